This design comes from an exercise in tuning for small area on the open sky130 flow, not from production work.
The RTL was checked by simulation tests, not by an equivalence proof against the original design.
Runs are listed by start time; runs that overlapped did not see each other's results, and the first one shown may already differ from the original design.
The series may have gaps, and a smaller design here may also do less where the tests do not look.
Power figures rest on the tool's default switching activity, not on a simulated workload.

<file path="constraint.sdc">
create_clock -name core_clock -period 7.0 [get_ports {clk}]
set_input_delay 1.4000 -clock core_clock [delete_from_list [all_inputs] [get_ports {clk}]]
set_output_delay 1.4000 -clock core_clock [all_outputs]
set_load 0.01 [all_outputs]
</file>
<file path="config.mk">
export PLATFORM = sky130hd
export DESIGN_NAME = regfile_scoreboard_imm
export DESIGN_NICKNAME = regfile_scoreboard_imm
export VERILOG_FILES = /design/flow/design.v
export SDC_FILE = /design/flow/constraint.sdc
export NUM_CORES = 4
export LEC_CHECK = 0
export CAP_MARGIN = 20
export CORE_MARGIN = 2
export CORE_UTILIZATION = 40
export SETUP_SLACK_MARGIN = 0.3
export SLEW_MARGIN = 20
</file>
<file path="design.v">
package regfile_scoreboard_imm_pkg;
  localparam logic [6:0] OP_R      = 7'b0110011;
  localparam logic [6:0] OP_I      = 7'b0010011;
  localparam logic [6:0] OP_LOAD   = 7'b0000011;
  localparam logic [6:0] OP_STORE  = 7'b0100011;
  localparam logic [6:0] OP_BRANCH = 7'b1100011;
  localparam logic [6:0] OP_JAL    = 7'b1101111;
  localparam logic [6:0] OP_JALR   = 7'b1100111;
  localparam logic [6:0] OP_LUI    = 7'b0110111;
  localparam logic [6:0] OP_AUIPC  = 7'b0010111;
  typedef enum logic [2:0] {
    IMM_NONE,
    IMM_I,
    IMM_S,
    IMM_B,
    IMM_U,
    IMM_J
  } imm_fmt_t;
  function automatic imm_fmt_t imm_format(input logic [6:0] opcode);
    imm_fmt_t fmt;
    fmt = IMM_NONE;
    case (opcode)
      OP_I, OP_LOAD, OP_JALR: fmt = IMM_I;
      OP_STORE:               fmt = IMM_S;
      OP_BRANCH:              fmt = IMM_B;
      OP_LUI, OP_AUIPC:       fmt = IMM_U;
      OP_JAL:                 fmt = IMM_J;
      default:                fmt = IMM_NONE;
    endcase
    imm_format = fmt;
  endfunction
endpackage
import regfile_scoreboard_imm_pkg::*;
module regfile_scoreboard_imm_imm_gen
#(
  parameter int XLEN = 32
) (
  input  logic [31:0]     inst,
  output logic [XLEN-1:0] imm
);
  regfile_scoreboard_imm_pkg::imm_fmt_t fmt;
  assign fmt = regfile_scoreboard_imm_pkg::imm_format(inst[6:0]);
  always_comb begin
    imm = '0;
    case (fmt)
      IMM_I:   imm = XLEN'($signed(inst[31:20]));
      IMM_S:   imm = XLEN'($signed({inst[31:25], inst[11:7]}));
      IMM_B:   imm = XLEN'($signed({inst[31], inst[7], inst[30:25], inst[11:8], 1'b0}));
      IMM_U:   imm = XLEN'($signed({inst[31:12], 12'b0}));
      IMM_J:   imm = XLEN'($signed({inst[31], inst[19:12], inst[20], inst[30:21], 1'b0}));
      default: imm = '0;
    endcase
  end
endmodule
import regfile_scoreboard_imm_pkg::*;
module regfile_scoreboard_imm
#(
  parameter int XLEN   = 32,
  parameter int NREGS  = 32,
  parameter int BYPASS = 1,
  localparam int AW    = $clog2(NREGS)
) (
  input  logic             clk,
  input  logic             rst,
  input  logic [31:0]      inst,
  input  logic             issue_valid,
  input  logic             wb_valid,
  input  logic [AW-1:0]    wb_rd,
  input  logic [XLEN-1:0]  wb_data,
  output logic [XLEN-1:0]  rs1_data,
  output logic [XLEN-1:0]  rs2_data,
  output logic [XLEN-1:0]  imm,
  output logic             stall,
  output logic [NREGS-1:0] busy_vec
);
  logic [XLEN-1:0]  regs [NREGS];
  logic [NREGS-1:0] busy;
  logic [NREGS-1:0] busy_eff;
  logic [AW-1:0]    rs1, rs2, rd;
  logic [6:0]       opcode;
  logic             use_rs1, use_rs2, writes_op, writes_rd;
  logic             rs1_bypass, rs2_bypass, issue_fire;
  assign rs1    = inst[15 +: AW];
  assign rs2    = inst[20 +: AW];
  assign rd     = inst[7 +: AW];
  assign opcode = inst[6:0];
  always_comb begin
    use_rs1   = 1'b0;
    use_rs2   = 1'b0;
    writes_op = 1'b0;
    case (opcode)
      OP_R:                    begin use_rs1 = 1'b1; use_rs2 = 1'b1; writes_op = 1'b1; end
      OP_I, OP_LOAD, OP_JALR:  begin use_rs1 = 1'b1; writes_op = 1'b1; end
      OP_STORE, OP_BRANCH:     begin use_rs1 = 1'b1; use_rs2 = 1'b1; end
      OP_JAL, OP_LUI, OP_AUIPC: writes_op = 1'b1;
      default: ;
    endcase
  end
  assign writes_rd = writes_op && (rd != '0);
  genvar gi;
  generate
    for (gi = 0; gi < NREGS; gi++) begin : g_busy_eff
      assign busy_eff[gi] = busy[gi] && !((BYPASS != 0) && wb_valid && (wb_rd == AW'(gi)));
    end
  endgenerate
  assign stall = issue_valid && ((use_rs1 && busy_eff[rs1]) ||
                                 (use_rs2 && busy_eff[rs2]) ||
                                 (writes_rd && busy_eff[rd]));
  assign issue_fire = issue_valid && !stall && writes_rd;
  assign busy_vec   = busy;
  assign rs1_bypass = (BYPASS != 0) && wb_valid && (wb_rd == rs1);
  assign rs2_bypass = (BYPASS != 0) && wb_valid && (wb_rd == rs2);
  assign rs1_data   = (rs1 == '0) ? '0 : (rs1_bypass ? wb_data : regs[rs1]);
  assign rs2_data   = (rs2 == '0) ? '0 : (rs2_bypass ? wb_data : regs[rs2]);
  always_ff @(posedge clk) begin
    if (!rst) begin
      for (int r = 0; r < NREGS; r++) regs[r] <= '0;
      busy <= '0;
    end else begin
      if (wb_valid && (wb_rd != '0)) regs[wb_rd] <= wb_data;
      if (wb_valid) busy[wb_rd] <= 1'b0;
      if (issue_fire) busy[rd] <= 1'b1;
    end
  end
  regfile_scoreboard_imm_imm_gen #(.XLEN(XLEN)) u_imm_gen (
    .inst (inst),
    .imm  (imm)
  );
endmodule
</file>
<file path="run.sh">
#!/bin/bash
# synth_recipe.tcl (not shown) runs the flow's synth.tcl, then flattens the netlist and writes it again
# the make line also repeats each setting of config.mk as NAME=value (left out here)
make -C /OpenROAD-flow-scripts/flow DESIGN_CONFIG=/design/flow/config.mk WORK_HOME=/design/flow/orfs CLKGATE_MAP_FILE= SYNTH_SCRIPT=/design/flow/synth_recipe.tcl finish
</file>
==> impl_metrics.ini, run 1 <==
[status]
status = complete, no violations

[clock_network]
ctsHtreeMaxLevel = 3
post-cts-setup-buffers = 0
cts_buffers = 115
cts_num_sinks = 1056
cts_resized = 0
path_clk_slew_ns = 0.06
ctsHoldBuffers = 0
clk_latency_ns = 0.74
cts_buffer_depth = 3
root_buffer = clkbuf_16
cts_tree = built

[synthesis]
ys_ff_latch = 1056
ys_warn_count = 2
yosysTopAreaCellShare = 0.5213
synth.distinct_cells = 66
synth_nets = 4151
synth.area.top_cells = edfxtp_1 52%, mux4_2 24%, and3_1 10%
ys.flop_type = edfxtp_1
synth_cells = 4065
yosysMostFrequentCell = edfxtp_1
synth_edf_count = 1024
yosysTopAreaCell = edfxtp_1
synth_area_um2 = 58980
yosysSeqAreaShare = 0.5322
synth_common_cells = 1,024 x edfxtp_1, 960 x and3_1, 626 x mux4_2, 406 x clkbuf_1, 165 x nand2_1
ys_async_sr_fraction = 0
syn_area_per_cell_um2 = 14.51

[pwr]
ir_drop_mv = 0.1964
leakage_nw = 25.02
p_total_mw = 15.57
powerDensity_nw_per_um2 = 233.9

[setup_path]
end_kind = output pin
cpMostUsedCell = clkdlybuf4s50_1
cpMaxStageDelayCell = clkdlybuf4s50_1
worst-endpoint-required_ns = 5.60
crit_fanout = 13
path_cells = clkdlybuf4s50_1 -> buf_4 -> nand3b_1 -> o21ai_0 -> mux4_2 -> nor2_1 -> nor4b_1 -> or4_4 -> o211ai_4 -> and2_1 -> clkdlybuf4s50_1
crit_type = in2out
slowest_delay_ns = 0.78
crit_arrival_ns = 4.91
crit_path_start_kind = primary input

[timing]
tns_ns = 0
setup_violations = 0
rsz0062_at_grt = no
slew_headroom = 0.2289
fin_skew_ns = 0.04145
slew_violations = 0
tightest_slew_ns = 1.157
period_minus_slack_ns = 6.311
clock.fmax_mhz = 158.5
hold_viol = 0
fin_ws_ns = 0.6895
fin_crit_sh = 0.9015

[detailed_routing]
avgViaCountPerCell = 6.732
drtIter0Drc = 5740
drt_pass1_iterations = 6
drc = 0
final_antenna_net_count = 0
wire_per_inst_um = 34.89
dr_total_vias = 40350
wl_um = 209100

[place]
portBuffers = 201
post-dp-hpwl_um = 113400
pre_cts_ws_ns = 0.7617
globalplace.congestion = 0.9008

[global_route]
grt_start_max_net_pins = 168
grt-busiest-layer = met2
grt_pass1_vias = 40210
grt_antenna_before_repair = 4
gr-usage-met2 = 0.4387
grt.overflow.total = 0
grtUsageMet3 = 0.05026
grt_pass1_wl_um = 298900
use_met1 = 0.3790
track_usage = 0.2755

[hold_path]
hp-class = reg2reg

[floorplan]
core.rowCount = 140
fp.dieW_um = 388.0
dieArea_um2 = 150500
start_util = 0.4037
die_h_um = 388.0
ios = 202
fp.coreArea_um2 = 146100

[cells_and_area]
post_route_cells_drive_above_1_share = 0.2479
area.growth.synth_to_final_pct = 12.86
fin_nets = 4068

[flow_run]
maxCapViolCount = 0
state kept, by name (all words and copies together) (netlist names):
| register | count |
|---|---|
| busy | 32 |
| regs | 1024 |
cells by family after synthesis:
family                   synth area share
AND/OR/NAND/NOR                    0.1402
adder cells (fa/ha/maj)          0.002758
flip-flops                         0.5322
buffers and inverters             0.03829
AO/OA/AOI/OAI                     0.03483
XOR/XNOR                         0.002673
multiplexers                       0.2490
path summary, 6_finish.rpt:
path | from | slack (ns) | to | depth (start not counted)
setup / recovery | wb_rd[2] | 0.69 | stall | 11
hold / removal | busy[16] | 0.53 | busy[16] | 2
hold reg to reg | busy[16] | 0.53 | busy[16] | 2
setup reg to reg | busy[11] | 4.31 | busy[28] | 8
metal layers:
layer / share of wire / vias to the layer above / routed length [µm]
met5: 0 / - / 0
met4: 0.040 / 0 / 8366
met3: 0.10 / 443 / 21450
met2: 0.47 / 2638 / 98400
met1: 0.39 / 21020 / 80930
li1: - / 16250 / -
cell usage in the layout (no fill, tap or decap), drive strengths merged, types with 16 or more instances in the layout:
cell type      instances
a211oi                87
a21oi                 31
a311oi                16
and2                  83
and3                 960
buf                  163
clkbuf               139
clkdlybuf4s50        179
clkinv                62
dfxtp                 32
edfxtp              1024
inv                   18
mux2i                 59
mux4                 626
nand2                165
nand3                 49
nor2                 127
o211ai                38
o21ai                 63
where the power goes:
group          switching [mW]  total, mW  internal, mW
registers               0.159       7.42          7.26
clock network            2.64       5.87          3.23
logic                    1.30       2.28         0.974
total                    4.10       15.6          11.5
through the flow:
step	cells	area [µm²]	hold WS [ns]	utilization
2_1_floorplan	4065	58980	0.4881	-
3_3_place_gp	5781	63080	0.5110	0.4318
3_5_place_dp	5782	63090	0.5189	0.4318
4_1_cts	5991	66610	0.5286	0.4559
5_1_grt	5991	66560	0.5414	0.4556
6_report	5994	66560	0.5252	0.4556
area by class of cell:
type                       instances  area, µm²
antenna                            3      7.507
clock buffer                     139       3010
clock inverter                    70      510.5
fill                           12660      79530
inverter                          15      63.81
multi-input combinational       2452      25690
sequential                      1056      31390
tap                             1917       2399
timing repair buffer             342       3490
worst max-delay path, delay by kind of cell:
family | cells | cell delay, ns
compound gates | 2 | 0.29
buf+inv | 3 | 1.60
mux | 1 | 0.50
simple gates | 5 | 1.10
==> run 2, diff against run 1 <==
--- a/design.v
+++ b/design.v
@@ -75,5 +75,7 @@
 );
-  logic [XLEN-1:0]  regs [NREGS];
-  logic [NREGS-1:0] busy;
-  logic [NREGS-1:0] busy_eff;
+  localparam int NT = NREGS;
+  localparam int NG = (NT + 2) / 3;
+  logic [NREGS-1:1][XLEN-1:0] regs;
+  logic [NREGS-1:1][XLEN-1:0] regs_d;
+  logic [NREGS-1:1] busy;
   logic [AW-1:0]    rs1, rs2, rd;
@@ -81,6 +83,9 @@
   logic             use_rs1, use_rs2, writes_op, writes_rd;
-  logic             rs1_bypass, rs2_bypass, issue_fire;
-  assign rs1    = inst[15 +: AW];
-  assign rs2    = inst[20 +: AW];
-  assign rd     = inst[7 +: AW];
+  logic             rs1_byp, rs2_byp, rd_wb, issue_fire;
+  logic [NREGS-1:1] dec_rs1, dec_rs2, dec_rd, dec_wb;
+  logic [NREGS-1:1] wr_en, wr_hold;
+  logic [NT-1:0]    sel1, sel2;
+  assign rs1    = inst[19:15];
+  assign rs2    = inst[24:20];
+  assign rd     = inst[11:7];
   assign opcode = inst[6:0];
@@ -99,25 +104,69 @@
   assign writes_rd = writes_op && (rd != '0);
-  genvar gi;
+  genvar gi, gb;
   generate
-    for (gi = 0; gi < NREGS; gi++) begin : g_busy_eff
-      assign busy_eff[gi] = busy[gi] && !((BYPASS != 0) && wb_valid && (wb_rd == AW'(gi)));
+    for (gi = 1; gi < NREGS; gi++) begin : g_dec
+      assign dec_rs1[gi] = (rs1 == AW'(gi));
+      assign dec_rs2[gi] = (rs2 == AW'(gi));
+      assign dec_rd[gi]  = (rd == AW'(gi));
+      assign dec_wb[gi]  = wb_valid && (wb_rd == AW'(gi));
     end
   endgenerate
-  assign stall = issue_valid && ((use_rs1 && busy_eff[rs1]) ||
-                                 (use_rs2 && busy_eff[rs2]) ||
-                                 (writes_rd && busy_eff[rd]));
-  assign issue_fire = issue_valid && !stall && writes_rd;
-  assign busy_vec   = busy;
-  assign rs1_bypass = (BYPASS != 0) && wb_valid && (wb_rd == rs1);
-  assign rs2_bypass = (BYPASS != 0) && wb_valid && (wb_rd == rs2);
-  assign rs1_data   = (rs1 == '0) ? '0 : (rs1_bypass ? wb_data : regs[rs1]);
-  assign rs2_data   = (rs2 == '0) ? '0 : (rs2_bypass ? wb_data : regs[rs2]);
+  assign rs1_byp = |(dec_rs1 & dec_wb);
+  assign rs2_byp = |(dec_rs2 & dec_wb);
+  assign rd_wb   = |(dec_rd & dec_wb);
+  assign stall = issue_valid && ((use_rs1 && |(dec_rs1 & busy) && !rs1_byp) ||
+                                 (use_rs2 && |(dec_rs2 & busy) && !rs2_byp) ||
+                                 (writes_rd && |(dec_rd & busy) && !rd_wb));
+  assign issue_fire = issue_valid && !stall && writes_op;
+  assign busy_vec   = {busy, 1'b0};
+  assign sel1 = {dec_rs1 & {(NREGS-1){!rs1_byp}}, rs1_byp};
+  assign sel2 = {dec_rs2 & {(NREGS-1){!rs2_byp}}, rs2_byp};
+  generate
+    for (gb = 0; gb < XLEN; gb++) begin : g_rd
+      logic [NT-1:0] t;
+      logic [NG-1:0] n1, n2;
+      assign t[0] = wb_data[gb];
+      for (gi = 1; gi < NREGS; gi++) begin : g_t
+        assign t[gi] = regs[gi][gb];
+      end
+      for (gi = 0; gi < NG; gi++) begin : g_aoi
+        if (3*gi + 2 < NT) begin : g3
+          regfile_scoreboard_imm_aoi222 u1 (
+            .a1(sel1[3*gi]), .a2(t[3*gi]), .b1(sel1[3*gi+1]), .b2(t[3*gi+1]),
+            .c1(sel1[3*gi+2]), .c2(t[3*gi+2]), .y(n1[gi]));
+          regfile_scoreboard_imm_aoi222 u2 (
+            .a1(sel2[3*gi]), .a2(t[3*gi]), .b1(sel2[3*gi+1]), .b2(t[3*gi+1]),
+            .c1(sel2[3*gi+2]), .c2(t[3*gi+2]), .y(n2[gi]));
+        end else begin : g2
+          regfile_scoreboard_imm_aoi22 u1 (
+            .a1(sel1[3*gi]), .a2(t[3*gi]), .b1(sel1[3*gi+1]), .b2(t[3*gi+1]),
+            .y(n1[gi]));
+          regfile_scoreboard_imm_aoi22 u2 (
+            .a1(sel2[3*gi]), .a2(t[3*gi]), .b1(sel2[3*gi+1]), .b2(t[3*gi+1]),
+            .y(n2[gi]));
+        end
+      end
+      assign rs1_data[gb] = ~&n1;
+      assign rs2_data[gb] = ~&n2;
+    end
+  endgenerate
+  assign wr_en   = dec_wb & {(NREGS-1){rst}};
+  assign wr_hold = ~dec_wb & {(NREGS-1){rst}};
+  generate
+    for (gi = 1; gi < NREGS; gi++) begin : g_wr
+      for (gb = 0; gb < XLEN; gb++) begin : g_b
+        regfile_scoreboard_imm_ao22 u (
+          .a1(wr_en[gi]), .a2(wb_data[gb]), .b1(wr_hold[gi]), .b2(regs[gi][gb]),
+          .y(regs_d[gi][gb]));
+      end
+    end
+  endgenerate
   always_ff @(posedge clk) begin
-    if (!rst) begin
-      for (int r = 0; r < NREGS; r++) regs[r] <= '0;
-      busy <= '0;
-    end else begin
-      if (wb_valid && (wb_rd != '0)) regs[wb_rd] <= wb_data;
-      if (wb_valid) busy[wb_rd] <= 1'b0;
-      if (issue_fire) busy[rd] <= 1'b1;
+    for (int r = 1; r < NREGS; r++) regs[r] <= regs_d[r];
+  end
+  always_ff @(posedge clk) begin
+    for (int r = 1; r < NREGS; r++) begin
+      if (!rst)                         busy[r] <= 1'b0;
+      else if (issue_fire && dec_rd[r]) busy[r] <= 1'b1;
+      else if (dec_wb[r])               busy[r] <= 1'b0;
     end
@@ -129 +178,19 @@
 endmodule
+module regfile_scoreboard_imm_aoi222 (
+  input  logic a1, a2, b1, b2, c1, c2,
+  output logic y
+);
+  assign y = ~((a1 & a2) | (b1 & b2) | (c1 & c2));
+endmodule
+module regfile_scoreboard_imm_aoi22 (
+  input  logic a1, a2, b1, b2,
+  output logic y
+);
+  assign y = ~((a1 & a2) | (b1 & b2));
+endmodule
+module regfile_scoreboard_imm_ao22 (
+  input  logic a1, a2, b1, b2,
+  output logic y
+);
+  assign y = (a1 & a2) | (b1 & b2);
+endmodule
--- a/config.mk
+++ b/config.mk
@@ -12 +12,3 @@
 export SLEW_MARGIN = 20
+export SYNTH_HIERARCHICAL = 1
+export SYNTH_MINIMUM_KEEP_SIZE = 0
==> run 2 against run 1 <==
Effect of this change:
- worst setup slack lost 0.61 ns
- sequential power shrank about 20%
- highest routed layer is now met5
- utilization grew 9.6 points
- area after synthesis shrank 28%
- critical path depth grew 6
- largest power group is now the clock network
- non-clock buffer count grew 589
- die area shrank 27%
==> impl_metrics.ini, run 2 <==
[synthesis]
synth_cells = 3750
yosysMostFrequentCell = dfxtp_1
synth_common_cells = 1,023 x dfxtp_1, 999 x a22o_1, 640 x a222oi_1, 212 x nand4_1, 159 x nor2_1
ys_ff_latch = 1023
syn_area_per_cell_um2 = 11.40
synth.distinct_cells = 87
yosysSeqAreaShare = 0.4790
synth_nets = 3823
synth.area.top_cells = dfxtp_1 48%, a22o_1 20%, a222oi_1 15%
yosysTopAreaCell = dfxtp_1
yosysTopAreaCellShare = 0.4790
ys.flop_type = dfxtp_1
synth_area_um2 = 42750
ys_async_sr_fraction = 0
synth_edf_count = 0
ys_warn_count = 8

[global_route]
track_usage = 0.3962
grt_start_max_net_pins = 34
grt-busiest-layer = met2
grtUsageMet3 = 0.1309
grt_antenna_before_repair = 4
grt_pass1_wl_um = 319500
gr-usage-met2 = 0.5504
grt_pass1_vias = 44340
use_met1 = 0.5220
grt.overflow.total = 0

[clock_network]
ctsHtreeMaxLevel = 3
root_buffer = clkbuf_16
ctsHoldBuffers = 0
clk_latency_ns = 0.71
cts_buffers = 107
cts_num_sinks = 1023
cts_buffer_depth = 3
path_clk_slew_ns = 0.06
cts_tree = built

[hold_path]
hold_end = regs[694]
min_from = regs[694]
hp-class = reg2reg
hold_path_depth = 1

[floorplan]
dieArea_um2 = 109500
start_util = 0.4044
fp.coreArea_um2 = 105700
core.rowCount = 119
ios = 202
die_h_um = 330.9
fp.dieW_um = 330.9

[cells_and_area]
final_core_util = 0.5517
top_register = regs
fin_nets = 4787
post_route_cells_drive_above_1_share = 0.2674
stdcell_count = 6198
layout_common_cells = 1,023 x dfxtp_1, 999 x a22o_1, 640 x a222oi_1
final_common_cell = dfxtp_1
final_cell_area_um2 = 58320
reg_top3 = regs (992), busy (31)
area.growth.synth_to_final_pct = 36.42
fill_cells = 9017
largest_reg_flops = 992
multi_input_area_um2 = 23110
ff_latch_area_um2 = 20480

[flow_run]
maxCapViolCount = 0

[detailed_routing]
wl_um = 227100
drt_pass1_iterations = 15
drc = 0
avgViaCountPerCell = 7.626
dr_total_vias = 47260
drtIter0Drc = 11340
wire_per_inst_um = 36.64
final_antenna_net_count = 0

[setup_path]
path_cells = buf_8 -> or4_4 -> a2111oi_4 -> buf_4 -> o21ai_2 -> a311o_1 -> nand4_4 -> or3_4 -> buf_12 -> nor2_4 -> a222oi_1 -> nand4_1 -> nor2_1 -> buf_4 -> nand4_1 -> buf_4 -> buf_6
crit_type = in2out
crit_fanout = 6
rr_worst_depth = 8
cpMaxStageDelayCell = a222oi_1
crit_path_start_kind = primary input
crit_family = compound AO/OA/AOI/OAI gates
r2r-end = busy[24]
end_kind = output pin
worst-endpoint-required_ns = 5.60
crit_arrival_ns = 5.52
rrSetupSlack_ns = 4.16
reg2reg_from = busy[16]
crit_buf_inv = 6
cpMostUsedCell = buf_4
slowest_delay_ns = 0.91

[timing]
slew_headroom = 0.1672
period_minus_slack_ns = 6.923
slew_violations = 0
clock.fmax_mhz = 144.5
hold_viol = 0
fin_crit_sh = 0.9889
fin_ws_ns = 0.07742
fin_skew_ns = 0.007076
rsz0062_at_grt = yes
tightest_slew_ns = 1.249
tns_ns = 0
worst_hold_slack_ns = 0.4932
setup_violations = 0

[status]
status = complete, no violations

[place]
place_inst = 5792
globalplace.congestion = 0.9809
place_area_um2 = 52270
post-dp-hpwl_um = 141000
portBuffers = 200
pre_cts_ws_ns = -0.4585

[pwr]
p_total_mw = 13.21
swShare = 0.2537
leakage_nw = 21.76
powerDensity_nw_per_um2 = 226.5
pwr-share-seq = 0.447
ir_drop_mv = 0.1808
p_int_mw = 9.857
power_switching_mw = 3.350
combPwrFrac = 0.088
pwr-share-clk = 0.465
-- run 2: cell count changes after synthesis, moves of 208 or more --
cell,change
a22o_1,+999
clkbuf_1,-363
nand4_1,+208
and3_1,-930
edfxtp_1,-1024
a222oi_1,+640
mux4_2,-624
dfxtp_1,+991
-- run 2: power groups by stage --
stage,Combinational (mW),Sequential [mW],Clock [mW]
detailed placement,1.03,6.03,0
global route,1.16,5.90,6.39
finish,1.16,5.90,6.15
floorplan,0.330,6.02,0
CTS,1.07,5.90,6.15
global placement,1.03,6.03,0
-- run 2: repair_timing --
item | CTS | global route
setup buffers | 107 | 76
endpoints found under the setup margin | 64 | 64
cloned | 18 | 2
resized for setup | 224 | 86
pin swaps | 145 | 74
-- run 2: worst max path at each step --
stage                         from      endpoint  cells after the start
after floorplan           wb_rd[4]   rs2_data[0]                     13
after global placement    wb_rd[0]  rs1_data[28]                     18
after detailed placement  wb_rd[0]  rs1_data[10]                     19
after CTS                 wb_rd[0]  rs2_data[10]                     18
after global routing      wb_rd[0]  rs1_data[25]                     17
final                     wb_rd[0]  rs1_data[25]                     17
-- run 2: modules after synthesis, one instance, submodules excluded, excerpt --
module / cells / cell area (µm²) / copies in the design / flip-flops and latches
regfile_scoreboard_imm_aoi22: 1 / 12.51 / 64 / 0
regfile_scoreboard_imm_ao22: 1 / 8.758 / 992 / 0
regfile_scoreboard_imm_aoi222: 1 / 10.01 / 640 / 0
regfile_scoreboard_imm: 1987 / 26380 / 1 / 1023
-- run 2: area by class of cell --
cell class / instances / area share
Inverter: 13 / 0.0009011
Antenna cell: 1 / 0.00004291
Tap cell: 1391 / 0.02984
Multi-Input combinational cell: 2638 / 0.3962
Clock inverter: 45 / 0.01032
Timing Repair Buffer: 931 / 0.1571
Sequential cell: 1023 / 0.3512
Clock buffer: 156 / 0.05441
-- run 2: layer usage --
metal,vias up,share of wire
li1,19060,-
met1,22860,0.37
met2,4348,0.40
met3,991,0.15
met4,2,0.079
met5,-,0.000048
-- run 2: cell families after synthesis --
logic type | share of synthesized area
other | 0.00008772
and+or+nand+nor | 0.09301
muxes | 0.003980
DFF | 0.4790
xor gates and xnor gates | 0.002049
buffers and inverters | 0.01223
AOI/OAI and AO/OA | 0.4096
==> run 3, diff against run 2 <==
--- a/design.v
+++ b/design.v
@@ -113,5 +113,5 @@
   endgenerate
-  assign rs1_byp = |(dec_rs1 & dec_wb);
-  assign rs2_byp = |(dec_rs2 & dec_wb);
-  assign rd_wb   = |(dec_rd & dec_wb);
+  assign rs1_byp = wb_valid && (wb_rd == rs1) && (rs1 != '0);
+  assign rs2_byp = wb_valid && (wb_rd == rs2) && (rs2 != '0);
+  assign rd_wb   = wb_valid && (wb_rd == rd);
   assign stall = issue_valid && ((use_rs1 && |(dec_rs1 & busy) && !rs1_byp) ||
@@ -121,4 +121,4 @@
   assign busy_vec   = {busy, 1'b0};
-  assign sel1 = {dec_rs1 & {(NREGS-1){!rs1_byp}}, rs1_byp};
-  assign sel2 = {dec_rs2 & {(NREGS-1){!rs2_byp}}, rs2_byp};
+  assign sel1 = {dec_rs1 & ~dec_wb, rs1_byp};
+  assign sel2 = {dec_rs2 & ~dec_wb, rs2_byp};
   generate
--- a/config.mk
+++ b/config.mk
@@ -9,4 +9,5 @@
 export CORE_MARGIN = 2
-export CORE_UTILIZATION = 40
-export SETUP_SLACK_MARGIN = 0.3
+export CORE_UTILIZATION = 50
+export CTS_BUF_LIST = sky130_fd_sc_hd__clkbuf_4 sky130_fd_sc_hd__clkbuf_8
+export SETUP_SLACK_MARGIN = 0
 export SLEW_MARGIN = 20
==> run 3 against run 2 <==
Effect of this change:
- now fails the layout checks on setup timing
- critical path depth decreased by 7
- via count decreased by 4.0%
- utilization increased by 6.9 points
- hold slack improved by 0.0031 ns
- count of clock-buffer cells in the layout increased by 97
- area after synthesis decreased by 2.5%
- routed wire length decreased by 0.72%
- clock power decreased by 8.5%
==> impl_metrics.ini, run 3 <==
[status]
status = finished with violations
so_faults = setup timing

[clock_network]
ctsHtreeMaxLevel = 4
cts_tree = built
clk_latency_ns = 0.86
cts_buffer_depth = 3
post-cts-setup-buffers = 0
cts_buffers = 167
ctsHoldBuffers = 0
cts_num_sinks = 1023
root_buffer = clkbuf_8
cts_resized = 0
path_clk_slew_ns = 0.06

[hold_path]
hp-class = reg2reg
hold_end = regs[601]
min_from = regs[601]
hold_path_depth = 1

[global_route]
grt_pass1_wl_um = 314700
grt.overflow.total = 0
grt_start_max_net_pins = 64
grt_pass1_vias = 43890
grt_antenna_before_repair = 20
track_usage = 0.5029

[detailed_routing]
final_antenna_net_count = 0
drt_pass1_iterations = 14
wire_per_inst_um = 42.16
wl_um = 225400
drc = 0
avgViaCountPerCell = 8.487
dr_total_vias = 45390
drtIter0Drc = 11080

[cells_and_area]
ff_latch_area_um2 = 20480
layout_common_cells = 1,023 x dfxtp_1, 996 x a22o_1, 640 x a222oi_1
top_register = regs
post_route_cells_drive_above_1_share = 0.1741
stdcell_count = 5348
multi_input_area_um2 = 21440
area.growth.synth_to_final_pct = 22.58
reg_top3 = regs (992), busy (31)
fill_cells = 6605
largest_reg_flops = 992
fin_nets = 4222
final_common_cell = dfxtp_1

[floorplan]
ios = 202
start_util = 0.5061
die_h_um = 292.8
fp.coreArea_um2 = 82370
dieArea_um2 = 85700
fp.dieW_um = 292.8
core.rowCount = 105

[setup_path]
rrSetupSlack_ns = 4.34
worst-endpoint-required_ns = 5.60
crit_fanout = 26
crit_type = in2out
crit_start = wb_rd[3]
reg2reg_from = busy[1]
crit_arrival_ns = 5.69
rr_worst_depth = 7
end_kind = output pin
r2r-end = busy[30]
crit_path_start_kind = primary input

[pwr]
leakage_nw = 18.30
ir_drop_mv = 0.2273
powerDensity_nw_per_um2 = 242.4

[timing]
fin_crit_sh = 1.012
clock.fmax_mhz = 141.1
slew_headroom = 0.1406
tns_ns = -0.1315
tightest_slew_ns = 1.282
hold_viol = 0
slew_violations = 0
fin_ws_ns = -0.08726
setup_violations = 2
rsz0062_at_grt = no
fin_skew_ns = 0.03446
period_minus_slack_ns = 7.087

[synthesis]
synth_common_cells = 1,023 x dfxtp_1, 996 x a22o_1, 640 x a222oi_1, 223 x nand4_1, 121 x nor2_1
yosysSeqAreaShare = 0.4913
synth_area_um2 = 41690
synth_xor_area_frac = 0.002521
ys_async_sr_fraction = 0
yosysMostFrequentCell = dfxtp_1
synth_fa_ha_area_frac = 0
ys.flop_type = dfxtp_1
yosysTopAreaCell = dfxtp_1
synthSimpleGateAreaFrac = 0.08839
synth_comb_area_leader = compound AO/OA/AOI/OAI gates
ys_warn_count = 8
synth.area.top_cells = dfxtp_1 49%, a22o_1 21%, a222oi_1 15%
synth_edf_count = 0
synth_compound_area_frac = 0.4040
synth.area.mux_share = 0.004742
synth_nets = 3690
syn_area_per_cell_um2 = 11.53
synth.distinct_cells = 71
synth_cells = 3617
ys_ff_latch = 1023
yosysTopAreaCellShare = 0.4913

[place]
place_inst = 5048
globalplace.congestion = 0.9929
portBuffers = 200
post-dp-hpwl_um = 128900

[flow_run]
maxCapViolCount = 0
## run 3: cell count changes in the layout (fill, tap and decap cells not counted), sizes merged, moves of 22 or more
cell           change
dlygate4sd2       -36
or3               -22
and3              -25
nor2              -57
o21ai             +23
o31ai             -28
clkdlybuf4s50     +78
clkbuf            +88
nor3              +62
buf              -520
## run 3: power breakdown
| group | total (mW) | switching, mW | internal (mW) |
|---|---|---|---|
| sequential | 5.90 | 0.0362 | 5.87 |
| combinational | 0.856 | 0.653 | 0.203 |
| clock | 5.63 | 2.56 | 3.07 |
## run 3: how the worst max path moves through the flow
stage / end / slack (ns) / depth (start not counted)
3_3_place_gp: rs1_data[6] / 0.25 / 12
3_5_place_dp: rs1_data[6] / 0.28 / 12
2_1_floorplan: rs1_data[0] / 0.16 / 8
4_1_cts: rs1_data[6] / 0.26 / 12
6_report: rs1_data[31] / -0.09 / 10
5_1_grt: rs1_data[4] / 0.002 / 11
## run 3: modules after synthesis, one instance, submodules excluded, a selection
module,cells inside,times used,cell area (µm²)
regfile_scoreboard_imm,1854,1,25320
regfile_scoreboard_imm_ao22,1,992,8.758
regfile_scoreboard_imm_aoi22,1,64,12.51
regfile_scoreboard_imm_aoi222,1,640,10.01
## run 3: through the flow
stage	instance area [µm²]	utilization	hold slack (ns)	setup slack [ns]	power (mW)
after floorplan	41700	-	0.4599	0.1643	6.282
final	51100	0.6204	0.4964	-0.08726	12.39
after CTS	51040	0.6196	0.4955	0.2590	12.29
after global placement	47420	0.5756	0.4723	0.2474	6.793
after global routing	51090	0.6202	0.5094	0.002035	12.61
after detailed placement	47470	0.5763	0.4754	0.2794	6.812
## run 3: layout make-up
type                            count  area share
Multi-Input combinational cell   2515      0.4196
Sequential cell                  1023      0.4008
Timing Repair Buffer              431     0.08251
Clock buffer                      253     0.06251
Tap cell                         1070     0.02620
Clock inverter                     40    0.007321
Inverter                           11   0.0008080
Antenna cell                        5   0.0002448
## run 3: worst max-delay path, stage by stage
cell and delay (ns):
clkdlybuf4s50_1 0.60, or2_2 0.44, nor2_1 0.40, nor3_2 0.30
buf_12 0.28, a222oi_1 0.33, nand4_1 0.43, nor2_1 0.70
nand4_1 0.25, clkdlybuf4s50_1 0.54
## run 3: routing by layer
layer	wire, µm	track usage	vias up	share of wire
li1	-	-	17560	-
met1	74660	0.5928	21810	0.33
met4	21270	0.3827	16	0.094
met3	40080	0.2409	1264	0.18
met5	402	0.01305	-	0.0018
met2	89040	0.7004	4743	0.39
## run 3: logic make-up (layout without fill, tap and decap cells)
family | count (synthesis) | count (layout)
AO/OA/AOI/OAI | 1820 | 1820
flip-flops | 1023 | 1023
AND/OR/NAND/NOR | 665 | 665
buffers and inverters | 79 | 735
multiplexers | 17 | 17
XOR/XNOR | 12 | 12
other | 1 | 6
==> run 4, diff against run 3 <==
==> flow/run.sh (new file) <==
#!/bin/bash
# Standard layout with smaller port buffers and a clock tree built from
# sink clusters without dummy loads.
set -euo pipefail
export BUFFER_PORTS_ARGS="-buffer_cell sky130_fd_sc_hd__buf_2"
export CTS_ARGS="-sink_clustering_enable -repair_clock_nets -dont_use_dummy_load -buf_list {sky130_fd_sc_hd__clkbuf_8 sky130_fd_sc_hd__clkbuf_16} -sink_clustering_size 20 -sink_clustering_max_diameter 50"
bash standard.sh > flow_make.log 2>&1
==> standard.sh (new file) <==
#!/bin/bash
# synth_recipe.tcl (not shown) runs the flow's synth.tcl, then flattens the netlist and writes it again
# the make line also repeats each setting of config.mk as NAME=value (left out here)
make -C /OpenROAD-flow-scripts/flow DESIGN_CONFIG=/design/flow/config.mk WORK_HOME=/design/flow/orfs CLKGATE_MAP_FILE= SYNTH_SCRIPT=/design/flow/synth_recipe.tcl "${@:-finish}"
--- a/config.mk
+++ b/config.mk
@@ -10,3 +10,2 @@
 export CORE_UTILIZATION = 50
-export CTS_BUF_LIST = sky130_fd_sc_hd__clkbuf_4 sky130_fd_sc_hd__clkbuf_8
 export SETUP_SLACK_MARGIN = 0
removed: run.sh
==> run 4 against run 3 <==
Effect of this change:
- the run now finishes clean
- routed wire length decreased by 5.0%
- critical path depth increased by 1
- non-clock buffer count decreased by 78
- first-iteration DRC count decreased by 8.2%
- maximum frequency increased by 5.7%
- global-route usage decreased by 2.8 points
- critical endpoint is now rs1_data[8]
==> impl_metrics.ini, run 4 <==
[synthesis]
ys_ff_latch = 1023
synth_compound_area_frac = 0.4040
yosysTopAreaCellShare = 0.4913
synth.area.top_cells = dfxtp_1 49%, a22o_1 21%, a222oi_1 15%
yosysSeqAreaShare = 0.4913
syn_area_per_cell_um2 = 11.53
synth_area_um2 = 41690
synthSimpleGateAreaFrac = 0.08839
synth_cells = 3617
synth.distinct_cells = 71
synth_comb_area_leader = compound AO/OA/AOI/OAI gates
synth_nets = 3690
synth.area.mux_share = 0.004742
ys.flop_type = dfxtp_1
synth_fa_ha_area_frac = 0
synth_edf_count = 0
ys_warn_count = 8
synth_xor_area_frac = 0.002521
yosysTopAreaCell = dfxtp_1
synth_common_cells = 1,023 x dfxtp_1, 996 x a22o_1, 640 x a222oi_1, 223 x nand4_1, 121 x nor2_1
yosysMostFrequentCell = dfxtp_1
ys_async_sr_fraction = 0

[setup_path]
end_kind = output pin
path_cells = buf_2 -> nor2_1 -> a211oi_1 -> a21oi_1 -> or3_1 -> inv_1 -> a222oi_1 -> nand4_1 -> nor2_1 -> nand4_1 -> buf_2
crit_arrival_ns = 5.31
worst-endpoint-required_ns = 5.60
crit_start = inst[16]
slowest_delay_ns = 0.92
crit_path_start_kind = primary input
crit_fanout = 23
crit_type = in2out
worstSetupEndpoint = rs1_data[8]
cpMaxStageDelayCell = nor2_1
rr_worst_depth = 7
rrSetupSlack_ns = 4.15
r2r-end = busy[28]
reg2reg_from = busy[1]

[timing]
tightest_slew_ns = 1.224
slew_violations = 0
setup_violations = 0
fin_crit_sh = 0.9582
slew_headroom = 0.1793
tns_ns = 0
rsz0062_at_grt = no
clock.fmax_mhz = 149.1
hold_viol = 0
period_minus_slack_ns = 6.707
worst_hold_slack_ns = 0.4955
fin_skew_ns = 0.03472

[clock_network]
path_clk_slew_ns = 0.05
clk_latency_ns = 0.63
cts_buffers = 101
ctsHoldBuffers = 0
root_buffer = clkbuf_16
cts_resized = 0
post-cts-setup-buffers = 0
cts_tree = built
cts_num_sinks = 1023
cts_buffer_depth = 3
ctsHtreeMaxLevel = 3

[floorplan]
core.rowCount = 105
start_util = 0.5061
fp.coreArea_um2 = 82370
dieArea_um2 = 85700
ios = 202
fp.dieW_um = 292.8
die_h_um = 292.8

[cells_and_area]
final_cell_area_um2 = 48100
fill_cells = 6814
largest_reg_flops = 992
fin_nets = 4078
top_register = regs
layout_common_cells = 1,023 x dfxtp_1, 996 x a22o_1, 640 x a222oi_1
post_route_cells_drive_above_1_share = 0.1669
final_common_cell = dfxtp_1
reg_top3 = regs (992), busy (31)
final_core_util = 0.5839
stdcell_count = 5079
area.growth.synth_to_final_pct = 15.37

[global_route]
grt_antenna_before_repair = 16
grt_pass1_vias = 42760
grt.overflow.total = 0
grt_start_max_net_pins = 64
grt_pass1_wl_um = 301300
track_usage = 0.4750

[pwr]
power_switching_mw = 2.837
p_int_mw = 8.527
combPwrFrac = 0.068
ir_drop_mv = 0.1987
pwr-share-clk = 0.413
powerDensity_nw_per_um2 = 236.3
swShare = 0.2496
leakage_nw = 17.52
pwr-share-seq = 0.519

[place]
portBuffers = 200
post-dp-hpwl_um = 124200
place_inst = 4968
place_area_um2 = 45450
globalplace.congestion = 0.9650

[flow_run]
maxCapViolCount = 0

[detailed_routing]
avgViaCountPerCell = 8.688
final_antenna_net_count = 0
drc = 0
drtIter0Drc = 10180
drt_pass1_iterations = 17
wire_per_inst_um = 42.15
dr_total_vias = 44130
wl_um = 214100

[hold_path]
hp-class = reg2reg

[status]
status = complete, no violations
-- run 4: cell types whose count changed in the layout (fill, tap and decap cells not counted), sizes merged --
cell	before	now
buf	233	353
bufinv	4	0
clkbuf	253	101
clkdlybuf4s50	198	0
clkinv	19	0
clkinvlp	11	0
diode	5	6
inv	17	11
-- run 4: cell families (layout without fill, tap and decap cells) --
group	Yosys count	after routing
muxes	17	17
and+or+nand+nor	665	665
DFF	1023	1023
xor gates and xnor gates	12	12
other	1	7
buffers and inverters	79	465
AOI/OAI and AO/OA	1820	1820
-- run 4: critical path, delay by kind of cell --
family	cells	cell delay, ns
and+or+nand+nor	5	2.16
AOI/OAI and AO/OA	3	0.74
buffers and inverters	3	0.95
-- run 4: how the worst min path moves through the flow --
stage / from / end / slack, ns / depth (start not counted)
global placement: regs[849] / regs[849] / 0.47 / 1
floorplan: regs[160] / regs[160] / 0.46 / 1
finish: regs[866] / regs[866] / 0.50 / 1
global route: regs[877] / regs[877] / 0.50 / 1
CTS: regs[191] / regs[191] / 0.50 / 1
detailed placement: regs[850] / regs[850] / 0.48 / 1
-- run 4: final cells by class --
| type | instances | area [µm²] | share of cell area |
|---|---|---|---|
| multi-input combinational | 2515 | 21420 | 0.4454 |
| sequential | 1023 | 20480 | 0.4258 |
| clock buffer | 101 | 2527 | 0.05255 |
| timing repair buffer | 353 | 2272 | 0.04724 |
| tap | 1070 | 1339 | 0.02783 |
| inverter | 11 | 41.29 | 0.0008585 |
| antenna | 6 | 15.01 | 0.0003122 |
-- run 4: Yosys stat by module (local to each module, per instance), excerpt --
module / flip-flops and latches / copies in the design / area, µm² / cells
regfile_scoreboard_imm_aoi222: 0 / 640 / 10.01 / 1
regfile_scoreboard_imm: 1023 / 1 / 25320 / 1854
regfile_scoreboard_imm_ao22: 0 / 992 / 8.758 / 1
regfile_scoreboard_imm_aoi22: 0 / 64 / 12.51 / 1
-- run 4: through the flow --
step	setup WS [ns]	power (mW)
after global routing	0.3568	11.56
after detailed placement	0.8607	6.733
after CTS	0.8470	11.28
final	0.2927	11.36
after floorplan	0.1643	6.282
after global placement	0.9200	6.716
-- run 4: per-layer routing --
layer | up-vias | share of wire | track usage
met1 | 21310 | 0.34 | 0.5669
met5 | - | 0.00064 | 0.003971
met3 | 1185 | 0.15 | 0.1628
met2 | 4439 | 0.41 | 0.6958
li1 | 17180 | - | -
met4 | 22 | 0.097 | 0.3782
-- run 4: power groups by stage --
stage                     registers, mW  clock network, mW  logic [mW]
final                              5.90               4.69       0.772
after detailed placement           6.03                  0       0.707
after global routing               5.90               4.90       0.757
after CTS                          5.90               4.68       0.708
after floorplan                    6.02                  0       0.265
after global placement             6.02                  0       0.692
==> run 5, diff against run 4 <==
--- a/design.v
+++ b/design.v
@@ -41,13 +41,21 @@
   regfile_scoreboard_imm_pkg::imm_fmt_t fmt;
+  logic is_i, is_s, is_b, is_u, is_j;
+  logic sgn_isb, sgn_isbj;
   assign fmt = regfile_scoreboard_imm_pkg::imm_format(inst[6:0]);
+  assign is_i = (fmt == IMM_I);
+  assign is_s = (fmt == IMM_S);
+  assign is_b = (fmt == IMM_B);
+  assign is_u = (fmt == IMM_U);
+  assign is_j = (fmt == IMM_J);
+  assign sgn_isb  = inst[31] & (is_i | is_s | is_b);
+  assign sgn_isbj = inst[31] & (is_i | is_s | is_b | is_j);
   always_comb begin
     imm = '0;
-    case (fmt)
-      IMM_I:   imm = XLEN'($signed(inst[31:20]));
-      IMM_S:   imm = XLEN'($signed({inst[31:25], inst[11:7]}));
-      IMM_B:   imm = XLEN'($signed({inst[31], inst[7], inst[30:25], inst[11:8], 1'b0}));
-      IMM_U:   imm = XLEN'($signed({inst[31:12], 12'b0}));
-      IMM_J:   imm = XLEN'($signed({inst[31], inst[19:12], inst[20], inst[30:21], 1'b0}));
-      default: imm = '0;
-    endcase
+    imm[0]     = (is_i & inst[20]) | (is_s & inst[7]);
+    imm[4:1]   = ({4{is_i | is_j}} & inst[24:21]) | ({4{is_s | is_b}} & inst[11:8]);
+    imm[10:5]  = {6{is_i | is_s | is_b | is_j}} & inst[30:25];
+    imm[11]    = ((is_i | is_s) & inst[31]) | (is_b & inst[7]) | (is_j & inst[20]);
+    imm[19:12] = ({8{is_u | is_j}} & inst[19:12]) | {8{sgn_isb}};
+    imm[30:20] = ({11{is_u}} & inst[30:20]) | {11{sgn_isbj}};
+    imm[31]    = (is_i | is_s | is_b | is_u | is_j) & inst[31];
   end
@@ -148,4 +156,4 @@
       end
-      assign rs1_data[gb] = ~&n1;
-      assign rs2_data[gb] = ~&n2;
+      regfile_scoreboard_imm_nand11or u_or1 (.n(n1), .y(rs1_data[gb]));
+      regfile_scoreboard_imm_nand11or u_or2 (.n(n2), .y(rs2_data[gb]));
     end
@@ -196 +204,29 @@
 endmodule
+module regfile_scoreboard_imm_nand11or (
+  input  logic [10:0] n,
+  output logic        y
+);
+  logic p0, p1, p2;
+  regfile_scoreboard_imm_nand4 u0 (.a(n[0]), .b(n[1]), .c(n[2]),  .d(n[3]), .y(p0));
+  regfile_scoreboard_imm_nand4 u1 (.a(n[4]), .b(n[5]), .c(n[6]),  .d(n[7]), .y(p1));
+  regfile_scoreboard_imm_nand3 u2 (.a(n[8]), .b(n[9]), .c(n[10]), .y(p2));
+  regfile_scoreboard_imm_or3   u3 (.a(p0), .b(p1), .c(p2), .y(y));
+endmodule
+module regfile_scoreboard_imm_nand4 (
+  input  logic a, b, c, d,
+  output logic y
+);
+  assign y = ~(a & b & c & d);
+endmodule
+module regfile_scoreboard_imm_nand3 (
+  input  logic a, b, c,
+  output logic y
+);
+  assign y = ~(a & b & c);
+endmodule
+module regfile_scoreboard_imm_or3 (
+  input  logic a, b, c,
+  output logic y
+);
+  assign y = a | b | c;
+endmodule
==> flow/run.sh (replaced) <==
#!/bin/bash
# Standard layout with smaller port buffers and a clock tree built from
# small sink clusters of mid-size clock buffers, without dummy loads.
set -euo pipefail
export BUFFER_PORTS_ARGS="-buffer_cell sky130_fd_sc_hd__buf_2"
export CTS_ARGS="-sink_clustering_enable -repair_clock_nets -dont_use_dummy_load -buf_list {sky130_fd_sc_hd__clkbuf_8} -sink_clustering_size 20 -sink_clustering_max_diameter 50"
bash standard.sh > flow_make.log 2>&1
==> run 5 against run 4 <==
Effect of this change:
- clock power fell by 27%
- highest routed layer unchanged
- critical path type unchanged
- sequential share of layout area rose by 0.90 points
- non-clock buffer count rose by 5
- count of clock-buffer cells in the layout rose by 7
- register-to-register slack improved by 0.17 ns
==> impl_metrics.ini, run 5 <==
[floorplan]
fp.dieW_um = 292.9
ios = 202
start_util = 0.5067
core.rowCount = 105
fp.coreArea_um2 = 82370
dieArea_um2 = 85800
die_h_um = 292.9

[setup_path]
crit_arrival_ns = 4.86
crit_family = simple AND/OR/NAND/NOR gates
slowest_delay_ns = 0.65
cpMostUsedCell = buf_2
crit_type = in2out
end_kind = output pin
path_cells = buf_2 -> nor2b_1 -> nand2_1 -> nor2_1 -> nor3_2 -> buf_4 -> a222oi_1 -> nand4_1 -> or3_1 -> buf_2
cpMaxStageDelayCell = nand4_1
crit_path_start_kind = primary input
crit_buf_inv = 3
worst-endpoint-required_ns = 5.60
crit_fanout = 32

[global_route]
track_usage = 0.4891
grt_pass1_vias = 42490
grt_antenna_before_repair = 15
grt_start_max_net_pins = 64
grt.overflow.total = 0
grt_pass1_wl_um = 307000

[place]
portBuffers = 200
globalplace.congestion = 0.9879
post-dp-hpwl_um = 130400

[cells_and_area]
final_common_cell = dfxtp_1
post_route_cells_drive_above_1_share = 0.1728
final_core_util = 0.5718
fin_nets = 4086
largest_reg_flops = 992
reg_top3 = regs (992), busy (31)
area.growth.synth_to_final_pct = 12.86
top_register = regs
layout_common_cells = 1,023 x dfxtp_1, 996 x a22o_1, 640 x a222oi_1

[synthesis]
yosysTopAreaCellShare = 0.4907
synth_edf_count = 0
synth_area_um2 = 41740
synth_common_cells = 1,023 x dfxtp_1, 996 x a22o_1, 640 x a222oi_1, 159 x nand4_1, 84 x nand3_1
synth.area.top_cells = dfxtp_1 49%, a22o_1 21%, a222oi_1 15%
ys.flop_type = dfxtp_1
ys_async_sr_fraction = 0
ys_warn_count = 8
yosysTopAreaCell = dfxtp_1
synth_cells = 3612
yosysMostFrequentCell = dfxtp_1
synth_nets = 3685
yosysSeqAreaShare = 0.4907
syn_area_per_cell_um2 = 11.55
synth.distinct_cells = 70
ys_ff_latch = 1023

[timing]
tns_ns = 0
tightest_slew_ns = 1.294
fin_skew_ns = 0.05098
rsz0062_at_grt = no
slew_headroom = 0.1372
period_minus_slack_ns = 6.260
hold_viol = 0
slew_violations = 0
clock.fmax_mhz = 159.7
setup_violations = 0
fin_crit_sh = 0.8943

[detailed_routing]
dr_total_vias = 44700
drc = 0
wire_per_inst_um = 43.40
wl_um = 220800
drt_pass1_iterations = 15
drtIter0Drc = 11420
avgViaCountPerCell = 8.786
final_antenna_net_count = 0

[pwr]
ir_drop_mv = 0.1599
powerDensity_nw_per_um2 = 214.0
leakage_nw = 17.47

[clock_network]
path_clk_slew_ns = 0.06
clk_latency_ns = 0.78
cts_resized = 0
post-cts-setup-buffers = 0
cts_tree = built
ctsHtreeMaxLevel = 3
root_buffer = clkbuf_8
ctsHoldBuffers = 0
cts_num_sinks = 1023
cts_buffers = 108
cts_buffer_depth = 3

[hold_path]
hp-class = reg2reg

[status]
status = complete, no violations

[flow_run]
maxCapViolCount = 0
## run 5: final cells by class
type                            instances  area (µm²)
Clock buffer                          108        1486
Tap cell                             1070        1339
Sequential cell                      1023       20480
Multi-Input combinational cell       2512       21540
Timing Repair Buffer                  358        2203
Antenna cell                            6       15.01
Fill cell                            7053       35270
Inverter                               10       37.54
## run 5: final timing paths
check                 start           end  slack (ns)  depth (start not counted)
setup / recovery   wb_valid  rs1_data[22]        0.74                         10
hold reg to reg   regs[861]     regs[861]        0.50                          1
hold / removal    regs[861]     regs[861]        0.50                          1
setup reg to reg    busy[1]      busy[27]        4.32                          7
## run 5: power breakdown
group          internal (mW)  leakage (nW)  switching (mW)
Clock                   1.36         0.777            2.05
Combinational          0.140          8.45           0.628
Sequential              5.86          8.25          0.0366
## run 5: cells by family after synthesis
kind of cell              share of synthesized area
buffers and inverters                      0.008544
muxes                                      0.004737
AOI/OAI and AO/OA                            0.4044
other                                    0.00008985
DFF                                          0.4907
xor gates and xnor gates                   0.002518
and+or+nand+nor                             0.08898
## run 5: metal layers
layer  track usage  up-vias  routed length, µm
met5      0.002836        -                124
met4        0.3528       16              19940
met3        0.2067     1345              38610
met2        0.6888     4820              87900
met1        0.5963    21360              74200
li1              -    17160                  -
## run 5: per-stage QoR
stage / total power, mW / setup slack (ns) / cell area, µm² / hold slack (ns) / cells
global route: 10.26 / 0.7622 / 47090 / 0.5070 / 5083
floorplan: 6.277 / 0.004689 / 41740 / 0.4599 / 3612
detailed placement: 6.732 / 0.8524 / 45560 / 0.4765 / 4971
global placement: 6.717 / 0.9950 / 45530 / 0.4719 / 4971
finish: 10.08 / 0.7401 / 47100 / 0.4993 / 5087
CTS: 9.981 / 0.8419 / 47050 / 0.4956 / 5079
## run 5: modules after synthesis (local to each module, per instance), a selection
module	area, µm²	flip-flops and latches	copies in the design
regfile_scoreboard_imm_or3	6.256	0	64
regfile_scoreboard_imm	23880	1023	1
regfile_scoreboard_imm_nand4	6.256	0	128
regfile_scoreboard_imm_aoi22	12.51	0	64
regfile_scoreboard_imm_ao22	8.758	0	992
regfile_scoreboard_imm_aoi222	10.01	0	640
regfile_scoreboard_imm_nand3	5.005	0	64
## run 5: worst reg2reg max path, delay by kind of cell, from the launching register on
family / cells / cell delay [ns]
AOI/OAI and AO/OA: 4 / 0.97
DFF: 1 / 0.45
and+or+nand+nor: 3 / 1.14
==> run 6, diff against run 5 <==
--- a/config.mk
+++ b/config.mk
@@ -7,3 +7,3 @@
 export LEC_CHECK = 0
-export CAP_MARGIN = 20
+export CAP_MARGIN = 5
 export CORE_MARGIN = 2
@@ -11,3 +11,3 @@
 export SETUP_SLACK_MARGIN = 0
-export SLEW_MARGIN = 20
+export SLEW_MARGIN = 5
 export SYNTH_HIERARCHICAL = 1
==> run 6 against run 5 <==
Effect of this change:
- the layout now fails its checks (capacitance limit, slew limit)
- register-to-register slack better by 0.04 ns
- power is 0.58% lower
- clock skew decreased by 0.012 ns
- maximum frequency shrank 1.6%
- worst setup slack worse by 0.099 ns
- largest power group unchanged
- highest routed layer unchanged
==> impl_metrics.ini, run 6 <==
[status]
status = finished with violations
so_faults = capacitance limit, slew limit

[pwr]
power_switching_mw = 2.698
pwr-share-clk = 0.335
powerDensity_nw_per_um2 = 213.0
leakage_nw = 17.44
swShare = 0.2692
p_int_mw = 7.324
pwr-share-seq = 0.588
combPwrFrac = 0.076
ir_drop_mv = 0.1489

[cells_and_area]
post_route_cells_drive_above_1_share = 0.1717
top_register = regs
fin_nets = 4081
area.growth.synth_to_final_pct = 12.73
layout_common_cells = 1,023 x dfxtp_1, 996 x a22o_1, 640 x a222oi_1
final_common_cell = dfxtp_1
final_cell_area_um2 = 47050
reg_top3 = regs (992), busy (31)
largest_reg_flops = 992
final_core_util = 0.5711

[timing]
fin_skew_ns = 0.03859
fin_crit_sh = 0.9084
fin_ws_ns = 0.6410
clock.fmax_mhz = 157.3
hold_viol = 0
rsz0062_at_grt = no
setup_violations = 0
period_minus_slack_ns = 6.359
tightest_slew_ns = 1.506
tns_ns = 0
slew_headroom = -0.009498
slew_violations = 13

[place]
globalplace.congestion = 0.9879
place_area_um2 = 45530
post-dp-hpwl_um = 130500
pre_cts_ws_ns = 0.9126
portBuffers = 200

[synthesis]
ys_warn_count = 8
syn_area_per_cell_um2 = 11.55
synth_edf_count = 0
synth.area.top_cells = dfxtp_1 49%, a22o_1 21%, a222oi_1 15%
synth_compound_area_frac = 0.4044
ys_ff_latch = 1023
synth_cells = 3612
yosysSeqAreaShare = 0.4907
synthSimpleGateAreaFrac = 0.08898
synth_comb_area_leader = compound AO/OA/AOI/OAI gates
yosysMostFrequentCell = dfxtp_1
synth_fa_ha_area_frac = 0
ys.flop_type = dfxtp_1
yosysTopAreaCellShare = 0.4907
ys_async_sr_fraction = 0
synth_area_um2 = 41740
synth.area.mux_share = 0.004737
yosysTopAreaCell = dfxtp_1
synth_common_cells = 1,023 x dfxtp_1, 996 x a22o_1, 640 x a222oi_1, 159 x nand4_1, 84 x nand3_1
synth_xor_area_frac = 0.002518
synth.distinct_cells = 70
synth_nets = 3685

[clock_network]
post-cts-setup-buffers = 0
cts_buffers = 105
cts_buffer_depth = 3
cts_resized = 0
ctsHoldBuffers = 0
ctsHtreeMaxLevel = 3
root_buffer = clkbuf_8
cts_tree = built
path_clk_slew_ns = 0.06
cts_num_sinks = 1023
clk_latency_ns = 0.78

[global_route]
track_usage = 0.4898
grt.overflow.total = 0
grt_start_max_net_pins = 64
grt_antenna_before_repair = 16
grt_pass1_vias = 42460
grt_pass1_wl_um = 306900

[detailed_routing]
wl_um = 220200
drtIter0Drc = 11270
dr_total_vias = 44700
final_antenna_net_count = 0
wire_per_inst_um = 43.24
drt_pass1_iterations = 14
drc = 0
avgViaCountPerCell = 8.776

[hold_path]
hp-class = reg2reg

[flow_run]
maxCapViolCount = 1

[floorplan]
ios = 202
fp.coreArea_um2 = 82370
die_h_um = 292.9
core.rowCount = 105
start_util = 0.5067
dieArea_um2 = 85800
fp.dieW_um = 292.9

[setup_path]
crit_type = in2out
worst-endpoint-required_ns = 5.60
crit_path_start_kind = primary input
crit_arrival_ns = 4.96
cpMaxStageDelayCell = a211oi_4
rrSetupSlack_ns = 4.36
cpMostUsedCell = buf_2
crit_family = compound AO/OA/AOI/OAI gates
crit_fanout = 23
end_kind = output pin
path_cells = buf_2 -> or2_1 -> o31ai_1 -> a211oi_4 -> buf_4 -> a222oi_1 -> nand4_1 -> or3_1 -> buf_2
slowest_delay_ns = 1.08
crit_buf_inv = 3
run 6: metal layers:
metal / GRT usage / vias up / routed length [µm]
met2: 0.6871 / 4721 / 87720
met1: 0.5993 / 21460 / 74850
li1: - / 17160 / -
met3: 0.2005 / 1337 / 37100
met5: 0.002269 / - / 279
met4: 0.3645 / 16 / 20250
run 6: cell type report:
class                           instances  area, µm²
Antenna cell                           17      42.54
Fill cell                            7018      35330
Sequential cell                      1023      20480
Clock buffer                          105       1445
Timing Repair Buffer                  356       2185
Multi-Input combinational cell       2512      21520
Inverter                               10      37.54
Tap cell                             1070       1339
run 6: kinds of logic (layout without fill, tap and decap cells):
group                     count (synthesis)  in the layout
AOI/OAI and AO/OA                      1824           1824
DFF                                    1023           1023
and+or+nand+nor                         658            658
buffers and inverters                    77            471
muxes                                    17             17
xor gates and xnor gates                 12             12
other                                     1             18
run 6: worst paths after layout:
path                  end      start  cells after the start
min             regs[592]  regs[592]                      1
min reg2reg     regs[592]  regs[592]                      1
max reg2reg       busy[4]    busy[1]                      7
max          rs2_data[16]   inst[20]                      9
run 6: stage by stage:
step	total power [mW]	std cells	hold WS (ns)
2_1_floorplan	6.277	3612	0.4599
3_3_place_gp	6.717	4971	0.4719
3_5_place_dp	6.731	4971	0.4766
4_1_cts	9.921	5076	0.4966
5_1_grt	10.19	5081	0.5054
6_report	10.02	5093	0.4959
run 6: Yosys stat by module, one instance, submodules excluded, a selection:
module	area (µm²)	flops+latches
regfile_scoreboard_imm_ao22	8.758	0
regfile_scoreboard_imm_nand3	5.005	0
regfile_scoreboard_imm_aoi222	10.01	0
regfile_scoreboard_imm	23880	1023
regfile_scoreboard_imm_aoi22	12.51	0
regfile_scoreboard_imm_or3	6.256	0
regfile_scoreboard_imm_nand4	6.256	0
run 6: power by group through the flow:
stage          clock network, mW  registers [mW]  logic, mW
2_1_floorplan                  0            6.02      0.260
3_3_place_gp                   0            6.02      0.693
3_5_place_dp                   0            6.03      0.704
4_1_cts                     3.32            5.89      0.706
5_1_grt                     3.55            5.90      0.748
6_report                    3.36            5.90      0.766
==> run 7, diff against run 6 <==
--- a/design.v
+++ b/design.v
@@ -129,4 +129,20 @@
   assign busy_vec   = {busy, 1'b0};
-  assign sel1 = {dec_rs1 & ~dec_wb, rs1_byp};
-  assign sel2 = {dec_rs2 & ~dec_wb, rs2_byp};
+  logic [7:0] hi1, hi2;
+  logic [3:0] lo1, lo2;
+  assign sel1[0] = rs1_byp;
+  assign sel2[0] = rs2_byp;
+  generate
+    for (gi = 0; gi < 8; gi++) begin : g_hi
+      assign hi1[gi] = (rs1[4:2] == 3'(gi));
+      assign hi2[gi] = (rs2[4:2] == 3'(gi));
+    end
+    for (gi = 0; gi < 4; gi++) begin : g_lo
+      assign lo1[gi] = (rs1[1:0] == 2'(gi));
+      assign lo2[gi] = (rs2[1:0] == 2'(gi));
+    end
+    for (gi = 1; gi < NREGS; gi++) begin : g_sel
+      regfile_scoreboard_imm_and3b u1 (.a(hi1[gi/4]), .b(lo1[gi%4]), .c_n(dec_wb[gi]), .y(sel1[gi]));
+      regfile_scoreboard_imm_and3b u2 (.a(hi2[gi/4]), .b(lo2[gi%4]), .c_n(dec_wb[gi]), .y(sel2[gi]));
+    end
+  endgenerate
   generate
@@ -232 +248,7 @@
 endmodule
+module regfile_scoreboard_imm_and3b (
+  input  logic a, b, c_n,
+  output logic y
+);
+  assign y = a & b & ~c_n;
+endmodule
==> flow/run.sh (replaced) <==
#!/bin/bash
# Standard layout with smaller port buffers, a clock tree built from small
# sink clusters of mid-size clock buffers without dummy loads, and
# downsizing of gates that have timing slack after global routing.
set -euo pipefail
export BUFFER_PORTS_ARGS="-buffer_cell sky130_fd_sc_hd__buf_2"
export CTS_ARGS="-sink_clustering_enable -repair_clock_nets -dont_use_dummy_load -buf_list {sky130_fd_sc_hd__clkbuf_8} -sink_clustering_size 16 -sink_clustering_max_diameter 60"
export RECOVER_POWER=100
bash standard.sh > flow_make.log 2>&1
--- a/config.mk
+++ b/config.mk
@@ -7,7 +7,8 @@
 export LEC_CHECK = 0
-export CAP_MARGIN = 5
+export CAP_MARGIN = 20
+export CORE_ASPECT_RATIO = 2
 export CORE_MARGIN = 2
-export CORE_UTILIZATION = 50
+export CORE_UTILIZATION = 40
 export SETUP_SLACK_MARGIN = 0
-export SLEW_MARGIN = 5
+export SLEW_MARGIN = 20
 export SYNTH_HIERARCHICAL = 1
==> run 7 against run 6 <==
Effect of this change:
- maximum frequency decreased by 6.2%
- global-route usage down 12 points
- worst setup slack got worse by 0.42 ns
- still fails the layout checks on capacitance limit, slew limit
- clock power decreased by 13%
- synthesized cell count down 0.28%
- critical path depth down 1
- routed wire length decreased by 5.1%
- register-to-register slack lost 0.38 ns
- cell count grew 3.2%
==> impl_metrics.ini, run 7 <==
[pwr]
powerDensity_nw_per_um2 = 206.7
power_switching_mw = 2.605
p_int_mw = 6.943
pwr-share-clk = 0.307
leakage_nw = 16.58
swShare = 0.2729
p_total_mw = 9.548
ir_drop_mv = 0.1562
combPwrFrac = 0.075
pwr-share-seq = 0.617

[timing]
slew_headroom = -1.587
slew_violations = 1160
tns_ns = 0
clock.fmax_mhz = 147.5
rsz0062_at_grt = no
fin_skew_ns = 0.01456
hold_viol = 0
setup_violations = 0
worst_hold_slack_ns = 0.5019
fin_crit_sh = 0.9686
tightest_slew_ns = 3.872
period_minus_slack_ns = 6.780

[clock_network]
ctsHoldBuffers = 0
clk_latency_ns = 0.80
root_buffer = clkbuf_8
cts_tree = built
cts_buffers = 74
cts_buffer_depth = 3
path_clk_slew_ns = 0.05
ctsHtreeMaxLevel = 3
post-cts-setup-buffers = 0
cts_num_sinks = 1023
cts_resized = 0

[global_route]
grt_antenna_before_repair = 12
grt_pass1_vias = 41550
grt_pass1_wl_um = 294900
track_usage = 0.3695
grt_start_max_net_pins = 64
grt.overflow.total = 0

[synthesis]
ys_async_sr_fraction = 0
yosysSeqAreaShare = 0.4855
synth_fa_ha_area_frac = 0
synth_xor_area_frac = 0.002699
yosysMostFrequentCell = dfxtp_1
ys.flop_type = dfxtp_1
synth_compound_area_frac = 0.4031
synth_nets = 3675
ys_warn_count = 8
synthSimpleGateAreaFrac = 0.09444
synth_cells = 3602
synth_comb_area_leader = compound AO/OA/AOI/OAI gates
synth_common_cells = 1,023 x dfxtp_1, 996 x a22o_1, 642 x a222oi_1, 141 x nand4_1, 85 x nand3_1
ys_ff_latch = 1023
synth.distinct_cells = 72
synth_edf_count = 0
yosysTopAreaCellShare = 0.4855
yosysTopAreaCell = dfxtp_1
syn_area_per_cell_um2 = 11.71
synth_area_um2 = 42180
synth.area.mux_share = 0.005369
synth.area.top_cells = dfxtp_1 49%, a22o_1 21%, a222oi_1 15%

[place]
place_area_um2 = 45420
globalplace.congestion = 0.9277
post-dp-hpwl_um = 126500
portBuffers = 200

[detailed_routing]
avgViaCountPerCell = 8.137
drt_pass1_iterations = 13
drc = 0
dr_total_vias = 42770
drtIter0Drc = 8773
final_antenna_net_count = 0
wl_um = 208900
wire_per_inst_um = 39.74

[floorplan]
die_h_um = 463.3
ios = 202
dieArea_um2 = 108200
start_util = 0.4030
fp.coreArea_um2 = 104700
fp.dieW_um = 233.6
core.rowCount = 168

[cells_and_area]
layout_common_cells = 1,023 x dfxtp_1, 996 x a22o_1, 642 x a222oi_1
area.growth.synth_to_final_pct = 9.521
reg_top3 = regs (992), busy (31)
fin_nets = 3961
post_route_cells_drive_above_1_share = 0.1065
largest_reg_flops = 992
final_common_cell = dfxtp_1
top_register = regs
final_cell_area_um2 = 46200

[setup_path]
crit_arrival_ns = 5.38
slowest_delay_ns = 1.70
end_kind = output pin
cpMaxStageDelayCell = and3b_1
path_cells = buf_2 -> inv_1 -> nor3_1 -> and3b_1 -> a222oi_1 -> nand4_1 -> or3_1 -> clkbuf_1
crit_path_start_kind = primary input
crit_family = simple AND/OR/NAND/NOR gates
crit_fanout = 32
crit_buf_inv = 3
crit_type = in2out
worst-endpoint-required_ns = 5.60

[flow_run]
maxCapViolCount = 35

[status]
status = finished with violations
so_faults = capacitance limit, slew limit

[hold_path]
hp-class = reg2reg
[run 7: per-layer routing]
| metal | GRT usage | up-vias | share of wire |
|---|---|---|---|
| li1 | - | 16940 | - |
| met2 | 0.5875 | 3767 | 0.45 |
| met4 | 0.2841 | 10 | 0.093 |
| met5 | 0 | - | 0.00045 |
| met3 | 0.1058 | 1237 | 0.12 |
| met1 | 0.4129 | 20820 | 0.33 |
[run 7: worst reg2reg max path, delay by kind of cell, from the launching register on]
family / cells / cell delay [ns]
compound gates: 3 / 0.50
buf+inv: 1 / 0.28
flops: 1 / 0.52
simple gates: 3 / 1.60
[run 7: path summary, 6_finish.rpt]
check             depth (start not counted)  startpoint  slack (ns)      endpoint
hold reg to reg                           1   regs[315]        0.50     regs[315]
hold / removal                            1   regs[315]        0.50     regs[315]
setup / recovery                          8    inst[24]        0.22  rs2_data[17]
setup reg to reg                          7    busy[16]        3.98      busy[29]
[run 7: kinds of logic after synthesis]
group / count (synthesis)
AND/OR/NAND/NOR: 661
XOR/XNOR: 13
other: 1
multiplexers: 18
AO/OA/AOI/OAI: 1817
buffers and inverters: 69
flip-flops: 1023
[run 7: final cells by class]
cell class              count  area [µm²]
diodes                     10       25.02
clock buffers              74        1018
fillers                  9866       58480
inverters                  10       37.54
multi-input cells        2510       21550
flip-flops and latches   1023       20480
well taps                1360        1702
repair buffers            269        1391
[run 7: through the flow]
step	instances	setup slack, ns	util
after floorplan	3602	1.020	-
after global placement	5170	1.003	0.4338
after detailed placement	5170	0.9851	0.4339
after CTS	5244	0.9789	0.4436
after global routing	5247	0.3701	0.4411
final	5256	0.2197	0.4413
[run 7: modules after synthesis (local to each module, per instance), excerpt]
module                         flip-flops and latches  copies in the design  cells inside  cell area, µm²
regfile_scoreboard_imm                           1023                     1          1526           23790
regfile_scoreboard_imm_nand3                        0                    64             1           5.005
regfile_scoreboard_imm_and3b                        0                    62             1           8.758
regfile_scoreboard_imm_aoi222                       0                   640             1           10.01
regfile_scoreboard_imm_ao22                         0                   992             1           8.758
regfile_scoreboard_imm_or3                          0                    64             1           6.256
regfile_scoreboard_imm_nand4                        0                   128             1           6.256
regfile_scoreboard_imm_aoi22                        0                    64             1           12.51
[run 7: power groups by stage]
stage	Sequential, mW	Clock, mW	Combinational, mW
6_report	5.90	2.93	0.720
5_1_grt	5.90	3.14	0.714
4_1_cts	5.89	2.95	0.679
3_5_place_dp	6.03	0	0.679
3_3_place_gp	6.03	0	0.677
2_1_floorplan	6.02	0	0.270
==> run 8, diff against run 7 <==
--- a/design.v
+++ b/design.v
@@ -84,3 +84,3 @@
   localparam int NT = NREGS;
-  localparam int NG = (NT + 2) / 3;
+  localparam int NG = (NT - 2) / 3;
   logic [NREGS-1:1][XLEN-1:0] regs;
@@ -94,2 +94,3 @@
   logic [NREGS-1:1] wr_en, wr_hold;
+  logic [NREGS-1:1] nwb;   
   logic [NT-1:0]    sel1, sel2;
@@ -143,4 +144,4 @@
     for (gi = 1; gi < NREGS; gi++) begin : g_sel
-      regfile_scoreboard_imm_and3b u1 (.a(hi1[gi/4]), .b(lo1[gi%4]), .c_n(dec_wb[gi]), .y(sel1[gi]));
-      regfile_scoreboard_imm_and3b u2 (.a(hi2[gi/4]), .b(lo2[gi%4]), .c_n(dec_wb[gi]), .y(sel2[gi]));
+      regfile_scoreboard_imm_and3 u1 (.a(hi1[gi/4]), .b(lo1[gi%4]), .c(nwb[gi]), .y(sel1[gi]));
+      regfile_scoreboard_imm_and3 u2 (.a(hi2[gi/4]), .b(lo2[gi%4]), .c(nwb[gi]), .y(sel2[gi]));
     end
@@ -156,24 +157,32 @@
       for (gi = 0; gi < NG; gi++) begin : g_aoi
-        if (3*gi + 2 < NT) begin : g3
-          regfile_scoreboard_imm_aoi222 u1 (
-            .a1(sel1[3*gi]), .a2(t[3*gi]), .b1(sel1[3*gi+1]), .b2(t[3*gi+1]),
-            .c1(sel1[3*gi+2]), .c2(t[3*gi+2]), .y(n1[gi]));
-          regfile_scoreboard_imm_aoi222 u2 (
-            .a1(sel2[3*gi]), .a2(t[3*gi]), .b1(sel2[3*gi+1]), .b2(t[3*gi+1]),
-            .c1(sel2[3*gi+2]), .c2(t[3*gi+2]), .y(n2[gi]));
-        end else begin : g2
-          regfile_scoreboard_imm_aoi22 u1 (
-            .a1(sel1[3*gi]), .a2(t[3*gi]), .b1(sel1[3*gi+1]), .b2(t[3*gi+1]),
-            .y(n1[gi]));
-          regfile_scoreboard_imm_aoi22 u2 (
-            .a1(sel2[3*gi]), .a2(t[3*gi]), .b1(sel2[3*gi+1]), .b2(t[3*gi+1]),
-            .y(n2[gi]));
-        end
+        regfile_scoreboard_imm_aoi222 u1 (
+          .a1(sel1[3*gi]), .a2(t[3*gi]), .b1(sel1[3*gi+1]), .b2(t[3*gi+1]),
+          .c1(sel1[3*gi+2]), .c2(t[3*gi+2]), .y(n1[gi]));
+        regfile_scoreboard_imm_aoi222 u2 (
+          .a1(sel2[3*gi]), .a2(t[3*gi]), .b1(sel2[3*gi+1]), .b2(t[3*gi+1]),
+          .c1(sel2[3*gi+2]), .c2(t[3*gi+2]), .y(n2[gi]));
       end
-      regfile_scoreboard_imm_nand11or u_or1 (.n(n1), .y(rs1_data[gb]));
-      regfile_scoreboard_imm_nand11or u_or2 (.n(n2), .y(rs2_data[gb]));
-    end
-  endgenerate
-  assign wr_en   = dec_wb & {(NREGS-1){rst}};
-  assign wr_hold = ~dec_wb & {(NREGS-1){rst}};
+      regfile_scoreboard_imm_rdcomb u_or1 (.n(n1), .s({sel1[NT-1], sel1[NT-2]}),
+        .t({t[NT-1], t[NT-2]}), .y(rs1_data[gb]));
+      regfile_scoreboard_imm_rdcomb u_or2 (.n(n2), .s({sel2[NT-1], sel2[NT-2]}),
+        .t({t[NT-1], t[NT-2]}), .y(rs2_data[gb]));
+    end
+  endgenerate
+  logic [7:0] whi;
+  logic [3:0] wlo;
+  generate
+    for (gi = 0; gi < 8; gi++) begin : g_whi
+      assign whi[gi] = wb_valid && (wb_rd[4:2] == 3'(gi));
+    end
+    for (gi = 0; gi < 4; gi++) begin : g_wlo
+      assign wlo[gi] = (wb_rd[1:0] == 2'(gi));
+    end
+    for (gi = 1; gi < NREGS; gi++) begin : g_nwb
+      assign nwb[gi] = ~(whi[gi/4] & wlo[gi%4]);
+    end
+    for (gi = 1; gi < NREGS; gi++) begin : g_wctl
+      regfile_scoreboard_imm_and3  u_en   (.a(whi[gi/4]), .b(wlo[gi%4]), .c(rst), .y(wr_en[gi]));
+      regfile_scoreboard_imm_and2  u_hold (.a(nwb[gi]), .b(rst), .y(wr_hold[gi]));
+    end
+  endgenerate
   generate
@@ -208,8 +217,2 @@
 endmodule
-module regfile_scoreboard_imm_aoi22 (
-  input  logic a1, a2, b1, b2,
-  output logic y
-);
-  assign y = ~((a1 & a2) | (b1 & b2));
-endmodule
 module regfile_scoreboard_imm_ao22 (
@@ -220,11 +223,26 @@
 endmodule
-module regfile_scoreboard_imm_nand11or (
-  input  logic [10:0] n,
-  output logic        y
-);
-  logic p0, p1, p2;
-  regfile_scoreboard_imm_nand4 u0 (.a(n[0]), .b(n[1]), .c(n[2]),  .d(n[3]), .y(p0));
-  regfile_scoreboard_imm_nand4 u1 (.a(n[4]), .b(n[5]), .c(n[6]),  .d(n[7]), .y(p1));
-  regfile_scoreboard_imm_nand3 u2 (.a(n[8]), .b(n[9]), .c(n[10]), .y(p2));
-  regfile_scoreboard_imm_or3   u3 (.a(p0), .b(p1), .c(p2), .y(y));
+module regfile_scoreboard_imm_rdcomb (
+  input  logic [9:0] n,
+  input  logic [1:0] s,
+  input  logic [1:0] t,
+  output logic       y
+);
+  logic p0, p1, p2, x;
+  regfile_scoreboard_imm_nand4 u0 (.a(n[0]), .b(n[1]), .c(n[2]), .d(n[3]), .y(p0));
+  regfile_scoreboard_imm_nand4 u1 (.a(n[4]), .b(n[5]), .c(n[6]), .d(n[7]), .y(p1));
+  regfile_scoreboard_imm_nand2 u2 (.a(n[8]), .b(n[9]), .y(p2));
+  regfile_scoreboard_imm_or3   u3 (.a(p0), .b(p1), .c(p2), .y(x));
+  regfile_scoreboard_imm_ao221 u4 (.a1(s[0]), .a2(t[0]), .b1(s[1]), .b2(t[1]), .c(x), .y(y));
+endmodule
+module regfile_scoreboard_imm_nand2 (
+  input  logic a, b,
+  output logic y
+);
+  assign y = ~(a & b);
+endmodule
+module regfile_scoreboard_imm_ao221 (
+  input  logic a1, a2, b1, b2, c,
+  output logic y
+);
+  assign y = (a1 & a2) | (b1 & b2) | c;
 endmodule
@@ -236,8 +254,2 @@
 endmodule
-module regfile_scoreboard_imm_nand3 (
-  input  logic a, b, c,
-  output logic y
-);
-  assign y = ~(a & b & c);
-endmodule
 module regfile_scoreboard_imm_or3 (
@@ -248,7 +260,13 @@
 endmodule
-module regfile_scoreboard_imm_and3b (
-  input  logic a, b, c_n,
-  output logic y
-);
-  assign y = a & b & ~c_n;
-endmodule
+module regfile_scoreboard_imm_and3 (
+  input  logic a, b, c,
+  output logic y
+);
+  assign y = a & b & c;
+endmodule
+module regfile_scoreboard_imm_and2 (
+  input  logic a, b,
+  output logic y
+);
+  assign y = a & b;
+endmodule
==> flow/run.sh (replaced) <==
#!/bin/bash
# Standard layout with smaller port buffers and a clock tree built from
# small sink clusters of mid-size clock buffers without dummy loads.
set -euo pipefail
export BUFFER_PORTS_ARGS="-buffer_cell sky130_fd_sc_hd__buf_2"
export CTS_ARGS="-sink_clustering_enable -repair_clock_nets -dont_use_dummy_load -buf_list {sky130_fd_sc_hd__clkbuf_8} -sink_clustering_size 16 -sink_clustering_max_diameter 50"
bash standard.sh > flow_make.log 2>&1
==> run 8 against run 7 <==
Effect of this change:
- largest power group unchanged
- sequential share of layout area up 0.32 points
- the run now finishes clean
- non-clock buffer count up 35
- routed wire length up 9.0%
==> impl_metrics.ini, run 8 <==
[pwr]
pwr-share-seq = 0.611
leakage_nw = 17.25
ir_drop_mv = 0.1407
p_int_mw = 6.960
pwr-share-clk = 0.310
combPwrFrac = 0.079
powerDensity_nw_per_um2 = 210.4
swShare = 0.2787
power_switching_mw = 2.690

[timing]
fin_skew_ns = 0.04402
slew_headroom = 0.1208
hold_viol = 0
setup_violations = 0
tightest_slew_ns = 1.319
fin_crit_sh = 0.9555
rsz0062_at_grt = no
tns_ns = 0
clock.fmax_mhz = 149.5
period_minus_slack_ns = 6.688
fin_ws_ns = 0.3118
slew_violations = 0

[flow_run]
maxCapViolCount = 0

[synthesis]
ys_async_sr_fraction = 0
synth_edf_count = 0
synth.distinct_cells = 70
synth_cells = 3544
ys_ff_latch = 1023
synth_common_cells = 1,023 x dfxtp_1, 999 x a22o_1, 640 x a222oi_1, 133 x nand4_1, 128 x nand2_1
ys_warn_count = 8
synth.area.top_cells = dfxtp_1 50%, a22o_1 21%, a222oi_1 16%
yosysTopAreaCellShare = 0.4961
synth_nets = 3617
yosysMostFrequentCell = dfxtp_1
yosysTopAreaCell = dfxtp_1
syn_area_per_cell_um2 = 11.65
synth_area_um2 = 41280
ys.flop_type = dfxtp_1
yosysSeqAreaShare = 0.4961

[cells_and_area]
post_route_cells_drive_above_1_share = 0.1346
largest_reg_flops = 992
fill_cells = 9598
final_common_cell = dfxtp_1
multi_input_area_um2 = 20740
top_register = regs
area.growth.synth_to_final_pct = 11.10
reg_top3 = regs (992), busy (31)
ff_latch_area_um2 = 20480
layout_common_cells = 1,023 x dfxtp_1, 999 x a22o_1, 640 x a222oi_1
fin_nets = 3953

[floorplan]
start_util = 0.4032
ios = 202
core.rowCount = 166
fp.coreArea_um2 = 102400
dieArea_um2 = 106000
fp.dieW_um = 231.2
die_h_um = 458.3

[place]
post-dp-hpwl_um = 132900
portBuffers = 200
pre_cts_ws_ns = 0.6684
globalplace.congestion = 0.9534

[global_route]
grt_pass1_wl_um = 316800
track_usage = 0.4152
grt_start_max_net_pins = 58
grt_pass1_vias = 42720
grt_antenna_before_repair = 24
grt.overflow.total = 0

[setup_path]
crit_arrival_ns = 5.29
rr_worst_depth = 7
worst-endpoint-required_ns = 5.60
crit_fanout = 26
crit_path_start_kind = primary input
end_kind = output pin
crit_type = in2out

[clock_network]
ctsHoldBuffers = 0
ctsHtreeMaxLevel = 3
cts_tree = built
cts_resized = 0
cts_num_sinks = 1023
cts_buffer_depth = 3
clk_latency_ns = 0.83
post-cts-setup-buffers = 0
root_buffer = clkbuf_8
path_clk_slew_ns = 0.09
cts_buffers = 75

[status]
status = complete, no violations

[detailed_routing]
drc = 0
wire_per_inst_um = 43.46
drtIter0Drc = 10430
wl_um = 227600
drt_pass1_iterations = 13
dr_total_vias = 44020
avgViaCountPerCell = 8.406
final_antenna_net_count = 0

[hold_path]
hp-class = reg2reg
hold_path_depth = 1
==> run 8: changes by cell type in the layout (fill, tap and decap cells not counted), moves of 35 or more <==
| cell | previous run | this run |
|---|---|---|
| nor2_1 | 63 | 28 |
| nand2_1 | 60 | 128 |
| a221o_1 | 0 | 64 |
| buf_4 | 60 | 99 |
| nand3_1 | 85 | 47 |
| clkbuf_1 | 126 | 0 |
| and3_2 | 7 | 81 |
| and3b_2 | 59 | 0 |
| a22oi_2 | 64 | 0 |
| buf_2 | 80 | 200 |
==> run 8: through the flow <==
step | utilization | total power, mW | std cells | hold slack [ns] | cell area, µm²
global placement | 0.4365 | 6.720 | 5144 | 0.4724 | 44690
finish | 0.4479 | 9.650 | 5237 | 0.5074 | 45870
detailed placement | 0.4367 | 6.724 | 5145 | 0.4766 | 44720
floorplan | - | 6.277 | 3544 | 0.4599 | 41280
global route | 0.4476 | 9.828 | 5224 | 0.5200 | 45830
CTS | 0.4468 | 9.562 | 5220 | 0.5058 | 45750
==> run 8: Yosys stat by module (local to each module, per instance), excerpt <==
module,copies in the design,flops+latches
regfile_scoreboard_imm,1,1023
regfile_scoreboard_imm_and2,31,0
regfile_scoreboard_imm_and3,93,0
regfile_scoreboard_imm_ao22,992,0
regfile_scoreboard_imm_ao221,64,0
regfile_scoreboard_imm_aoi222,640,0
regfile_scoreboard_imm_nand2,64,0
regfile_scoreboard_imm_nand4,128,0
regfile_scoreboard_imm_or3,64,0
==> run 8: kinds of logic (layout without fill, tap and decap cells) <==
family / Yosys count / after routing / share of synthesized area
AND/OR/NAND/NOR: 602 / 602 / 0.08162
buffers and inverters: 58 / 392 / 0.007062
AO/OA/AOI/OAI: 1829 / 1829 / 0.4070
other: 1 / 16 / 0.00009084
flip-flops: 1023 / 1023 / 0.4961
XOR/XNOR: 12 / 12 / 0.002546
multiplexers: 19 / 19 / 0.005576
==> run 8: power groups by stage <==
stage | Combinational (mW) | Clock [mW] | Sequential [mW]
floorplan | 0.261 | 0 | 6.02
global placement | 0.695 | 0 | 6.03
detailed placement | 0.698 | 0 | 6.03
CTS | 0.699 | 2.97 | 5.89
global route | 0.752 | 3.18 | 5.90
finish | 0.766 | 2.99 | 5.89
==> run 8: path summary, 6_finish.rpt <==
path | startpoint | endpoint | slack (ns)
max | wb_rd[4] | rs1_data[11] | 0.31
min | regs[219] | regs[219] | 0.51
min reg2reg | regs[219] | regs[219] | 0.51
max reg2reg | busy[24] | busy[5] | 4.27
==> run 8: layout make-up <==
type,instances,share of cell area
well taps,1344,0.03666
diodes,15,0.0008184
flip-flops and latches,1023,0.4465
inverters,13,0.001064
clock buffers,75,0.02251
multi-input cells,2463,0.4522
repair buffers,304,0.04021
==> run 8: critical path: stages <==
cell and delay (ns):
buf_2 0.14, nand2b_1 0.20, nor2_1 0.50, nand2_1 0.21, and3_2 0.65, a222oi_1 0.88
nand4_1 0.35, or3_1 0.49, a221o_1 0.27, buf_2 0.14
==> run 8: layer usage <==
layer / GRT usage / vias to the layer above / wire [µm]
li1: - / 16910 / -
met1: 0.4577 / 21260 / 73370
met2: 0.6182 / 4413 / 97810
met3: 0.1690 / 1430 / 32790
met4: 0.3526 / 18 / 23470
met5: 0 / - / 152
==> run 9, diff against run 8 <==
--- a/design.v
+++ b/design.v
@@ -199,8 +199,8 @@
   end
+  logic issue_set;
+  logic [NREGS-1:1] busy_d;
+  assign issue_set = issue_fire && rst;
+  assign busy_d    = ({(NREGS-1){issue_set}} & dec_rd) | (busy & wr_hold);
   always_ff @(posedge clk) begin
-    for (int r = 1; r < NREGS; r++) begin
-      if (!rst)                         busy[r] <= 1'b0;
-      else if (issue_fire && dec_rd[r]) busy[r] <= 1'b1;
-      else if (dec_wb[r])               busy[r] <= 1'b0;
-    end
+    busy <= busy_d;
   end
==> flow/run.sh (replaced) <==
#!/bin/bash
# Standard layout with the smallest port buffers, internal buffers from
# timing-driven global placement removed before the placement repair
# (which re-buffers only nets that still violate slew or capacitance), and
# a clock tree built from small sink clusters of mid-size clock buffers
# without dummy loads.
set -euo pipefail
export BUFFER_PORTS_ARGS="-buffer_cell sky130_fd_sc_hd__buf_1"
export PRE_RESIZE_TCL="$PWD/flow/rmbuf.tcl"
export CTS_ARGS="-sink_clustering_enable -repair_clock_nets -dont_use_dummy_load -buf_list {sky130_fd_sc_hd__clkbuf_8} -sink_clustering_size 16 -sink_clustering_max_diameter 50"
bash standard.sh > flow_make.log 2>&1
==> flow/rmbuf.tcl (new file) <==
# Remove the buffers that timing-driven global placement added inside the
# design (port buffers stay), so that repair_design below re-buffers only
# the nets that still violate slew or capacitance limits.
set rmbuf_block [ord::get_db_block]
set rmbuf_list {}
foreach rmbuf_inst [$rmbuf_block getInsts] {
  set rmbuf_m [[$rmbuf_inst getMaster] getName]
  if {![regexp {^sky130_fd_sc_hd__buf_[0-9]+$} $rmbuf_m]} continue
  set rmbuf_port 0
  foreach rmbuf_it [$rmbuf_inst getITerms] {
    set rmbuf_n [$rmbuf_it getNet]
    if {$rmbuf_n ne "NULL" && [llength [$rmbuf_n getBTerms]] > 0} { set rmbuf_port 1 }
  }
  if {!$rmbuf_port} { lappend rmbuf_list [$rmbuf_inst getName] }
}
puts "Removing [llength $rmbuf_list] internal buffers"
if {[llength $rmbuf_list] > 0} {
  set rmbuf_cells [get_cells $rmbuf_list]
  if {[llength $rmbuf_cells] == [llength $rmbuf_list]} {
    rsz::remove_buffers_cmd $rmbuf_cells
  }
}
--- a/config.mk
+++ b/config.mk
@@ -11,3 +11,3 @@
 export CORE_UTILIZATION = 40
-export SETUP_SLACK_MARGIN = 0
+export SETUP_SLACK_MARGIN = 0.5
 export SLEW_MARGIN = 20
==> run 9 against run 8 <==
Effect of this change:
- hold slack worse by 0.0015 ns
- count of clock-buffer cells in the layout stayed put
- worst setup slack better by 0.082 ns
- critical path depth shrank 1
- critical path type unchanged
- still clean on timing, DRC and antenna
==> impl_metrics.ini, run 9 <==
[global_route]
grt_pass1_wl_um = 292700
track_usage = 0.3792
grt_start_max_net_pins = 64
grt.overflow.total = 0
grt_antenna_before_repair = 8
grt_pass1_vias = 40730

[synthesis]
synth_nets = 3584
yosysTopAreaCellShare = 0.4972
syn_area_per_cell_um2 = 11.73
ys_warn_count = 8
synth.area.top_cells = dfxtp_1 50%, a22o_1 21%, a222oi_1 16%
synth_edf_count = 0
yosysSeqAreaShare = 0.4972
synth_cells = 3511
synth_common_cells = 1,023 x dfxtp_1, 997 x a22o_1, 640 x a222oi_1, 132 x nand2_1, 130 x nand4_1
synth.distinct_cells = 71
ys_ff_latch = 1023
ys.flop_type = dfxtp_1
ys_async_sr_fraction = 0
yosysMostFrequentCell = dfxtp_1
synth_area_um2 = 41190
yosysTopAreaCell = dfxtp_1

[setup_path]
reg2reg_from = busy[19]
rrSetupSlack_ns = 3.98
rr_worst_depth = 7
end_kind = output pin
crit_arrival_ns = 5.21
crit_path_start_kind = primary input
r2r-end = busy[16]
crit_type = in2out
crit_fanout = 32
worst-endpoint-required_ns = 5.60

[floorplan]
dieArea_um2 = 105700
fp.coreArea_um2 = 102200
start_util = 0.4031
ios = 202
fp.dieW_um = 230.9
die_h_um = 457.8
core.rowCount = 166

[pwr]
p_int_mw = 6.942
swShare = 0.2722
ir_drop_mv = 0.1453
pwr-share-seq = 0.618
power_switching_mw = 2.597
powerDensity_nw_per_um2 = 211.7
leakage_nw = 16.16
combPwrFrac = 0.074
pwr-share-clk = 0.308

[cells_and_area]
multi_input_area_um2 = 20800
area.growth.synth_to_final_pct = 9.427
stdcell_count = 5102
layout_common_cells = 1,023 x dfxtp_1, 997 x a22o_1, 640 x a222oi_1
reg_top3 = regs (992), busy (31)
fin_nets = 3830
ff_latch_area_um2 = 20480
top_register = regs
final_common_cell = dfxtp_1
fill_cells = 9638
largest_reg_flops = 992
post_route_cells_drive_above_1_share = 0.07696

[place]
place_inst = 5024
portBuffers = 200
globalplace.congestion = 0.9491
post-dp-hpwl_um = 120400

[detailed_routing]
drt_pass1_iterations = 14
wire_per_inst_um = 41.12
drc = 0
wl_um = 209800
drtIter0Drc = 9359
final_antenna_net_count = 0
avgViaCountPerCell = 8.266
dr_total_vias = 42170

[timing]
period_minus_slack_ns = 6.606
slew_headroom = 0.1204
hold_viol = 0
setup_violations = 0
tns_ns = 0
tightest_slew_ns = 1.319
fin_crit_sh = 0.9438
fin_skew_ns = 0.03346
slew_violations = 0
clock.fmax_mhz = 151.4
rsz0062_at_grt = yes

[hold_path]
min_from = regs[222]
hold_end = regs[222]
hold_path_depth = 1
hp-class = reg2reg

[clock_network]
cts_buffers = 75
root_buffer = clkbuf_8
ctsHoldBuffers = 0
clk_latency_ns = 0.79
cts_buffer_depth = 3
cts_tree = built
path_clk_slew_ns = 0.10
cts_num_sinks = 1023
ctsHtreeMaxLevel = 3

[flow_run]
maxCapViolCount = 0

[status]
status = complete, no violations
## run 9: cell count changes after synthesis, moves of 5 or more
| cell | previous run | this run |
|---|---|---|
| a211oi_1 | 4 | 9 |
| o21ai_0 | 6 | 11 |
| o31ai_2 | 0 | 10 |
| nand3_1 | 47 | 12 |
| a31oi_1 | 6 | 1 |
| buf_2 | 11 | 16 |
| a32o_1 | 3 | 16 |
| inv_1 | 13 | 5 |
| clkbuf_1 | 25 | 19 |
| o41ai_1 | 24 | 0 |
## run 9: cells by family after synthesis
logic type | Yosys count | synth area share
AOI/OAI and AO/OA | 1817 | 0.4064
DFF | 1023 | 0.4972
and+or+nand+nor | 587 | 0.08093
buffers and inverters | 48 | 0.005772
muxes | 22 | 0.006774
xor gates and xnor gates | 13 | 0.002764
other | 1 | 0.00009105
## run 9: worst max-delay path, stage by stage
cell	delay (ns)
buf_1	0.23
nor2_2	0.67
nand2_1	0.17
and3_2	0.63
a222oi_1	0.91
nand4_1	0.31
or3_1	0.45
a221o_1	0.28
buf_1	0.13
## run 9: final cells by class
type | count | share of cell area
inverter | 5 | 0.0004164
timing repair buffer | 212 | 0.02324
multi-input combinational | 2440 | 0.4616
sequential | 1023 | 0.4544
antenna | 3 | 0.0001666
tap | 1344 | 0.03731
clock buffer | 75 | 0.02290
## run 9: stage by stage
stage / hold slack [ns] / util / worst slack, ns / instance area, µm² / power [mW]
finish: 0.5059 / 0.4410 / 0.3936 / 45070 / 9.539
global route: 0.5160 / 0.4410 / 0.4828 / 45060 / 9.732
CTS: 0.4974 / 0.4403 / 0.5103 / 45000 / 9.500
detailed placement: 0.4765 / 0.4298 / 0.2870 / 43920 / 6.683
global placement: 0.4720 / 0.4347 / 0.5625 / 44420 / 6.708
floorplan: 0.4599 / - / 1.073 / 41190 / 6.274
## run 9: per-module statistics from Yosys (local to each module, per instance), excerpt
module | cells | copies in the design | area, µm² | flops+latches
regfile_scoreboard_imm | 1373 | 1 | 22800 | 1023
regfile_scoreboard_imm_and2 | 1 | 31 | 6.256 | 0
regfile_scoreboard_imm_aoi222 | 1 | 640 | 10.01 | 0
regfile_scoreboard_imm_ao221 | 1 | 64 | 10.01 | 0
regfile_scoreboard_imm_nand2 | 1 | 64 | 3.754 | 0
regfile_scoreboard_imm_nand4 | 1 | 128 | 6.256 | 0
regfile_scoreboard_imm_ao22 | 1 | 992 | 8.758 | 0
regfile_scoreboard_imm_or3 | 1 | 64 | 6.256 | 0
regfile_scoreboard_imm_and3 | 1 | 93 | 6.256 | 0
## run 9: repair_timing
item	CTS	global route
gates cloned	0	0
setup buffers	0	0
pin swaps	0	2
resized for setup	12	14
setup endpoints to repair	34	55
## run 9: power groups by stage
stage / logic, mW / clock network [mW] / registers, mW
3_3_place_gp: 0.682 / 0 / 6.03
2_1_floorplan: 0.258 / 0 / 6.02
5_1_grt: 0.698 / 3.13 / 5.90
6_report: 0.707 / 2.94 / 5.89
4_1_cts: 0.659 / 2.95 / 5.89
3_5_place_dp: 0.657 / 0 / 6.03
## run 9: how the worst max path moves through the flow
stage | from | end | slack [ns]
after floorplan | inst[20] | rs2_data[0] | 1.07
after global placement | wb_rd[3] | rs2_data[21] | 0.56
after detailed placement | inst[21] | rs2_data[21] | 0.29
after CTS | inst[20] | rs2_data[21] | 0.51
after global routing | wb_rd[2] | rs1_data[12] | 0.48
final | wb_rd[0] | rs2_data[12] | 0.39
## run 9: routing by layer
layer	global-route usage	routed length [µm]
met2	0.5951	93310
met5	0.002799	138
met3	0.1243	27370
met1	0.4181	69100
met4	0.3032	19890
==> run 10, diff against run 9 <==
--- a/flow/run.sh
+++ b/flow/run.sh
@@ -1,3 +1,3 @@
 #!/bin/bash
-# Standard layout with the smallest port buffers, internal buffers from
+# Standard layout with smaller port buffers, internal buffers from
 # timing-driven global placement removed before the placement repair
@@ -7,3 +7,3 @@
 set -euo pipefail
-export BUFFER_PORTS_ARGS="-buffer_cell sky130_fd_sc_hd__buf_1"
+export BUFFER_PORTS_ARGS="-buffer_cell sky130_fd_sc_hd__buf_2"
 export PRE_RESIZE_TCL="$PWD/flow/rmbuf.tcl"
==> run 10 against run 9 <==
Effect of this change:
- worst setup slack improved by 0.092 ns
- utilization rose by 0.16 points
- area after synthesis did not move
- clock power barely moved
- maximum frequency rose by 1.4%
==> impl_metrics.ini, run 10 <==
[status]
status = complete, no violations

[setup_path]
r2r-end = busy[9]
path_cells = buf_2 -> nor2b_1 -> and3_2 -> a222oi_1 -> nand4_1 -> or3_1 -> a221o_1 -> buf_2
rr_worst_depth = 7
cpMostUsedCell = buf_2
crit_arrival_ns = 5.11
cpMaxStageDelayCell = and3_2
crit_type = in2out
end_kind = output pin
reg2reg_from = busy[27]
rrSetupSlack_ns = 4.03
crit_start = inst[21]
worstSetupEndpoint = rs2_data[17]
crit_path_start_kind = primary input
worst-endpoint-required_ns = 5.60
crit_fanout = 32
slowest_delay_ns = 1.08

[cells_and_area]
final_cell_area_um2 = 45230
fin_nets = 3830
final_common_cell = dfxtp_1
top_register = regs
fill_cells = 9668
layout_common_cells = 1,023 x dfxtp_1, 997 x a22o_1, 640 x a222oi_1
stdcell_count = 5108
reg_top3 = regs (992), busy (31)
largest_reg_flops = 992
area.growth.synth_to_final_pct = 9.818
post_route_cells_drive_above_1_share = 0.1185

[floorplan]
core.rowCount = 166
fp.dieW_um = 230.9
start_util = 0.4031
dieArea_um2 = 105700
ios = 202
fp.coreArea_um2 = 102200
die_h_um = 457.8

[place]
globalplace.congestion = 0.9609
pre_cts_ws_ns = 0.5411
portBuffers = 200
place_inst = 5023
post-dp-hpwl_um = 120600
place_area_um2 = 44090

[synthesis]
ys_warn_count = 8
yosysTopAreaCell = dfxtp_1
synth.area.top_cells = dfxtp_1 50%, a22o_1 21%, a222oi_1 16%
synth_edf_count = 0
synth_comb_area_leader = compound AO/OA/AOI/OAI gates
synth_nets = 3584
syn_area_per_cell_um2 = 11.73
synth_cells = 3511
yosysSeqAreaShare = 0.4972
synth_fa_ha_area_frac = 0
synth.distinct_cells = 71
ys.flop_type = dfxtp_1
synth_compound_area_frac = 0.4064
yosysMostFrequentCell = dfxtp_1
synth.area.mux_share = 0.006774
synth_common_cells = 1,023 x dfxtp_1, 997 x a22o_1, 640 x a222oi_1, 132 x nand2_1, 130 x nand4_1
synthSimpleGateAreaFrac = 0.08093
ys_ff_latch = 1023
synth_area_um2 = 41190
synth_xor_area_frac = 0.002764
ys_async_sr_fraction = 0
yosysTopAreaCellShare = 0.4972

[timing]
tightest_slew_ns = 1.317
period_minus_slack_ns = 6.514
slew_violations = 0
setup_violations = 0
hold_viol = 0
worst_hold_slack_ns = 0.5060
tns_ns = 0
fin_crit_sh = 0.9306
slew_headroom = 0.1220
rsz0062_at_grt = no
clock.fmax_mhz = 153.5
fin_ws_ns = 0.4860
fin_skew_ns = 0.06669

[global_route]
grt_pass1_vias = 41120
grt_start_max_net_pins = 64
grt_antenna_before_repair = 12
grt.overflow.total = 0
grt_pass1_wl_um = 294900
track_usage = 0.3827

[detailed_routing]
drtIter0Drc = 8996
wl_um = 210400
dr_total_vias = 42060
drc = 0
avgViaCountPerCell = 8.234
drt_pass1_iterations = 14
wire_per_inst_um = 41.19
final_antenna_net_count = 0

[hold_path]
hp-class = reg2reg

[clock_network]
cts_buffers = 75
root_buffer = clkbuf_8
path_clk_slew_ns = 0.09
cts_buffer_depth = 3
clk_latency_ns = 0.82
cts_tree = built
cts_num_sinks = 1023
ctsHoldBuffers = 0
ctsHtreeMaxLevel = 3

[pwr]
powerDensity_nw_per_um2 = 211.4
leakage_nw = 16.80
ir_drop_mv = 0.1465

[flow_run]
maxCapViolCount = 0
-- run 10: changes by cell type in the layout (fill, tap and decap cells not counted), moves of 2 or more --
cell / change
nor2_1: +2
buf_8: +2
buf_16: -2
buf_1: -159
and3_4: -4
buf_2: +180
and3_2: +4
clkdlybuf4s15_2: -3
diode_2: +6
clkbuf_2: -18
-- run 10: through the flow --
stage / total power, mW / util
after CTS: 9.516 / 0.4416
after global placement: 6.704 / 0.4349
after floorplan: 6.274 / -
after detailed placement: 6.687 / 0.4315
final: 9.563 / 0.4426
after global routing: 9.749 / 0.4425
-- run 10: kinds of logic (layout without fill, tap and decap cells) --
logic type,Yosys count,count (layout)
buffers and inverters,48,292
multiplexers,22,22
other,1,10
AND/OR/NAND/NOR,587,587
flip-flops,1023,1023
AO/OA/AOI/OAI,1817,1817
XOR/XNOR,13,13
-- run 10: timing repair --
| item | CTS | global route |
|---|---|---|
| setup buffers | 0 | 0 |
| endpoints found under the setup margin | 0 | 45 |
| gates resized for setup | 0 | 7 |
| hold endpoints to repair | 0 | 0 |
-- run 10: layout make-up --
class                           count  area, µm²  share of cell area
Timing Repair Buffer              212       1215             0.02686
Multi-Input combinational cell   2440      20780              0.4594
Sequential cell                  1023      20480              0.4528
Inverter                            5      18.77           0.0004149
Clock buffer                       75       1032             0.02282
Tap cell                         1344       1682             0.03718
Antenna cell                        9      22.52           0.0004979
-- run 10: worst min-delay path by stage --
stage | start | end | slack [ns] | cells after the start
final | regs[870] | regs[870] | 0.51 | 1
after global routing | regs[853] | regs[853] | 0.52 | 1
after CTS | regs[850] | regs[850] | 0.50 | 1
after detailed placement | regs[564] | regs[564] | 0.48 | 1
after global placement | regs[760] | regs[760] | 0.47 | 1
after floorplan | regs[160] | regs[160] | 0.46 | 1
-- run 10: power breakdown --
group | switching [mW] | total (mW) | internal (mW) | leakage [nW]
Combinational | 0.592 | 0.711 | 0.119 | 8.02
Sequential | 0.0354 | 5.89 | 5.86 | 8.25
Clock | 1.99 | 2.96 | 0.965 | 0.539
-- run 10: layer usage --
layer	GRT usage	part of all wire	vias up
li1	-	-	16540
met1	0.4149	0.32	20380
met2	0.5977	0.45	3847
met5	0.003265	0.00046	-
met3	0.1354	0.13	1277
met4	0.3147	0.097	14
-- run 10: modules after synthesis (local to each module, per instance), excerpt --
module | flops+latches | area (µm²)
regfile_scoreboard_imm_or3 | 0 | 6.256
regfile_scoreboard_imm_and3 | 0 | 6.256
regfile_scoreboard_imm_ao221 | 0 | 10.01
regfile_scoreboard_imm_nand2 | 0 | 3.754
regfile_scoreboard_imm | 1023 | 22800
regfile_scoreboard_imm_and2 | 0 | 6.256
regfile_scoreboard_imm_nand4 | 0 | 6.256
regfile_scoreboard_imm_aoi222 | 0 | 10.01
regfile_scoreboard_imm_ao22 | 0 | 8.758
-- run 10: worst max-delay path: cells and delay by family --
| family | cells | cell delay [ns] |
|---|---|---|
| AO/OA/AOI/OAI | 2 | 0.44 |
| buffers and inverters | 2 | 0.55 |
| AND/OR/NAND/NOR | 4 | 2.68 |
==> run 11, diff against run 10 <==
==> flow/run.sh (replaced) <==
#!/bin/bash
# Standard layout with the smallest port buffers, internal buffers from
# timing-driven global placement removed before the placement repair
# (which re-buffers only nets that still violate slew or capacitance), and
# a clock tree built from small sink clusters of mid-size clock buffers
# without dummy loads.
set -euo pipefail
export BUFFER_PORTS_ARGS="-buffer_cell sky130_fd_sc_hd__buf_1"
export PRE_RESIZE_TCL="$PWD/flow/rmbuf.tcl"
export CTS_ARGS="-sink_clustering_enable -repair_clock_nets -dont_use_dummy_load -buf_list {sky130_fd_sc_hd__clkbuf_8} -sink_clustering_size 14 -sink_clustering_max_diameter 50"
bash standard.sh > flow_make.log 2>&1
==> run 11 against run 10 <==
Effect of this change:
- utilization is essentially flat
- largest power group unchanged
- critical path depth is 3 higher
- register-to-register slack got worse by 0.07 ns
- hold slack lost 0.0041 ns
==> impl_metrics.ini, run 11 <==
[cells_and_area]
final_common_cell = dfxtp_1
largest_reg_flops = 992
final_core_util = 0.4426
layout_common_cells = 1,023 x dfxtp_1, 997 x a22o_1, 640 x a222oi_1
area.growth.synth_to_final_pct = 9.809
top_register = regs
reg_top3 = regs (992), busy (31)
ff_latch_area_um2 = 20480
multi_input_area_um2 = 20810
fill_cells = 9639
fin_nets = 3840
post_route_cells_drive_above_1_share = 0.07915

[clock_network]
path_clk_slew_ns = 0.10
cts_tree = built
cts_buffers = 84
cts_buffer_depth = 3
ctsHtreeMaxLevel = 3
root_buffer = clkbuf_8
cts_num_sinks = 1023
post-cts-setup-buffers = 0
clk_latency_ns = 0.79

[synthesis]
synth_area_um2 = 41190
ys_async_sr_fraction = 0
synth_edf_count = 0
ys_warn_count = 8
synth.area.top_cells = dfxtp_1 50%, a22o_1 21%, a222oi_1 16%
synth_nets = 3584
synth_cells = 3511
yosysSeqAreaShare = 0.4972
ys.flop_type = dfxtp_1
yosysTopAreaCell = dfxtp_1
ys_ff_latch = 1023
yosysMostFrequentCell = dfxtp_1
yosysTopAreaCellShare = 0.4972
synth_common_cells = 1,023 x dfxtp_1, 997 x a22o_1, 640 x a222oi_1, 132 x nand2_1, 130 x nand4_1
synth.distinct_cells = 71
syn_area_per_cell_um2 = 11.73

[timing]
fin_crit_sh = 0.9390
slew_violations = 0
tightest_slew_ns = 1.288
rsz0062_at_grt = yes
setup_violations = 0
clock.fmax_mhz = 152.1
period_minus_slack_ns = 6.573
slew_headroom = 0.1416
tns_ns = 0
hold_viol = 0
fin_skew_ns = 0.04801

[floorplan]
core.rowCount = 166
fp.coreArea_um2 = 102200
fp.dieW_um = 230.9
die_h_um = 457.8
ios = 202
dieArea_um2 = 105700
start_util = 0.4031

[status]
status = complete, no violations

[detailed_routing]
wl_um = 209800
drt_pass1_iterations = 12
drtIter0Drc = 8992
dr_total_vias = 42090
avgViaCountPerCell = 8.229
wire_per_inst_um = 41.02
final_antenna_net_count = 0
drc = 0

[place]
globalplace.congestion = 0.9491
post-dp-hpwl_um = 120400
portBuffers = 200

[setup_path]
crit_fanout = 25
crit_path_start_kind = primary input
crit_type = in2out
crit_arrival_ns = 5.17
end_kind = output pin
worst-endpoint-required_ns = 5.60

[pwr]
ir_drop_mv = 0.1417
pwr-share-clk = 0.318
swShare = 0.2717
pwr-share-seq = 0.609
power_switching_mw = 2.630
p_int_mw = 7.049
powerDensity_nw_per_um2 = 214.0
leakage_nw = 16.23
combPwrFrac = 0.073

[global_route]
track_usage = 0.3789
grt_pass1_vias = 40770
grt_start_max_net_pins = 64
grt.overflow.total = 0
grt_antenna_before_repair = 8
grt_pass1_wl_um = 292500

[hold_path]
hp-class = reg2reg

[flow_run]
maxCapViolCount = 0
==> run 11: changes by cell type in the layout (fill, tap and decap cells not counted), sizes merged <==
cell           change
diode              -3
buf               -19
clkbuf            +26
clkdlybuf4s15      +3
==> run 11: cells by family after synthesis <==
| family | after synthesis | synth area share |
|---|---|---|
| AO/OA/AOI/OAI | 1817 | 0.4064 |
| XOR/XNOR | 13 | 0.002764 |
| buffers and inverters | 48 | 0.005772 |
| flip-flops | 1023 | 0.4972 |
| multiplexers | 22 | 0.006774 |
| other | 1 | 0.00009105 |
| AND/OR/NAND/NOR | 587 | 0.08093 |
==> run 11: critical path, stage by stage <==
cell and delay [ns]:
clkdlybuf4s15_2 0.44, nor2_2 0.59, a211o_1 0.26, a211oi_4 0.18, buf_6 0.23, buf_6 0.18
a222oi_1 0.62, nand4_1 0.35, or3_1 0.44, a221o_1 0.31, buf_1 0.14
==> run 11: metrics by stage <==
step	setup WS, ns	hold WS (ns)	std cells	cell area (µm²)	total power, mW
after detailed placement	0.2870	0.4765	5024	43920	6.683
final	0.4268	0.5020	5115	45230	9.679
after floorplan	1.073	0.4599	3511	41190	6.274
after global routing	0.4902	0.5140	5111	45220	9.871
after CTS	0.5103	0.5016	5108	45120	9.631
after global placement	0.5625	0.4720	5118	44420	6.708
==> run 11: routing by layer <==
layer	vias to the layer above	wire, µm	share of wire	track usage
met3	1205	28200	0.13	0.1272
met5	-	69	0.00033	0
met1	20380	68520	0.33	0.4190
met2	3937	92640	0.44	0.5872
li1	16560	-	-	-
met4	10	20360	0.097	0.3119
==> run 11: layout make-up <==
type,count,share of cell area
Antenna cell,6,0.0003320
Clock buffer,84,0.02556
Inverter,5,0.0004150
Multi-Input combinational cell,2440,0.4601
Sequential cell,1023,0.4528
Tap cell,1344,0.03718
Timing Repair Buffer,213,0.02357
==> run 11: path summary, 6_finish.rpt <==
check | startpoint | end | cells after the start | slack [ns]
setup reg to reg | busy[19] | busy[10] | 7 | 3.96
hold reg to reg | regs[892] | regs[892] | 1 | 0.50
setup / recovery | inst[21] | rs2_data[30] | 11 | 0.43
hold / removal | regs[892] | regs[892] | 1 | 0.50
==> run 11: power groups by stage <==
stage	logic [mW]	clock network [mW]	registers, mW
6_report	0.708	3.08	5.89
5_1_grt	0.698	3.27	5.90
4_1_cts	0.659	3.08	5.89
3_5_place_dp	0.657	0	6.03
3_3_place_gp	0.682	0	6.03
2_1_floorplan	0.258	0	6.02
==> run 11: per-module statistics from Yosys, one instance, submodules excluded, excerpt <==
module	cells	cell area [µm²]
regfile_scoreboard_imm_nand2	1	3.754
regfile_scoreboard_imm_nand4	1	6.256
regfile_scoreboard_imm_and2	1	6.256
regfile_scoreboard_imm_ao22	1	8.758
regfile_scoreboard_imm_and3	1	6.256
regfile_scoreboard_imm	1373	22800
regfile_scoreboard_imm_aoi222	1	10.01
regfile_scoreboard_imm_or3	1	6.256
regfile_scoreboard_imm_ao221	1	10.01
==> run 11: what timing repair did <==
item | 4_1_cts | 5_1_grt
gates resized for setup | 12 | 16
setup endpoints to repair | 34 | 55
hold endpoints to repair | 0 | 0
pin swaps | 0 | 4
hold buffers | 0 | 0

==> afterwards: timing with drivers on the ports <==
No port has a modelled driver above. Below, the same layouts with a new extraction and two added sets of constraints.
Step 1, drivers: a clkbuf_16 drives clk and a buf_2 each remaining input, both assumed.
Step 2 moves the port delays by t, midway between the first and last clock arrival at a register: inputs arrive t later, outputs are due t later. That takes back most of the time a late clock gives input paths.
Slacks: no drivers / after step 1 / after step 2; pairs: no drivers / after step 1.
run | shift t [ns] | slack for setup (ns) | worst setup path at the end | worst register clock-pin slew, ns | worst data-port slew with drivers (ns)
run 1 | 0.798 | 0.689 / 0.653 / 0.653 | input to output | 0.07 / 0.07 | 0.08
run 2 | 0.774 | 0.077 / 0.034 / 0.034 | input to output | 0.07 / 0.07 | 0.17
run 3 | 0.933 | -0.087 / -0.110 / -0.110 | input to output | 0.07 / 0.07 | 0.28
run 4 | 0.734 | 0.293 / 0.270 / 0.270 | input to output | 0.08 / 0.08 | 0.15
run 5 | 0.818 | 0.740 / 0.710 / 0.710 | input to output | 0.11 / 0.11 | 0.21
run 6 | 0.841 | 0.641 / 0.613 / 0.613 | input to output | 0.11 / 0.11 | 0.26
run 7 | 0.860 | 0.220 / 0.199 / 0.199 | input to output | 0.12 / 0.12 | 0.07
run 8 | 0.870 | 0.312 / 0.289 / 0.289 | input to output | 0.12 / 0.12 | 0.12
run 9 | 0.853 | 0.394 / 0.373 / 0.373 | input to output | 0.12 / 0.12 | 0.08
run 10 | 0.873 | 0.486 / 0.460 / 0.460 | input to output | 0.12 / 0.12 | 0.06
run 11 | 0.849 | 0.427 / 0.367 / 0.367 | input to output | 0.10 / 0.10 | 0.08
The setup slack of run 11, which loses most, moves by -0.060 ns with the drivers and by -0.060 ns with both steps.
